This is an optimization exercise on Yosys and OpenROAD, whose aim is small area, a short achievable clock period and few clock cycles, not a production implementation. Function was checked by simulation only, so behaviour that the tests miss may differ from the original. The runs stand in the order in which they began. Some may have run side by side, so a run need not build on the results above it, and the first need not be the original design. Some runs may be left out. An edit can pass the tests and still lose a function that they never use. Power and IR drop assume default switching activity.

==> design/flow/design.v <==
package hcb_pkg;
    localparam int MAX_LEAVES     = 64;
    localparam int WEIGHT_BITS    = 12;
    localparam int SYMBOL_W       = 8;
    localparam int WEIGHT_FIELD_W = 12;
    localparam int CODE_W         = 63;
    localparam int LEN_W          = 6;
    localparam int LEAF_IDX_W = $clog2(MAX_LEAVES);
    localparam int COUNT_W    = $clog2(MAX_LEAVES + 1);
    localparam int NODE_SLOTS = 2 * MAX_LEAVES;
    localparam int NODE_W     = $clog2(NODE_SLOTS);
    localparam int SUM_W      = WEIGHT_BITS + LEAF_IDX_W;
    localparam logic [SUM_W-1:0] WEIGHT_ABOVE_ALL = '1;
    typedef struct packed {
        logic [SYMBOL_W-1:0]       symbol;
        logic [WEIGHT_FIELD_W-1:0] weight;
        logic                      last_leaf;
    } hcb_leaf_t;
    typedef struct packed {
        logic [SYMBOL_W-1:0] out_symbol;
        logic [CODE_W-1:0]   code_bits;
        logic [LEN_W-1:0]    code_length;
        logic                overflowed;
        logic                last_code;
    } hcb_code_t;
    typedef struct packed {
        logic load;
        logic build_init;
        logic scan_init;
        logic scan_step;
        logic node_write;
        logic link_a;
        logic link_b;
        logic next_node;
        logic emit_init;
        logic walk_start;
        logic walk_read;
        logic walk_update;
        logic emit;
        logic next_leaf;
        logic batch_done;
    } hcb_cmd_t;
    typedef struct packed {
        logic multi_leaf;
        logic node_last;
        logic scan_at_end;
        logic walk_top;
        logic leaf_last;
        logic out_free;
    } hcb_status_t;
endpackage
module hcb_ctrl
(
    input  logic        clk,
    input  logic        rst_n,
    input  logic        leaf_valid,
    input  logic        leaf_last,
    output logic        leaf_ready,
    input  hcb_pkg::hcb_status_t status,
    output hcb_pkg::hcb_cmd_t    cmd
);
    typedef enum logic [3:0] {
        ST_LOAD,
        ST_SETUP,
        ST_SCAN_START,
        ST_SCAN,
        ST_SCAN_DRAIN,
        ST_MERGE_NODE,
        ST_MERGE_A,
        ST_MERGE_B,
        ST_EMIT_INIT,
        ST_WALK_START,
        ST_WALK_CHECK,
        ST_WALK_UPDATE,
        ST_EMIT
    } state_t;
    state_t state_reg;
    state_t state_next;
    always_comb
    begin
        state_next = state_reg;
        cmd        = '0;
        leaf_ready = 1'b0;
        unique case (state_reg)
            ST_LOAD:
            begin
                leaf_ready = 1'b1;
                cmd.load   = leaf_valid;
                if (leaf_valid && leaf_last)
                begin
                    state_next = ST_SETUP;
                end
            end
            ST_SETUP:
            begin
                if (status.multi_leaf)
                begin
                    cmd.build_init = 1'b1;
                    state_next     = ST_SCAN_START;
                end
                else
                begin
                    state_next = ST_EMIT_INIT;
                end
            end
            ST_SCAN_START:
            begin
                cmd.scan_init = 1'b1;
                state_next    = ST_SCAN;
            end
            ST_SCAN:
            begin
                cmd.scan_step = 1'b1;
                if (status.scan_at_end)
                begin
                    state_next = ST_SCAN_DRAIN;
                end
            end
            ST_SCAN_DRAIN:
            begin
                state_next = ST_MERGE_NODE;
            end
            ST_MERGE_NODE:
            begin
                cmd.node_write = 1'b1;
                state_next     = ST_MERGE_A;
            end
            ST_MERGE_A:
            begin
                cmd.link_a = 1'b1;
                state_next = ST_MERGE_B;
            end
            ST_MERGE_B:
            begin
                cmd.link_b = 1'b1;
                if (status.node_last)
                begin
                    state_next = ST_EMIT_INIT;
                end
                else
                begin
                    cmd.next_node = 1'b1;
                    state_next    = ST_SCAN_START;
                end
            end
            ST_EMIT_INIT:
            begin
                cmd.emit_init = 1'b1;
                state_next    = ST_WALK_START;
            end
            ST_WALK_START:
            begin
                cmd.walk_start = 1'b1;
                state_next     = ST_WALK_CHECK;
            end
            ST_WALK_CHECK:
            begin
                if (status.walk_top)
                begin
                    state_next = ST_EMIT;
                end
                else
                begin
                    cmd.walk_read = 1'b1;
                    state_next    = ST_WALK_UPDATE;
                end
            end
            ST_WALK_UPDATE:
            begin
                cmd.walk_update = 1'b1;
                state_next      = ST_WALK_CHECK;
            end
            ST_EMIT:
            begin
                if (status.out_free)
                begin
                    cmd.emit = 1'b1;
                    if (status.leaf_last)
                    begin
                        cmd.batch_done = 1'b1;
                        state_next     = ST_LOAD;
                    end
                    else
                    begin
                        cmd.next_leaf = 1'b1;
                        state_next    = ST_WALK_START;
                    end
                end
            end
            default:
            begin
                state_next = ST_LOAD;
            end
        endcase
    end
    always_ff @(posedge clk or negedge rst_n)
    begin
        if (!rst_n)
        begin
            state_reg <= ST_LOAD;
        end
        else
        begin
            state_reg <= state_next;
        end
    end
endmodule
module hcb_datapath
(
    input  logic        clk,
    input  logic        rst_n,
    input  hcb_pkg::hcb_leaf_t   leaf_data,
    input  logic        code_ready,
    output logic        code_valid,
    output hcb_pkg::hcb_code_t   code_data,
    input  hcb_pkg::hcb_cmd_t    cmd,
    output hcb_pkg::hcb_status_t status
);
    logic [hcb_pkg::SUM_W-1:0]    node_weight [hcb_pkg::NODE_SLOTS];
    logic [hcb_pkg::NODE_W-1:0]   node_parent [hcb_pkg::NODE_SLOTS];
    logic [hcb_pkg::NODE_W-1:0]   node_left   [hcb_pkg::NODE_SLOTS];
    logic [hcb_pkg::SYMBOL_W-1:0] leaf_symbol [hcb_pkg::MAX_LEAVES];
    logic [hcb_pkg::SUM_W-1:0]    weight_q;
    logic [hcb_pkg::NODE_W-1:0]   parent_q;
    logic [hcb_pkg::NODE_W-1:0]   left_q;
    logic [hcb_pkg::SYMBOL_W-1:0] sym_q;
    logic [hcb_pkg::COUNT_W-1:0] leaf_count_reg, leaf_count_next;
    logic               ovf_reg, ovf_next;
    logic [hcb_pkg::NODE_W-1:0]  k_reg, k_next;
    logic [hcb_pkg::NODE_W-1:0]  scan_idx_reg, scan_idx_next;
    logic               scan_vld_reg;
    logic [hcb_pkg::COUNT_W-1:0] leaf_idx_reg, leaf_idx_next;
    logic               code_valid_reg, code_valid_next;
    logic [hcb_pkg::NODE_W-1:0]  scan_pipe_idx_reg;
    logic [hcb_pkg::SUM_W-1:0]   best_w_reg, best_w_next;
    logic [hcb_pkg::NODE_W-1:0]  best_i_reg, best_i_next;
    logic [hcb_pkg::SUM_W-1:0]   second_w_reg, second_w_next;
    logic [hcb_pkg::NODE_W-1:0]  second_i_reg, second_i_next;
    logic [hcb_pkg::NODE_W-1:0]  cur_reg, cur_next;
    logic [hcb_pkg::NODE_W-1:0]  fnode_reg, fnode_next;
    logic [hcb_pkg::CODE_W-1:0]  code_reg, code_next;
    logic [hcb_pkg::LEN_W-1:0]   len_reg, len_next;
    hcb_pkg::hcb_code_t          out_reg;
    hcb_pkg::hcb_code_t          out_next;
    logic                  room;
    logic                  load_wr;
    logic [hcb_pkg::NODE_W-1:0]     load_node;
    logic [hcb_pkg::NODE_W-1:0]     total_nodes;
    logic [hcb_pkg::COUNT_W:0]      twice_count;
    logic [hcb_pkg::SUM_W-1:0]      merged_w;
    logic                  w_we, p_we, l_we;
    logic [hcb_pkg::NODE_W-1:0]     w_addr, p_addr, l_addr;
    logic [hcb_pkg::SUM_W-1:0]      w_data;
    logic [hcb_pkg::NODE_W-1:0]     p_data, l_data;
    logic                  rd_en;
    logic [hcb_pkg::NODE_W-1:0]     rd_addr;
    logic [hcb_pkg::LEAF_IDX_W-1:0] sym_rd_addr;
    assign room        = (leaf_count_reg < hcb_pkg::COUNT_W'(hcb_pkg::MAX_LEAVES));
    assign load_wr     = cmd.load && room;
    assign load_node   = hcb_pkg::NODE_W'(leaf_count_reg) + hcb_pkg::NODE_W'(1);
    assign twice_count = {leaf_count_reg, 1'b0};
    assign total_nodes = hcb_pkg::NODE_W'(twice_count - (hcb_pkg::COUNT_W + 1)'(1));
    assign merged_w    = best_w_reg + second_w_reg;
    always_comb
    begin
        w_we   = load_wr || cmd.node_write;
        w_addr = load_wr ? load_node : k_reg;
        w_data = load_wr ? hcb_pkg::SUM_W'(leaf_data.weight[hcb_pkg::WEIGHT_BITS-1:0]) : merged_w;
        l_we   = load_wr || cmd.node_write;
        l_addr = load_wr ? load_node : k_reg;
        l_data = load_wr ? '0 : best_i_reg;
        p_we   = load_wr || cmd.node_write || cmd.link_a || cmd.link_b;
        p_data = (cmd.link_a || cmd.link_b) ? k_reg : '0;
        priority if (load_wr)
        begin
            p_addr = load_node;
        end
        else if (cmd.node_write)
        begin
            p_addr = k_reg;
        end
        else if (cmd.link_a)
        begin
            p_addr = best_i_reg;
        end
        else
        begin
            p_addr = second_i_reg;
        end
    end
    always_comb
    begin
        rd_en = cmd.scan_step || cmd.walk_start || cmd.walk_read;
        priority if (cmd.scan_step)
        begin
            rd_addr = scan_idx_reg;
        end
        else if (cmd.walk_start)
        begin
            rd_addr = hcb_pkg::NODE_W'(leaf_idx_reg);
        end
        else
        begin
            rd_addr = parent_q;
        end
        sym_rd_addr = hcb_pkg::LEAF_IDX_W'(leaf_idx_reg - hcb_pkg::COUNT_W'(1));
    end
    always_ff @(posedge clk)
    begin
        if (w_we)
        begin
            node_weight[w_addr] <= w_data;
        end
        if (p_we)
        begin
            node_parent[p_addr] <= p_data;
        end
        if (l_we)
        begin
            node_left[l_addr] <= l_data;
        end
        if (load_wr)
        begin
            leaf_symbol[hcb_pkg::LEAF_IDX_W'(leaf_count_reg)] <= leaf_data.symbol;
        end
        if (rd_en)
        begin
            weight_q <= node_weight[rd_addr];
            parent_q <= node_parent[rd_addr];
            left_q   <= node_left[rd_addr];
        end
        if (cmd.walk_start)
        begin
            sym_q <= leaf_symbol[sym_rd_addr];
        end
    end
    always_comb
    begin
        leaf_count_next = leaf_count_reg;
        ovf_next        = ovf_reg;
        if (cmd.batch_done)
        begin
            leaf_count_next = '0;
            ovf_next        = 1'b0;
        end
        else if (cmd.load)
        begin
            if (room)
            begin
                leaf_count_next = leaf_count_reg + hcb_pkg::COUNT_W'(1);
            end
            else
            begin
                ovf_next = 1'b1;
            end
        end
        k_next = k_reg;
        if (cmd.build_init)
        begin
            k_next = load_node;
        end
        else if (cmd.next_node)
        begin
            k_next = k_reg + hcb_pkg::NODE_W'(1);
        end
        scan_idx_next = scan_idx_reg;
        if (cmd.scan_init)
        begin
            scan_idx_next = hcb_pkg::NODE_W'(1);
        end
        else if (cmd.scan_step)
        begin
            scan_idx_next = scan_idx_reg + hcb_pkg::NODE_W'(1);
        end
        best_w_next   = best_w_reg;
        best_i_next   = best_i_reg;
        second_w_next = second_w_reg;
        second_i_next = second_i_reg;
        if (cmd.scan_init)
        begin
            best_w_next   = hcb_pkg::WEIGHT_ABOVE_ALL;
            second_w_next = hcb_pkg::WEIGHT_ABOVE_ALL;
        end
        else if (scan_vld_reg && (parent_q == '0))
        begin
            if (weight_q < best_w_reg)
            begin
                second_w_next = best_w_reg;
                second_i_next = best_i_reg;
                best_w_next   = weight_q;
                best_i_next   = scan_pipe_idx_reg;
            end
            else if (weight_q < second_w_reg)
            begin
                second_w_next = weight_q;
                second_i_next = scan_pipe_idx_reg;
            end
        end
        leaf_idx_next = leaf_idx_reg;
        if (cmd.emit_init)
        begin
            leaf_idx_next = hcb_pkg::COUNT_W'(1);
        end
        else if (cmd.next_leaf)
        begin
            leaf_idx_next = leaf_idx_reg + hcb_pkg::COUNT_W'(1);
        end
        cur_next   = cur_reg;
        fnode_next = fnode_reg;
        code_next  = code_reg;
        len_next   = len_reg;
        if (cmd.walk_start)
        begin
            cur_next  = hcb_pkg::NODE_W'(leaf_idx_reg);
            code_next = '0;
            len_next  = '0;
        end
        else if (cmd.walk_read)
        begin
            fnode_next = parent_q;
        end
        else if (cmd.walk_update)
        begin
            code_next[len_reg] = (cur_reg != left_q);
            len_next           = len_reg + hcb_pkg::LEN_W'(1);
            cur_next           = fnode_reg;
        end
        out_next = out_reg;
        if (cmd.emit)
        begin
            out_next.out_symbol  = sym_q;
            out_next.code_bits   = code_reg;
            out_next.code_length = len_reg;
            out_next.overflowed  = ovf_reg;
            out_next.last_code   = (leaf_idx_reg == leaf_count_reg);
        end
        code_valid_next = code_valid_reg;
        if (cmd.emit)
        begin
            code_valid_next = 1'b1;
        end
        else if (code_ready)
        begin
            code_valid_next = 1'b0;
        end
    end
    always_ff @(posedge clk or negedge rst_n)
    begin
        if (!rst_n)
        begin
            leaf_count_reg <= '0;
            ovf_reg        <= 1'b0;
            k_reg          <= '0;
            scan_idx_reg   <= '0;
            scan_vld_reg   <= 1'b0;
            leaf_idx_reg   <= '0;
            code_valid_reg <= 1'b0;
        end
        else
        begin
            leaf_count_reg <= leaf_count_next;
            ovf_reg        <= ovf_next;
            k_reg          <= k_next;
            scan_idx_reg   <= scan_idx_next;
            scan_vld_reg   <= cmd.scan_step;
            leaf_idx_reg   <= leaf_idx_next;
            code_valid_reg <= code_valid_next;
        end
    end
    always_ff @(posedge clk)
    begin
        scan_pipe_idx_reg <= scan_idx_reg;
        best_w_reg        <= best_w_next;
        best_i_reg        <= best_i_next;
        second_w_reg      <= second_w_next;
        second_i_reg      <= second_i_next;
        cur_reg           <= cur_next;
        fnode_reg         <= fnode_next;
        code_reg          <= code_next;
        len_reg           <= len_next;
        out_reg           <= out_next;
    end
    assign status.multi_leaf  = (leaf_count_reg > hcb_pkg::COUNT_W'(1));
    assign status.node_last   = (k_reg == total_nodes);
    assign status.scan_at_end = (scan_idx_reg == (k_reg - hcb_pkg::NODE_W'(1)));
    assign status.walk_top    = (parent_q == '0) || (len_reg == '1);
    assign status.leaf_last   = (leaf_idx_reg == leaf_count_reg);
    assign status.out_free    = !code_valid_reg || code_ready;
    assign code_valid = code_valid_reg;
    assign code_data  = out_reg;
endmodule
module huffman_code_builder_core
(
    input  logic      clk,
    input  logic      rst_n,
    input  logic      leaf_valid,
    output logic      leaf_ready,
    input  hcb_pkg::hcb_leaf_t leaf_data,
    output logic      code_valid,
    input  logic      code_ready,
    output hcb_pkg::hcb_code_t code_data
);
    hcb_pkg::hcb_cmd_t    cmd;
    hcb_pkg::hcb_status_t status;
    hcb_ctrl u_ctrl (
        .clk        (clk),
        .rst_n      (rst_n),
        .leaf_valid (leaf_valid),
        .leaf_last  (leaf_data.last_leaf),
        .leaf_ready (leaf_ready),
        .status     (status),
        .cmd        (cmd)
    );
    hcb_datapath u_datapath (
        .clk        (clk),
        .rst_n      (rst_n),
        .leaf_data  (leaf_data),
        .code_ready (code_ready),
        .code_valid (code_valid),
        .code_data  (code_data),
        .cmd        (cmd),
        .status     (status)
    );
endmodule
module huffman_code_builder
(
    input  logic                clk,
    input  logic                rst_n,
    input  logic                leaf_valid,
    output logic                leaf_ready,
    input  logic [hcb_pkg::SYMBOL_W-1:0] leaf_symbol,
    input  logic [11:0]         leaf_weight,
    input  logic                leaf_last,
    output logic                code_valid,
    input  logic                code_ready,
    output logic [hcb_pkg::SYMBOL_W-1:0] code_symbol,
    output logic [hcb_pkg::CODE_W-1:0]   code_bits,
    output logic [hcb_pkg::LEN_W-1:0]    code_length,
    output logic                code_overflowed,
    output logic                code_last
);
    hcb_pkg::hcb_leaf_t leaf_data;
    hcb_pkg::hcb_code_t code_data;
    assign leaf_data.symbol    = leaf_symbol;
    assign leaf_data.weight    = leaf_weight;
    assign leaf_data.last_leaf = leaf_last;
    huffman_code_builder_core u_core (
        .clk        (clk),
        .rst_n      (rst_n),
        .leaf_valid (leaf_valid),
        .leaf_ready (leaf_ready),
        .leaf_data  (leaf_data),
        .code_valid (code_valid),
        .code_ready (code_ready),
        .code_data  (code_data)
    );
    assign code_symbol     = code_data.out_symbol;
    assign code_bits       = code_data.code_bits;
    assign code_length     = code_data.code_length;
    assign code_overflowed = code_data.overflowed;
    assign code_last       = code_data.last_code;
endmodule
==> design/flow/run.sh <==
#!/bin/bash
# synth_recipe.tcl (not shown) runs the flow's synth.tcl, then flattens the netlist and writes it again
# the make line also repeats each setting of config.mk as NAME=value (left out here)
make -C /OpenROAD-flow-scripts/flow DESIGN_CONFIG=/design/flow/config.mk WORK_HOME=/design/flow/orfs CLKGATE_MAP_FILE= SYNTH_SCRIPT=/design/flow/synth_recipe.tcl finish
==> design/flow/config.mk <==
export PLATFORM = sky130hd
export DESIGN_NAME = huffman_code_builder
export DESIGN_NICKNAME = huffman_code_builder
export VERILOG_FILES = /design/flow/design.v
export SDC_FILE = /design/flow/constraint.sdc
export NUM_CORES = 4
export LEC_CHECK = 0
export CAP_MARGIN = 20
export CORE_MARGIN = 2
export CORE_UTILIZATION = 35
export PLACE_DENSITY = 0.45
export SLEW_MARGIN = 20
==> design/flow/constraint.sdc <==
create_clock -name core_clock -period 6.5 [get_ports {clk}]
set_input_delay 1.3000 -clock core_clock [delete_from_list [all_inputs] [get_ports {clk}]]
set_output_delay 1.3000 -clock core_clock [all_outputs]
set_load 0.01 [all_outputs]
==> results by group, run 1 <==
CTS
  • H-tree depth: 6
  • Deepest clock path buffer count: 4
  • CTS resizes: 0
  • Hold-fix buffers at CTS: 0
  • Reg clk slew, reported paths: 0.06 ns
  • Clock sink total: 4902
  • CTS tree: done
  • Worst skew pair latency: 1.08 ns
  • Root Driver: clkbuf_16
  • Post-CTS Setup Inserts: 0
  • TritonCTS Buffers: 554

Logic synthesis
  • Count leader, synth: edfxtp_1
  • Post-synth top flop: edfxtp_1
  • Post-synthesis compound-gate area fraction: 0.0672
  • Largest family of logic cells by synthesized area: simple AND/OR/NAND/NOR gates
  • Post-synthesis mux area share: 0.0255
  • Mean Syn Cell Area: roughly 14 sq um
  • Post-synthesis adder-cell area fraction: 0.00410
  • #FFs+latches synth: ~5000
  • Area leader, netlist: edfxtp_1
  • Commonest cells in the netlist: edfxtp_1 (4755), nand2_1 (3404), nand3_1 (1508), nor2_1 (539), clkbuf_1 (474)
  • Xor-xnor portion of the synthesized cell area: 0.00324
  • Simple-Gate Fraction of Synth Area: 0.136
  • Ys Warns: 2
  • Yosys cell types: 87
  • Mapped Area: about 200000 sq um
  • Synth top area share: 0.725
  • Share of flip-flops with an asynchronous set or reset: 0.00714
  • Synth area leaders: edfxtp_1 (72%), nand2_1 (6.5%), nand3_1 (3.8%), mux4_2 (1.9%), a311oi_1 (1.7%)
  • Sequential area share after synthesis: 0.741
  • Number of synthesized flops with an enable pin: 4755
  • Mapped Cells: 14400

Setup path
  • Cell breakdown of the critical path: buf_4 -> nand2b_1 -> o21ai_0 -> nand3_4 -> buf_12 -> buf_4 -> a211oi_1 -> a311oi_1 -> a311oi_1 -> nor4_1 -> or4_1 -> a211o_1
  • Setup crit end: u_core.u_datapath.weight_q[15]$_DFFE_PP_
  • WP buf/inv: 3
  • Arrival time worst endpoint: between 6 and 7 ns
  • Worst Path Required: between 7 and 8 ns
  • Max FO, Critical Path: 40
  • Startpoint types: register
  • Worst Reg2Reg Path Length in Cells: 12
  • Critical R2R Capture: u_core.u_datapath.weight_q[15]$_DFFE_PP_
  • R2r startpoint: u_core.u_ctrl.state_reg[0]$_DFFE_PN0P_
  • Reg-to-reg slack, setup: about 0.60 ns
  • WP depth: 12
  • Worst setup path startpoint: u_core.u_ctrl.state_reg[0]$_DFFE_PN0P_
  • Max stage delay on crit path: 0.88 ns
  • Crit-path slowest cell: a311oi_1
  • Cell family with the largest share of critical-path delay: compound AO/OA/AOI/OAI gates
  • Worst setup path category: reg2reg
  • Worst setup EP type: register

Drt
  • Vias per inst: 5.52
  • DR DRC count: 0
  • Routed Antenna Nets: 0
  • Vias: roughly 120k
  • WL/cell: approximately 30 microns
  • Initial DRC Count: roughly 14000
  • Drt pass-1 iters: 5
  • Wirelength, routed: between 600000 and 700000 microns

Timing
  • PnR worst setup slack: approximately 0.60 ns
  • Final Setup Violations: 0
  • Worst rel slew slack: 0.162
  • Clock Skew: 0.0505 ns
  • RSZ-0062 raised after global routing: no
  • Fmax: between 150 and 200 MHz
  • Fin. Hold Viols: 0
  • Final worst-path cycle share: 0.907
  • Slew @ Worst Pin: 1.25 ns
  • Fin. max-slew vios: 0
  • Min Tclk post-route: around 6 ns

Job
  • Max-cap violation count: 0

Worst hold path
  • Hold Path Class: in2async

Global routing
  • Largest net degree at the start of global routing: roughly 130
  • Gr ovfl total: 0
  • Grt met1 use: 0.339
  • Top Usage Layer GRT: met2
  • Met2 Use GR: 0.352
  • GRT Util Overall: 0.229
  • Met3 Resource Use GR: 0.0363
  • First-pass GRT wire length: 943000 microns
  • Initial antenna violation count: 64
  • Vias in the first global route: approximately 120k

Die
  • # rows: between 200 and 300
  • Die Y: ~750 microns
  • Initial Util: 0.351
  • # IOs: 106
  • Die area: 569000 sq um
  • Core Area: between 500000 and 600000 sq um
  • Die span in x: between 700 and 800 microns

Layout
  • Max reg flops: 2304
  • Footprint of the multi-input gates: around 48000 sq um
  • Largest registers: u_core.u_datapath.node_weight: 2304 flops, u_core.u_datapath.node_left: 896 flops, u_core.u_datapath.node_parent: 896 flops
  • Fillers: 52100
  • Area growth from synthesis to layout: 16.0%
  • Share of layout cells above drive strength 1: 0.120
  • Final Core Density: 0.408
  • Nets@finish: between 10000 and 15000
  • Reg area: between 100000 and 150000 sq um
  • Largest Register: u_core.u_datapath.node_weight

Outcome
  • Status: complete, no violations

Place
  • GPL Wtd Cong: 0.859
  • Hpwl dp: 407000 microns
  • Dpl ws: between 0.5 and 0.6 ns
  • IO buf count: 105
## placed cells by master (no fill, tap or decap), types with 147 or more instances in the layout
cell	netlist	final
o21ai_0	310	288
buf_4	30	498
buf_12	0	147
and3_1	434	428
nand2_1	3404	3396
a31oi_1	219	218
a311oi_1	388	388
edfxtp_1	4755	4755
nor2_1	539	395
mux4_2	168	168
clkbuf_16	0	569
a211oi_1	320	320
nand3_1	1508	1503
## per-layer routing
layer | share of wire | vias to the layer above
met5 | 0.000069 | -
met4 | 0.025 | 6
met3 | 0.072 | 745
met2 | 0.45 | 4520
met1 | 0.45 | 64500
li1 | - | 55000
## cell families after synthesis
kind of cell | count (synthesis)
DFF | 4902
AOI/OAI and AO/OA | 1836
and+or+nand+nor | 6142
buffers and inverters | 1090
muxes | 291
xor gates and xnor gates | 73
adders and majority gates | 64
## layout make-up
type	count	area share
Sequential cell	4902	0.638
Clock inverter	264	0.0112
Clock buffer	709	0.0649
Antenna cell	18	0.000197
Multi-Input combinational cell	8406	0.209
Timing Repair Buffer	752	0.0339
Inverter	62	0.00102
Tap cell	7479	0.0409
## worst min-delay path by stage
| stage | depth (start not counted) | to |
|---|---|---|
| after floorplan | 0 | u_core.u_datapath.scan_pipe_idx_reg[2]$_DFF_P_ |
| after global placement | 0 | u_core.u_datapath.out_reg[76]$_DFFE_PP_ |
| after detailed placement | 0 | u_core.u_datapath.out_reg[73]$_DFFE_PP_ |
| after CTS | 1 | u_core.u_datapath.leaf_idx_reg[2]$_DFFE_PN0P_ |
| after global routing | 0 | u_core.u_datapath.out_reg[73]$_DFFE_PP_ |
| final | 1 | u_core.u_datapath.leaf_idx_reg[2]$_DFFE_PN0P_ |
## per-stage QoR
| stage | instance area (sq um) | hold slack [ns] | std cells | setup TNS (ns) |
|---|---|---|---|---|
| after floorplan | 197000 | 0.345 | 14400 | -1071.98 |
| after global placement | 211000 | 0.405 | 21600 | 0 |
| after detailed placement | 211000 | 0.408 | 21600 | 0 |
| after CTS | 228000 | 0.339 | 22600 | 0 |
| after global routing | 229000 | 0.425 | 22600 | 0 |
| final | 229000 | 0.404 | 22600 | 0 |
Testbench counts, summed over its fixed seeds: cycles 237,053.
Power of run 1 is not shown: the default activity estimate is doubtful for this run.
==> inputs of run 2 (changes only) <==
==> design/flow/design.v (replaced) <==
package hcb_pkg;
    localparam int MAX_LEAVES  = 64;
    localparam int WEIGHT_BITS = 12;
    localparam int SYMBOL_W    = 8;
    localparam int CODE_W      = 63;
    localparam int LEN_W       = 6;
    localparam int LEAF_IDX_W  = 6;
    localparam int SUM_W       = 18;
    localparam int IQ_DEPTH    = 32;
    localparam int STORE_W     = 32;
endpackage
module hcb_ctrl
(
    input  logic [32:0] code_in,
    input  logic        empty,       
    output logic [31:0] code_out,
    output logic [5:0]  len_out
);
    logic [32:0] s0, s1, s2, s3, s4, s5;
    logic [5:0]  pos;
    always_comb
    begin
        pos = '0;
        s0  = code_in;
        if (s0[15:0] == '0) begin s1 = s0 >> 16; pos[4] = 1'b1; end else s1 = s0;
        if (s1[7:0]  == '0) begin s2 = s1 >> 8;  pos[3] = 1'b1; end else s2 = s1;
        if (s2[3:0]  == '0) begin s3 = s2 >> 4;  pos[2] = 1'b1; end else s3 = s2;
        if (s3[1:0]  == '0) begin s4 = s3 >> 2;  pos[1] = 1'b1; end else s4 = s3;
        if (s4[0]    == '0) begin s5 = s4 >> 1;  pos[0] = 1'b1; end else s5 = s4;
        if (s5[0] == 1'b0) begin s5 = s5 >> 1; pos = 6'd32; end
        if (empty)
        begin
            code_out = '0;
            len_out  = '0;
        end
        else
        begin
            code_out = s5[32:1];
            len_out  = 6'd32 - pos;
        end
    end
endmodule
module hcb_code_unit
#(
    parameter int UNIT = 0
)
(
    input  logic        clk,
    input  logic        init,        
    input  logic        upd_v,
    input  logic        a_leaf_hit,  
    input  logic        b_leaf_hit,  
    input  logic [6:0]  upd_a,       
    input  logic [6:0]  upd_b,
    input  logic [5:0]  upd_j,       
    output logic [32:0] code
);
    logic        grp_int;            
    logic [5:0]  grp;                
    logic        hit_a, hit_b;
    assign hit_a = grp_int ? (upd_a[6] && (upd_a[5:0] == grp)) : a_leaf_hit;
    assign hit_b = grp_int ? (upd_b[6] && (upd_b[5:0] == grp)) : b_leaf_hit;
    always_ff @(posedge clk)
    begin
        if (init)
        begin
            grp_int <= 1'b0;
        end
        else if (upd_v && (hit_a || hit_b))
        begin
            grp_int <= 1'b1;
        end
        if (upd_v && (hit_a || hit_b))
        begin
            grp  <= upd_j;
            code <= grp_int ? {hit_b, code[32:1]} : {hit_b, 1'b1, 31'b0};
        end
    end
endmodule
module huffman_code_builder_core
(
    input  logic        clk,
    input  logic        rst_n,
    input  logic        leaf_valid,
    output logic        leaf_ready,
    input  logic [7:0]  leaf_symbol,
    input  logic [11:0] leaf_weight,
    input  logic        leaf_last,
    output logic        code_valid,
    input  logic        code_ready,
    output logic [7:0]  code_symbol,
    output logic [62:0] code_bits,
    output logic [5:0]  code_length,
    output logic        code_overflowed,
    output logic        code_last
);
    localparam int N  = hcb_pkg::MAX_LEAVES;
    localparam int WB = hcb_pkg::WEIGHT_BITS;
    localparam int SW = hcb_pkg::SUM_W;
    localparam int QD = hcb_pkg::IQ_DEPTH;
    typedef enum logic [1:0] {
        FE_LOAD,
        FE_FULL,
        FE_BUILD
    } fe_t;
    fe_t         fe_q, fe_d;
    logic        rdy_q;
    logic [6:0]  cnt_q, cnt_d;       
    logic        ovf_q, ovf_d;
    logic        take, store;
    logic        in_v_q;
    logic [WB-1:0] in_w_q;
    logic [5:0]  in_id_q;
    logic [7:0]  in_sym_q;
    logic [6:0]  nb_q;
    logic        ovfb_q;
    logic [5:0]  j_q;                
    logic [5:0]  ih_q;               
    logic        em_busy_q;          
    logic        rd_go_q;            
    logic [5:0]  rd_ptr_q;
    logic        build_start, build_one, merging, last_merge, clear_q;
    assign take  = leaf_valid && rdy_q;
    assign store = take && !cnt_q[6];
    assign build_start = (fe_q == FE_FULL) && !em_busy_q;
    assign build_one   = build_start && (cnt_q == 7'd1);
    assign merging     = (fe_q == FE_BUILD);
    assign last_merge  = merging && ({1'b0, j_q} == nb_q - 7'd2);
    assign clear_q     = build_one || last_merge;
    always_comb
    begin
        fe_d  = fe_q;
        cnt_d = cnt_q;
        ovf_d = ovf_q;
        unique case (fe_q)
            FE_LOAD:
            begin
                if (take && leaf_last)
                begin
                    fe_d = FE_FULL;
                end
            end
            FE_FULL:
            begin
                if (build_start)
                begin
                    fe_d = build_one ? FE_LOAD : FE_BUILD;
                end
            end
            default:
            begin
                if (last_merge)
                begin
                    fe_d = FE_LOAD;
                end
            end
        endcase
        if (build_start)
        begin
            cnt_d = '0;
            ovf_d = 1'b0;
        end
        else if (take)
        begin
            if (cnt_q[6])
            begin
                ovf_d = 1'b1;
            end
            else
            begin
                cnt_d = cnt_q + 7'd1;
            end
        end
    end
    logic em_busy_eff;
    logic [5:0] rd_ptr_eff;
    logic rdy_d;
    assign em_busy_eff = em_busy_q || build_start;
    assign rd_ptr_eff  = build_start ? 6'd0 : rd_ptr_q;
    assign rdy_d = (fe_d == FE_LOAD) &&
                   (cnt_d[6] || !em_busy_eff || (rd_ptr_eff > cnt_d[5:0]));
    always_ff @(posedge clk or negedge rst_n)
    begin
        if (!rst_n)
        begin
            fe_q   <= FE_LOAD;
            rdy_q  <= 1'b0;
            cnt_q  <= '0;
            ovf_q  <= 1'b0;
            in_v_q <= 1'b0;
        end
        else
        begin
            fe_q   <= fe_d;
            rdy_q  <= rdy_d;
            cnt_q  <= cnt_d;
            ovf_q  <= ovf_d;
            in_v_q <= store;
        end
    end
    always_ff @(posedge clk)
    begin
        in_w_q   <= leaf_weight;
        in_id_q  <= cnt_q[5:0];
        in_sym_q <= leaf_symbol;
    end
    logic [7:0] sym_mem [N];
    always_ff @(posedge clk)
    begin
        if (in_v_q)
        begin
            sym_mem[in_id_q] <= in_sym_q;
        end
    end
    logic          lv_q  [N];
    logic [WB-1:0] lw_q  [N];
    logic [5:0]    lid_q [N];
    logic [N-1:0]  gt;
    logic [1:0]    pop_l, pop_i;
    always_comb
    begin
        for (int i = 0; i < N; i++)
        begin
            gt[i] = !lv_q[i] || (lw_q[i] > in_w_q);
        end
    end
    always_ff @(posedge clk or negedge rst_n)
    begin
        if (!rst_n)
        begin
            for (int i = 0; i < N; i++)
            begin
                lv_q[i] <= 1'b0;
            end
        end
        else
        begin
            for (int i = 0; i < N; i++)
            begin
                if (clear_q)
                begin
                    lv_q[i] <= 1'b0;
                end
                else if (merging)
                begin
                    if (pop_l == 2'd1)
                    begin
                        lv_q[i] <= (i + 1 < N) ? lv_q[(i + 1) % N] : 1'b0;
                    end
                    else if (pop_l == 2'd2)
                    begin
                        lv_q[i] <= (i + 2 < N) ? lv_q[(i + 2) % N] : 1'b0;
                    end
                end
                else if (in_v_q && gt[i])
                begin
                    lv_q[i] <= (i > 0 && gt[(i + N - 1) % N]) ? lv_q[(i + N - 1) % N] : 1'b1;
                end
            end
        end
    end
    always_ff @(posedge clk)
    begin
        for (int i = 0; i < N; i++)
        begin
            if (merging)
            begin
                if (pop_l == 2'd1)
                begin
                    lw_q[i]  <= lw_q[(i + 1) % N];
                    lid_q[i] <= lid_q[(i + 1) % N];
                end
                else if (pop_l == 2'd2)
                begin
                    lw_q[i]  <= lw_q[(i + 2) % N];
                    lid_q[i] <= lid_q[(i + 2) % N];
                end
            end
            else if (in_v_q && gt[i])
            begin
                if (i > 0 && gt[(i + N - 1) % N])
                begin
                    lw_q[i]  <= lw_q[(i + N - 1) % N];
                    lid_q[i] <= lid_q[(i + N - 1) % N];
                end
                else
                begin
                    lw_q[i]  <= in_w_q;
                    lid_q[i] <= in_id_q;
                end
            end
        end
    end
    logic          qv_q [QD];
    logic [SW-1:0] qw_q [QD];
    logic [SW:0]   kl0, kl1, ki0, ki1;
    logic          c00, c10, c01;
    logic [SW-1:0] sum;
    logic [6:0]    m_a, m_b;
    assign kl0 = {!lv_q[0], {(SW-WB){1'b0}}, lw_q[0]};
    assign kl1 = {!lv_q[1], {(SW-WB){1'b0}}, lw_q[1]};
    assign ki0 = {!qv_q[0], qw_q[0]};
    assign ki1 = {!qv_q[1], qw_q[1]};
    assign c00 = (kl0 <= ki0);
    assign c10 = (kl1 <= ki0);
    assign c01 = (kl0 <= ki1);
    always_comb
    begin
        if (c00)
        begin
            m_a = {1'b0, lid_q[0]};
            if (c10)
            begin
                pop_l = 2'd2;
                pop_i = 2'd0;
                m_b   = {1'b0, lid_q[1]};
                sum   = SW'(lw_q[0]) + SW'(lw_q[1]);
            end
            else
            begin
                pop_l = 2'd1;
                pop_i = 2'd1;
                m_b   = {1'b1, ih_q};
                sum   = SW'(lw_q[0]) + qw_q[0];
            end
        end
        else
        begin
            m_a = {1'b1, ih_q};
            if (c01)
            begin
                pop_l = 2'd1;
                pop_i = 2'd1;
                m_b   = {1'b0, lid_q[0]};
                sum   = SW'(lw_q[0]) + qw_q[0];
            end
            else
            begin
                pop_l = 2'd0;
                pop_i = 2'd2;
                m_b   = {1'b1, ih_q + 6'd1};
                sum   = qw_q[0] + qw_q[1];
            end
        end
    end
    always_ff @(posedge clk or negedge rst_n)
    begin
        if (!rst_n)
        begin
            for (int i = 0; i < QD; i++)
            begin
                qv_q[i] <= 1'b0;
            end
        end
        else
        begin
            for (int i = 0; i < QD; i++)
            begin
                if (clear_q)
                begin
                    qv_q[i] <= 1'b0;
                end
                else if (merging)
                begin
                    logic sv, pv;
                    sv = (i + pop_i < QD) ? qv_q[(i + pop_i) % QD] : 1'b0;
                    pv = (i == 0) ? 1'b1 : ((i - 1 + pop_i < QD) ? qv_q[(i - 1 + pop_i) % QD] : 1'b0);
                    qv_q[i] <= sv || pv;
                end
            end
        end
    end
    always_ff @(posedge clk)
    begin
        for (int i = 0; i < QD; i++)
        begin
            if (merging)
            begin
                logic sv;
                sv = (i + pop_i < QD) ? qv_q[(i + pop_i) % QD] : 1'b0;
                if (sv)
                begin
                    qw_q[i] <= qw_q[(i + pop_i) % QD];
                end
                else
                begin
                    qw_q[i] <= sum;
                end
            end
        end
    end
    always_ff @(posedge clk)
    begin
        if (build_start)
        begin
            nb_q   <= cnt_q;
            ovfb_q <= ovf_q;
            j_q    <= '0;
            ih_q   <= '0;
        end
        else if (merging)
        begin
            j_q  <= j_q + 6'd1;
            ih_q <= ih_q + {4'd0, pop_i};
        end
    end
    logic        upd_v_q, upd_last_q;
    logic [6:0]  upd_a_q, upd_b_q;
    logic [5:0]  upd_j_q;
    logic [N-1:0] a_dec, b_dec;
    logic [32:0] unit_code [N];
    always_ff @(posedge clk or negedge rst_n)
    begin
        if (!rst_n)
        begin
            upd_v_q    <= 1'b0;
            upd_last_q <= 1'b0;
        end
        else
        begin
            upd_v_q    <= merging;
            upd_last_q <= last_merge;
        end
    end
    always_ff @(posedge clk)
    begin
        upd_a_q <= m_a;
        upd_b_q <= m_b;
        upd_j_q <= j_q;
    end
    always_comb
    begin
        for (int u = 0; u < N; u++)
        begin
            a_dec[u] = (upd_a_q == {1'b0, 6'(u)});
            b_dec[u] = (upd_b_q == {1'b0, 6'(u)});
        end
    end
    for (genvar u = 0; u < N; u++)
    begin : g_unit
        hcb_code_unit #(.UNIT(u)) u_unit (
            .clk        (clk),
            .init       (build_start),
            .upd_v      (upd_v_q),
            .a_leaf_hit (a_dec[u]),
            .b_leaf_hit (b_dec[u]),
            .upd_a      (upd_a_q),
            .upd_b      (upd_b_q),
            .upd_j      (upd_j_q),
            .code       (unit_code[u])
        );
    end
    logic        a_v_q;
    logic [32:0] a_code_q;
    logic [7:0]  a_sym_q;
    logic        a_last_q, a_ovf_q, a_one_q;
    logic        o_v_q;
    logic [7:0]  o_sym_q;
    logic [31:0] o_code_q;
    logic [5:0]  o_len_q;
    logic        o_last_q, o_ovf_q;
    logic        o_load, a_load, rd_fire;
    logic [31:0] f_code;
    logic [5:0]  f_len;
    assign o_load  = !o_v_q || code_ready;
    assign a_load  = !a_v_q || o_load;
    assign rd_fire = em_busy_q && rd_go_q && a_load;
    always_ff @(posedge clk or negedge rst_n)
    begin
        if (!rst_n)
        begin
            em_busy_q <= 1'b0;
            rd_go_q   <= 1'b0;
            rd_ptr_q  <= '0;
            a_v_q     <= 1'b0;
            o_v_q     <= 1'b0;
        end
        else
        begin
            if (build_start)
            begin
                em_busy_q <= 1'b1;
                rd_go_q   <= build_one;
                rd_ptr_q  <= '0;
            end
            else
            begin
                if (upd_v_q && upd_last_q)
                begin
                    rd_go_q <= 1'b1;
                end
                if (rd_fire)
                begin
                    rd_ptr_q <= rd_ptr_q + 6'd1;
                    if ({1'b0, rd_ptr_q} == nb_q - 7'd1)
                    begin
                        em_busy_q <= 1'b0;
                        rd_go_q   <= 1'b0;
                    end
                end
            end
            if (a_load)
            begin
                a_v_q <= rd_fire;
            end
            if (o_load)
            begin
                o_v_q <= a_v_q;
            end
        end
    end
    always_ff @(posedge clk)
    begin
        if (rd_fire)
        begin
            a_code_q <= unit_code[rd_ptr_q];
            a_sym_q  <= sym_mem[rd_ptr_q];
            a_last_q <= ({1'b0, rd_ptr_q} == nb_q - 7'd1);
            a_ovf_q  <= ovfb_q;
            a_one_q  <= (nb_q == 7'd1);
        end
        if (o_load && a_v_q)
        begin
            o_sym_q  <= a_sym_q;
            o_code_q <= f_code;
            o_len_q  <= f_len;
            o_last_q <= a_last_q;
            o_ovf_q  <= a_ovf_q;
        end
    end
    hcb_ctrl u_fmt (
        .code_in  (a_code_q),
        .empty    (a_one_q),
        .code_out (f_code),
        .len_out  (f_len)
    );
    assign leaf_ready      = rdy_q;
    assign code_valid      = o_v_q;
    assign code_symbol     = o_sym_q;
    assign code_bits       = {31'd0, o_code_q};
    assign code_length     = o_len_q;
    assign code_overflowed = o_ovf_q;
    assign code_last       = o_last_q;
endmodule
module huffman_code_builder
(
    input  logic                clk,
    input  logic                rst_n,
    input  logic                leaf_valid,
    output logic                leaf_ready,
    input  logic [7:0]          leaf_symbol,
    input  logic [11:0]         leaf_weight,
    input  logic                leaf_last,
    output logic                code_valid,
    input  logic                code_ready,
    output logic [7:0]          code_symbol,
    output logic [62:0]         code_bits,
    output logic [5:0]          code_length,
    output logic                code_overflowed,
    output logic                code_last
);
    huffman_code_builder_core u_core (
        .clk             (clk),
        .rst_n           (rst_n),
        .leaf_valid      (leaf_valid),
        .leaf_ready      (leaf_ready),
        .leaf_symbol     (leaf_symbol),
        .leaf_weight     (leaf_weight),
        .leaf_last       (leaf_last),
        .code_valid      (code_valid),
        .code_ready      (code_ready),
        .code_symbol     (code_symbol),
        .code_bits       (code_bits),
        .code_length     (code_length),
        .code_overflowed (code_overflowed),
        .code_last       (code_last)
    );
endmodule
==> run 2 against run 1 <==
Against the previous run:
- final area up 38%
- sequential share of layout area fell by 16 points
- core utilization is 1.1 points lower
==> results by group, run 2 <==
Setup path
  • WP depth: 12 (unchanged)
  • Worst setup path startpoint: u_core.qw_q[0][4]$_DFFE_PP_
  • Worst Reg2Reg Path Length in Cells: 12 (unchanged)
  • Worst Path Required: 7.45 ns (+0.13 ns)
  • Cell breakdown of the critical path: inv_1 -> ha_1 -> nand4_1 -> a211oi_1 -> o41ai_4 -> buf_4 -> nor2_4 -> buf_12 -> buf_4 -> a32o_1 -> inv_1 -> o21ai_0
  • Worst setup EP type: register
  • Startpoint types: register
  • Crit-path slowest cell: a32o_1
  • Worst setup path category: reg2reg
  • R2r startpoint: u_core.qw_q[0][4]$_DFFE_PP_
  • Cell family with the largest share of critical-path delay: buffers and inverters
  • WP buf/inv: 5 (+2)
  • Max FO, Critical Path: 71 (+78%)
  • Arrival time worst endpoint: 7.04 ns (+0.32 ns)
  • Reg-to-reg slack, setup: 0.41 ns (-0.19 ns)
  • Max stage delay on crit path: 0.99 ns (+0.11 ns)

Pwr
  • Maximum VDD drop: between 0.6 and 0.7 mV
  • Tot Pwr: about 180000 uW
  • PwrDens: 570 nW/um^2
  • Pleak: around 0.11 uW

Layout
  • Commonest non-fill, non-tap cell in the layout: edfxtp_1
  • Max reg flops: 2112 (-8.3%)
  • Largest registers: u_core.g_unit.u_unit.code: 2112 flops, u_core.lw_q: 768 flops, u_core.qw_q: 576 flops
  • Most frequent cells in the layout: edfxtp_1 (4836), nand2_1 (2937), a21oi_1 (2148), and2_1 (2051), mux2i_1 (1270)
  • Largest Register: u_core.g_unit.u_unit.code
  • Area growth from synthesis to layout: 13.1%
  • Share of layout cells above drive strength 1: 0.0973 (-0.0225)
  • Final Core Density: 0.396 (-0.0112)
  • Nets@finish: 25600 (+73%)

Logic synthesis
  • Ys Warns: 77 (+75)
  • Synth area leaders: edfxtp_1 (52%), and2_1 (4.6%), mux2i_1 (4.6%), nand2_1 (4.0%), ha_1 (3.9%)
  • Commonest cells in the netlist: edfxtp_1 (4836), nand2_1 (2942), a21oi_1 (2175), and2_1 (2054), clkbuf_1 (1599)
  • Yosys cell types: 97 (+11%)
  • Share of flip-flops with an asynchronous set or reset: 0.0236 (+0.0165)
  • Sequential area share after synthesis: 0.540 (-0.201)
  • Mapped Area: 279000 sq um (+42%)
  • Number of synthesized flops with an enable pin: 4836 (+1.7%)
  • Mapped Cells: 25200 (+75%)
  • #FFs+latches synth: 5078 (+3.6%)
  • Post-synth top flop: edfxtp_1
  • Area leader, netlist: edfxtp_1
  • Count leader, synth: edfxtp_1
  • Mean Syn Cell Area: 11.1 sq um (-19%)
  • Synth top area share: 0.520 (-0.204)

Outcome
  • Status: complete, no violations

Drt
  • WL/cell: 37.4 microns (+26%)
  • Drt pass-1 iters: 10 (+5)
  • DR DRC count: 0 (unchanged)
  • Wirelength, routed: 1340000 microns (+100%)
  • Vias: 230000 (+84%)
  • Initial DRC Count: 35000 (+140%)
  • Routed Antenna Nets: 0 (unchanged)
  • Vias per inst: 6.39 (+16%)

Timing
  • Fin. max-slew vios: 0 (unchanged)
  • Setup TNS: 0 ns (unchanged)
  • Fin. Hold Viols: 0 (unchanged)
  • Final Setup Violations: 0 (unchanged)
  • RSZ-0062 raised after global routing: no
  • Final worst-path cycle share: 0.937 (+0.0299)
  • Slew @ Worst Pin: 1.30 ns (+0.0549 ns)
  • Min Tclk post-route: 6.09 ns (+0.194 ns)
  • Clock Skew: 0.122 ns (+0.0714 ns)
  • Fmax: 164 MHz (-3.2%)
  • Worst rel slew slack: 0.129 (-0.0330)

Worst hold path
  • Hold Path Class: in2async

Die
  • # IOs: 106 (unchanged)
  • Die Y: 897 microns (+19%)
  • Die area: 804000 sq um (+41%)
  • # rows: 328 (+19%)
  • Die span in x: 897 microns (+19%)
  • Core Area: 796000 sq um (+42%)
  • Initial Util: 0.351 (-0.000803)

CTS
  • Clock sink total: 5078 (+3.6%)
  • Deepest clock path buffer count: 4 (unchanged)
  • CTS tree: done
  • Reg clk slew, reported paths: 0.07 ns (about the same)
  • Worst skew pair latency: 1.24 ns (+0.16 ns)
  • H-tree depth: 6 (unchanged)
  • Hold-fix buffers at CTS: 0 (unchanged)
  • Post-CTS Setup Inserts: 0 (unchanged)
  • TritonCTS Buffers: 625 (+13%)
  • Root Driver: clkbuf_16
  • CTS resizes: 0 (unchanged)

Global routing
  • Largest net degree at the start of global routing: 218 (+69%)
  • First-pass GRT wire length: 1830000 microns (+94%)
  • Initial antenna violation count: 129 (+100%)
  • Vias in the first global route: 218000 (+84%)
  • Gr ovfl total: 0 (unchanged)
  • GRT Util Overall: 0.320 (+0.0917)

Job
  • Max-cap violation count: 0 (unchanged)

Place
  • Hpwl dp: 873000 microns (+110%)
  • IO buf count: 74 (-30%)
  • GPL Wtd Cong: 0.959 (+12%)
run 2: changes by cell type in the layout (fill, tap and decap cells not counted), sizes merged, moves of 354 or more:
| cell | change |
|---|---|
| a311oi | -379 |
| nand2 | -462 |
| nand4 | +354 |
| xnor2 | +515 |
| and3 | +674 |
| ha | +811 |
| a22oi | +526 |
| a21oi | +2044 |
| o21ai | +450 |
| mux2i | +1157 |
| nand3 | -1043 |
| and2 | +2041 |
run 2: final timing paths:
path | end
setup / recovery | u_core.qw_q[10][13]$_DFFE_PP_
max in group asynchronous | u_core.qv_q[8]$_DFFE_PN0P_
hold / removal | u_core.lv_q[40]$_DFFE_PN0P_
hold reg to reg | u_core.upd_j_q[5]$_DFF_P_
min in group core_clock | u_core.upd_j_q[5]$_DFF_P_
setup reg to reg | u_core.qw_q[10][13]$_DFFE_PP_
run 2: metal layers:
metal	GRT usage	vias up	wire length [microns]
li1	-	94400	-
met1	0.433	117000	547000
met2	0.472	15100	572000
met3	0.0873	3320	144000
met4	0.161	44	80800
met5	0.00722	-	848
run 2: logic make-up after synthesis:
family | share of synthesized area
DFF | 0.540
muxes | 0.0612
AOI/OAI and AO/OA | 0.143
xor gates and xnor gates | 0.0264
and+or+nand+nor | 0.157
other | 0.0000134
adders and majority gates | 0.0395
buffers and inverters | 0.0337
run 2: layout make-up:
cell class,count,area (sq um)
fillers,77300,481000
flip-flops and latches,5078,151000
multi-input cells,17800,121000
clock buffers,844,17000
well taps,10600,13200
repair buffers,971,9230
clock inverters,295,2970
inverters,215,871
diodes,196,490
run 2: through the flow:
stage / instance area [sq um] / std cells / setup WS, ns / hold slack, ns
floorplan: 279000 / 25200 / 0.384 / 0.368
global placement: 295000 / 34600 / 0.631 / 0.401
detailed placement: 295000 / 34600 / 0.654 / 0.403
CTS: 315000 / 35800 / 0.624 / 0.115
global route: 315000 / 35800 / 0.418 / 0.159
finish: 316000 / 36000 / 0.408 / 0.157
run 2: where the power goes:
group / switching [uW] / internal [uW]
clock network: 15400 / 19800
logic: 58700 / 28400
registers: 9140 / 48300
total: 83300 / 96500
run 2: worst reg2reg max path, delay by kind of cell, from the launching register on:
family                   cells  cell delay (ns)
flip-flops                   1             0.67
AO/OA/AOI/OAI                4             1.92
adder cells (fa/ha/maj)      1             0.48
AND/OR/NAND/NOR              2             0.45
buffers and inverters        5             2.39
Testbench counts for the RTL of run 2, summed over its fixed seeds: cycles 6,155.
==> inputs of run 3 (changes only) <==
--- a/design/flow/design.v
+++ b/design/flow/design.v
@@ -9,24 +9,72 @@
     localparam int IQ_DEPTH    = 32;
     localparam int STORE_W     = 32;
+    function automatic logic gt_u12(input logic [11:0] a, input logic [11:0] b);
+        logic r;
+        r = 1'b0;
+        for (int i = 0; i < 12; i++)
+        begin
+            r = (a[i] & ~b[i]) | ((a[i] | ~b[i]) & r);
+        end
+        gt_u12 = r;
+    endfunction
+    function automatic logic gt_u19(input logic [18:0] a, input logic [18:0] b);
+        logic r;
+        r = 1'b0;
+        for (int i = 0; i < 19; i++)
+        begin
+            r = (a[i] & ~b[i]) | ((a[i] | ~b[i]) & r);
+        end
+        gt_u19 = r;
+    endfunction
+    function automatic logic [17:0] add18(input logic [17:0] a, input logic [17:0] b);
+        logic [17:0] g, p, gn, pn, x;
+        x = a ^ b;
+        g = a & b;
+        p = x;
+        for (int d = 1; d < 18; d = d * 2)
+        begin
+            gn = g;
+            pn = p;
+            for (int i = d; i < 18; i++)
+            begin
+                gn[i] = g[i] | (p[i] & g[i - d]);
+                pn[i] = p[i] & p[i - d];
+            end
+            g = gn;
+            p = pn;
+        end
+        add18 = x ^ {g[16:0], 1'b0};
+    endfunction
 endpackage
 module hcb_ctrl
 (
     input  logic [32:0] code_in,
+    input  logic [2:0]  pos_hi,      
     input  logic        empty,       
     output logic [31:0] code_out,
     output logic [5:0]  len_out
 );
-    logic [32:0] s0, s1, s2, s3, s4, s5;
+    logic [32:0] s4, s5;
     logic [5:0]  pos;
     always_comb
     begin
-        pos = '0;
-        s0  = code_in;
-        if (s0[15:0] == '0) begin s1 = s0 >> 16; pos[4] = 1'b1; end else s1 = s0;
-        if (s1[7:0]  == '0) begin s2 = s1 >> 8;  pos[3] = 1'b1; end else s2 = s1;
-        if (s2[3:0]  == '0) begin s3 = s2 >> 4;  pos[2] = 1'b1; end else s3 = s2;
-        if (s3[1:0]  == '0) begin s4 = s3 >> 2;  pos[1] = 1'b1; end else s4 = s3;
-        if (s4[0]    == '0) begin s5 = s4 >> 1;  pos[0] = 1'b1; end else s5 = s4;
-        if (s5[0] == 1'b0) begin s5 = s5 >> 1; pos = 6'd32; end
+        pos = {1'b0, pos_hi, 2'b00};
+        s4  = code_in;
+        if (s4[1:0] == '0)
+        begin
+            s4     = s4 >> 2;
+            pos[1] = 1'b1;
+        end
+        s5 = s4;
+        if (s5[0] == 1'b0)
+        begin
+            s5     = s5 >> 1;
+            pos[0] = 1'b1;
+        end
+        if (s5[0] == 1'b0)
+        begin
+            s5  = s5 >> 1;
+            pos = 6'd32;
+        end
         if (empty)
         begin
@@ -112,16 +160,25 @@
     logic [WB-1:0] in_w_q;
     logic [5:0]  in_id_q;
-    logic [7:0]  in_sym_q;
+    logic        ins_v_q;            
+    logic [WB-1:0] ins_w_q;
+    logic [5:0]  ins_id_q;
+    logic [7:0]  in_sym_q, ins_sym_q;
+    logic [5:0]  sym_wp_q, sym_rp_q;   
     logic [6:0]  nb_q;
     logic        ovfb_q;
     logic [5:0]  j_q;                
-    logic [5:0]  ih_q;               
-    logic        em_busy_q;          
-    logic        rd_go_q;            
-    logic [5:0]  rd_ptr_q;
+    logic [5:0]  ihx_q;              
+    logic [5:0]  ih_c;               
+    logic        em_busy_q, em_busy_d;   
+    logic        pend_q, pend_d;         
+    logic [5:0]  rd_ptr_q, rd_ptr_d;
+    logic [6:0]  ne_q;
+    logic        ovfe_q, onee_q;
+    logic        done_ev, last_rd, start_new, rd_fire;
     logic        build_start, build_one, merging, last_merge, clear_q;
     assign take  = leaf_valid && rdy_q;
     assign store = take && !cnt_q[6];
-    assign build_start = (fe_q == FE_FULL) && !em_busy_q;
+    assign build_start = (fe_q == FE_FULL) && !in_v_q && !pend_q &&
+                         (!em_busy_q || ({1'b0, rd_ptr_q} >= cnt_q));
     assign build_one   = build_start && (cnt_q == 7'd1);
     assign merging     = (fe_q == FE_BUILD);
@@ -173,11 +230,8 @@
         end
     end
-    logic em_busy_eff;
-    logic [5:0] rd_ptr_eff;
     logic rdy_d;
-    assign em_busy_eff = em_busy_q || build_start;
-    assign rd_ptr_eff  = build_start ? 6'd0 : rd_ptr_q;
-    assign rdy_d = (fe_d == FE_LOAD) &&
-                   (cnt_d[6] || !em_busy_eff || (rd_ptr_eff > cnt_d[5:0]));
+    logic [6:0] occ_q, occ_d;        
+    assign occ_d = occ_q + {6'd0, store} - {6'd0, rd_fire};
+    assign rdy_d = (fe_d == FE_LOAD) && (cnt_d[6] || !occ_d[6]);
     always_ff @(posedge clk or negedge rst_n)
     begin
@@ -189,4 +243,5 @@
             ovf_q  <= 1'b0;
             in_v_q <= 1'b0;
+            ins_v_q <= 1'b0;
         end
         else
@@ -197,4 +252,5 @@
             ovf_q  <= ovf_d;
             in_v_q <= store;
+            ins_v_q <= in_v_q;
         end
     end
@@ -203,12 +259,36 @@
         in_w_q   <= leaf_weight;
         in_id_q  <= cnt_q[5:0];
+        ins_w_q  <= in_w_q;
+        ins_id_q <= in_id_q;
         in_sym_q <= leaf_symbol;
+        ins_sym_q <= in_sym_q;
     end
     logic [7:0] sym_mem [N];
     always_ff @(posedge clk)
     begin
-        if (in_v_q)
+        if (ins_v_q)
         begin
-            sym_mem[in_id_q] <= in_sym_q;
+            sym_mem[sym_wp_q] <= ins_sym_q;
+        end
+    end
+    always_ff @(posedge clk or negedge rst_n)
+    begin
+        if (!rst_n)
+        begin
+            sym_wp_q <= '0;
+            sym_rp_q <= '0;
+            occ_q    <= '0;
+        end
+        else
+        begin
+            if (ins_v_q)
+            begin
+                sym_wp_q <= sym_wp_q + 6'd1;
+            end
+            if (rd_fire)
+            begin
+                sym_rp_q <= sym_rp_q + 6'd1;
+            end
+            occ_q <= occ_d;
         end
     end
@@ -217,12 +297,82 @@
     logic [5:0]    lid_q [N];
     logic [N-1:0]  gt;
-    logic [1:0]    pop_l, pop_i;
+    logic [1:0]    pop_l, pop_i;     
+    logic [1:0]    pl_q;             
+    logic          pq1, pq2;         
+    logic          push_q;           
+    logic          pi2_q, pix_q;
+    logic          hpl_q, hpi_q;
+    logic [1:0]    pih;              
+    logic [SW-1:0] sum_q;            
+    logic          qv_q [QD];
+    logic [SW-1:0] qw_q [QD];
+    logic [QD-1:0] q_sv, q_pv;       
+    logic [SW-1:0] q_sw [QD];
+    assign pq2 = pi2_q;
+    assign pq1 = push_q && !pix_q;
+    always_comb
+    begin
+        for (int i = 0; i < QD; i++)
+        begin
+            logic s1v, s2v, p1v, p2v;
+            s1v = (i + 1 < QD) ? qv_q[(i + 1) % QD] : 1'b0;
+            s2v = (i + 2 < QD) ? qv_q[(i + 2) % QD] : 1'b0;
+            p1v = (i == 0) ? 1'b1 : qv_q[(i + QD - 1) % QD];
+            p2v = (i == 0) ? 1'b1 : s1v;
+            unique case ({pq2, pq1})
+                2'b01:
+                begin
+                    q_sv[i] = s1v;
+                    q_pv[i] = (i == 0) ? 1'b1 : qv_q[i];
+                    q_sw[i] = qw_q[(i + 1) % QD];
+                end
+                2'b10:
+                begin
+                    q_sv[i] = s2v;
+                    q_pv[i] = (i == 0) ? 1'b1 : s1v;
+                    q_sw[i] = qw_q[(i + 2) % QD];
+                end
+                default:
+                begin
+                    q_sv[i] = qv_q[i];
+                    q_pv[i] = p1v;
+                    q_sw[i] = qw_q[i];
+                end
+            endcase
+        end
+    end
+    logic [N-1:0]  gt_q, cmp;
+    logic          cmp_new;
     always_comb
     begin
         for (int i = 0; i < N; i++)
         begin
-            gt[i] = !lv_q[i] || (lw_q[i] > in_w_q);
+            cmp[i] = !lv_q[i] || hcb_pkg::gt_u12(lw_q[i], in_w_q);
+        end
+        cmp_new = hcb_pkg::gt_u12(ins_w_q, in_w_q);
+        for (int i = 0; i < N; i++)
+        begin
+            if (!ins_v_q)
+            begin
+                gt[i] = cmp[i];
+            end
+            else if (i > 0 && gt_q[(i + N - 1) % N])
+            begin
+                gt[i] = cmp[(i + N - 1) % N];
+            end
+            else if (gt_q[i])
+            begin
+                gt[i] = cmp_new;
+            end
+            else
+            begin
+                gt[i] = cmp[i];
+            end
         end
     end
+    always_ff @(posedge clk)
+    begin
+        gt_q <= gt;
+    end
     always_ff @(posedge clk or negedge rst_n)
     begin
@@ -233,4 +383,14 @@
                 lv_q[i] <= 1'b0;
             end
+            for (int i = 0; i < QD; i++)
+            begin
+                qv_q[i] <= 1'b0;
+            end
+            pl_q   <= '0;
+            push_q <= 1'b0;
+            pi2_q  <= 1'b0;
+            pix_q  <= 1'b0;
+            hpl_q  <= 1'b0;
+            hpi_q  <= 1'b0;
         end
         else
@@ -244,18 +404,35 @@
                 else if (merging)
                 begin
-                    if (pop_l == 2'd1)
+                    if (pl_q == 2'd1)
                     begin
                         lv_q[i] <= (i + 1 < N) ? lv_q[(i + 1) % N] : 1'b0;
                     end
-                    else if (pop_l == 2'd2)
+                    else if (pl_q == 2'd2)
                     begin
                         lv_q[i] <= (i + 2 < N) ? lv_q[(i + 2) % N] : 1'b0;
                     end
                 end
-                else if (in_v_q && gt[i])
+                else if (ins_v_q && gt_q[i])
                 begin
-                    lv_q[i] <= (i > 0 && gt[(i + N - 1) % N]) ? lv_q[(i + N - 1) % N] : 1'b1;
+                    lv_q[i] <= (i > 0 && gt_q[(i + N - 1) % N]) ? lv_q[(i + N - 1) % N] : 1'b1;
                 end
             end
+            for (int i = 0; i < QD; i++)
+            begin
+                if (clear_q)
+                begin
+                    qv_q[i] <= 1'b0;
+                end
+                else if (merging)
+                begin
+                    qv_q[i] <= q_sv[i] || (push_q && q_pv[i]);
+                end
+            end
+            pl_q   <= (merging && !clear_q) ? pop_l : 2'd0;
+            push_q <= merging && !clear_q;
+            pi2_q  <= merging && !clear_q && (pop_i == 2'd2);
+            pix_q  <= merging && !clear_q && (pop_i != 2'd1);
+            hpl_q  <= merging && !clear_q && (pop_l != 2'd0);
+            hpi_q  <= merging && !clear_q && (pop_i != 2'd0);
         end
     end
@@ -266,10 +443,10 @@
             if (merging)
             begin
-                if (pop_l == 2'd1)
+                if (pl_q == 2'd1)
                 begin
                     lw_q[i]  <= lw_q[(i + 1) % N];
                     lid_q[i] <= lid_q[(i + 1) % N];
                 end
-                else if (pop_l == 2'd2)
+                else if (pl_q == 2'd2)
                 begin
                     lw_q[i]  <= lw_q[(i + 2) % N];
@@ -277,7 +454,7 @@
                 end
             end
-            else if (in_v_q && gt[i])
+            else if (ins_v_q && gt_q[i])
             begin
-                if (i > 0 && gt[(i + N - 1) % N])
+                if (i > 0 && gt_q[(i + N - 1) % N])
                 begin
                     lw_q[i]  <= lw_q[(i + N - 1) % N];
@@ -286,34 +463,83 @@
                 else
                 begin
-                    lw_q[i]  <= in_w_q;
-                    lid_q[i] <= in_id_q;
+                    lw_q[i]  <= ins_w_q;
+                    lid_q[i] <= ins_id_q;
                 end
             end
         end
+        for (int i = 0; i < QD; i++)
+        begin
+            if (merging)
+            begin
+                qw_q[i] <= q_sv[i] ? q_sw[i] : sum_q;
+            end
+        end
+        sum_q <= sum;
     end
-    logic          qv_q [QD];
-    logic [SW-1:0] qw_q [QD];
-    logic [SW:0]   kl0, kl1, ki0, ki1;
+    logic          hl0_v, hl1_v, ha0_v, ha1_v;
+    logic [WB-1:0] hl0_w, hl1_w;
+    logic [5:0]    hl0_id, hl1_id;
+    logic [SW-1:0] ha0_w, ha1_w;
+    logic          hi0_v, hi1_v;
+    logic [SW-1:0] hi0_w, hi1_w;
     logic          c00, c10, c01;
     logic [SW-1:0] sum;
     logic [6:0]    m_a, m_b;
-    assign kl0 = {!lv_q[0], {(SW-WB){1'b0}}, lw_q[0]};
-    assign kl1 = {!lv_q[1], {(SW-WB){1'b0}}, lw_q[1]};
-    assign ki0 = {!qv_q[0], qw_q[0]};
-    assign ki1 = {!qv_q[1], qw_q[1]};
-    assign c00 = (kl0 <= ki0);
-    assign c10 = (kl1 <= ki0);
-    assign c01 = (kl0 <= ki1);
+    always_comb
+    begin
+        if (hpl_q && hpi_q)
+        begin
+            hl0_v = lv_q[1]; hl0_w = lw_q[1]; hl0_id = lid_q[1];
+            hl1_v = lv_q[2]; hl1_w = lw_q[2]; hl1_id = lid_q[2];
+        end
+        else if (hpl_q)
+        begin
+            hl0_v = lv_q[2]; hl0_w = lw_q[2]; hl0_id = lid_q[2];
+            hl1_v = lv_q[3]; hl1_w = lw_q[3]; hl1_id = lid_q[3];
+        end
+        else
+        begin
+            hl0_v = lv_q[0]; hl0_w = lw_q[0]; hl0_id = lid_q[0];
+            hl1_v = lv_q[1]; hl1_w = lw_q[1]; hl1_id = lid_q[1];
+        end
+        if (hpl_q && hpi_q)
+        begin
+            ha0_v = qv_q[1]; ha0_w = qw_q[1];
+            ha1_v = qv_q[2]; ha1_w = qw_q[2];
+        end
+        else if (hpi_q)
+        begin
+            ha0_v = qv_q[2]; ha0_w = qw_q[2];
+            ha1_v = qv_q[3]; ha1_w = qw_q[3];
+        end
+        else
+        begin
+            ha0_v = qv_q[0]; ha0_w = qw_q[0];
+            ha1_v = qv_q[1]; ha1_w = qw_q[1];
+        end
+        hi0_v = ha0_v || push_q;
+        hi0_w = ha0_v ? ha0_w : sum_q;
+        hi1_v = ha1_v || (ha0_v && push_q);
+        hi1_w = ha1_v ? ha1_w : sum_q;
+    end
+    logic hi0_big, hi1_big;
+    assign hi0_big = (hi0_w[SW-1:WB] != '0);
+    assign hi1_big = (hi1_w[SW-1:WB] != '0);
+    assign c00 = !hi0_v || (hl0_v && (hi0_big || !hcb_pkg::gt_u12(hl0_w, hi0_w[WB-1:0])));
+    assign c10 = !hi0_v || (hl1_v && (hi0_big || !hcb_pkg::gt_u12(hl1_w, hi0_w[WB-1:0])));
+    assign c01 = !hi1_v || (hl0_v && (hi1_big || !hcb_pkg::gt_u12(hl0_w, hi1_w[WB-1:0])));
+    logic [SW-1:0] s_ll, s_li, s_ii;
+    assign s_ll = hcb_pkg::add18(SW'(hl0_w), SW'(hl1_w));
+    assign s_li = hcb_pkg::add18(SW'(hl0_w), hi0_w);
+    assign s_ii = hcb_pkg::add18(hi0_w, hi1_w);
     always_comb
     begin
         if (c00)
         begin
-            m_a = {1'b0, lid_q[0]};
             if (c10)
             begin
                 pop_l = 2'd2;
                 pop_i = 2'd0;
-                m_b   = {1'b0, lid_q[1]};
-                sum   = SW'(lw_q[0]) + SW'(lw_q[1]);
+                sum   = s_ll;
             end
             else
@@ -321,17 +547,14 @@
                 pop_l = 2'd1;
                 pop_i = 2'd1;
-                m_b   = {1'b1, ih_q};
-                sum   = SW'(lw_q[0]) + qw_q[0];
+                sum   = s_li;
             end
         end
         else
         begin
-            m_a = {1'b1, ih_q};
             if (c01)
             begin
                 pop_l = 2'd1;
                 pop_i = 2'd1;
-                m_b   = {1'b0, lid_q[0]};
-                sum   = SW'(lw_q[0]) + qw_q[0];
+                sum   = s_li;
             end
             else
@@ -339,55 +562,34 @@
                 pop_l = 2'd0;
                 pop_i = 2'd2;
-                m_b   = {1'b1, ih_q + 6'd1};
-                sum   = qw_q[0] + qw_q[1];
+                sum   = s_ii;
             end
         end
     end
-    always_ff @(posedge clk or negedge rst_n)
+    logic          ud_c00_q, ud_c10_q, ud_c01_q;
+    logic [5:0]    ud_l0_q, ud_l1_q, ud_ih_q;
+    always_ff @(posedge clk)
     begin
-        if (!rst_n)
+        ud_c00_q <= c00;
+        ud_c10_q <= c10;
+        ud_c01_q <= c01;
+        ud_l0_q  <= hl0_id;
+        ud_l1_q  <= hl1_id;
+        ud_ih_q  <= ih_c;
+    end
+    always_comb
+    begin
+        if (ud_c00_q)
         begin
-            for (int i = 0; i < QD; i++)
-            begin
-                qv_q[i] <= 1'b0;
-            end
+            m_a = {1'b0, ud_l0_q};
+            m_b = ud_c10_q ? {1'b0, ud_l1_q} : {1'b1, ud_ih_q};
         end
         else
         begin
-            for (int i = 0; i < QD; i++)
-            begin
-                if (clear_q)
-                begin
-                    qv_q[i] <= 1'b0;
-                end
-                else if (merging)
-                begin
-                    logic sv, pv;
-                    sv = (i + pop_i < QD) ? qv_q[(i + pop_i) % QD] : 1'b0;
-                    pv = (i == 0) ? 1'b1 : ((i - 1 + pop_i < QD) ? qv_q[(i - 1 + pop_i) % QD] : 1'b0);
-                    qv_q[i] <= sv || pv;
-                end
-            end
-        end
-    end
-    always_ff @(posedge clk)
-    begin
-        for (int i = 0; i < QD; i++)
-        begin
-            if (merging)
-            begin
-                logic sv;
-                sv = (i + pop_i < QD) ? qv_q[(i + pop_i) % QD] : 1'b0;
-                if (sv)
-                begin
-                    qw_q[i] <= qw_q[(i + pop_i) % QD];
-                end
-                else
-                begin
-                    qw_q[i] <= sum;
-                end
-            end
+            m_a = {1'b1, ud_ih_q};
+            m_b = ud_c01_q ? {1'b0, ud_l0_q} : {1'b1, ud_ih_q + 6'd1};
         end
     end
+    assign pih   = {hpi_q && !hpl_q, hpi_q && hpl_q};
+    assign ih_c  = ihx_q + {4'd0, pih};
     always_ff @(posedge clk)
     begin
@@ -397,10 +599,10 @@
             ovfb_q <= ovf_q;
             j_q    <= '0;
-            ih_q   <= '0;
+            ihx_q  <= '0;
         end
         else if (merging)
         begin
             j_q  <= j_q + 6'd1;
-            ih_q <= ih_q + {4'd0, pop_i};
+            ihx_q <= ih_c;
         end
     end
@@ -423,8 +625,8 @@
         end
     end
+    assign upd_a_q = m_a;
+    assign upd_b_q = m_b;
     always_ff @(posedge clk)
     begin
-        upd_a_q <= m_a;
-        upd_b_q <= m_b;
         upd_j_q <= j_q;
     end
@@ -451,8 +653,14 @@
         );
     end
+    logic [N-1:0] rd_oh_q;           
     logic        a_v_q;
     logic [32:0] a_code_q;
     logic [7:0]  a_sym_q;
     logic        a_last_q, a_ovf_q, a_one_q;
+    logic        p_v_q;
+    logic [32:0] p_code_q;
+    logic [2:0]  p_pos_q;
+    logic [7:0]  p_sym_q;
+    logic        p_last_q, p_ovf_q, p_one_q;
     logic        o_v_q;
     logic [7:0]  o_sym_q;
@@ -460,10 +668,44 @@
     logic [5:0]  o_len_q;
     logic        o_last_q, o_ovf_q;
-    logic        o_load, a_load, rd_fire;
+    logic        p_load, a_load;
+    logic        s_v_q;
+    logic [7:0]  s_sym_q;
+    logic [31:0] s_code_q;
+    logic [5:0]  s_len_q;
+    logic        s_last_q, s_ovf_q;
+    logic        push_ok, push, pop;
     logic [31:0] f_code;
     logic [5:0]  f_len;
-    assign o_load  = !o_v_q || code_ready;
-    assign a_load  = !a_v_q || o_load;
-    assign rd_fire = em_busy_q && rd_go_q && a_load;
+    logic [32:0] rd_code, n_code;
+    logic [7:0]  rd_sym;
+    logic [2:0]  n_pos;
+    logic        at_last;
+    assign push_ok = !s_v_q;
+    assign push    = p_v_q && push_ok;
+    assign pop     = o_v_q && code_ready;
+    assign p_load  = !p_v_q || push_ok;
+    assign a_load  = !a_v_q || p_load;
+    assign rd_fire = em_busy_q && a_load;
+    assign at_last = ({1'b0, rd_ptr_q} == ne_q - 7'd1);
+    assign last_rd = rd_fire && at_last;
+    assign done_ev   = build_one || (upd_v_q && upd_last_q);
+    assign start_new = (done_ev && (!em_busy_q || last_rd)) || (pend_q && last_rd);
+    always_comb
+    begin
+        pend_d    = pend_q ? !last_rd : (done_ev && em_busy_q && !last_rd);
+        em_busy_d = start_new || (em_busy_q && !last_rd);
+        if (start_new)
+        begin
+            rd_ptr_d = '0;
+        end
+        else if (rd_fire)
+        begin
+            rd_ptr_d = rd_ptr_q + 6'd1;
+        end
+        else
+        begin
+            rd_ptr_d = rd_ptr_q;
+        end
+    end
     always_ff @(posedge clk or negedge rst_n)
     begin
@@ -471,40 +713,32 @@
         begin
             em_busy_q <= 1'b0;
-            rd_go_q   <= 1'b0;
+            pend_q    <= 1'b0;
             rd_ptr_q  <= '0;
             a_v_q     <= 1'b0;
+            p_v_q     <= 1'b0;
             o_v_q     <= 1'b0;
+            s_v_q     <= 1'b0;
         end
         else
         begin
-            if (build_start)
+            em_busy_q <= em_busy_d;
+            pend_q    <= pend_d;
+            rd_ptr_q  <= rd_ptr_d;
+            if (a_load)
             begin
-                em_busy_q <= 1'b1;
-                rd_go_q   <= build_one;
-                rd_ptr_q  <= '0;
+                a_v_q <= rd_fire;
             end
-            else
+            if (p_load)
             begin
-                if (upd_v_q && upd_last_q)
-                begin
-                    rd_go_q <= 1'b1;
-                end
-                if (rd_fire)
-                begin
-                    rd_ptr_q <= rd_ptr_q + 6'd1;
-                    if ({1'b0, rd_ptr_q} == nb_q - 7'd1)
-                    begin
-                        em_busy_q <= 1'b0;
-                        rd_go_q   <= 1'b0;
-                    end
-                end
+                p_v_q <= a_v_q;
             end
-            if (a_load)
+            if (!o_v_q || pop)
             begin
-                a_v_q <= rd_fire;
+                o_v_q <= s_v_q || push;
+                s_v_q <= s_v_q && push;
             end
-            if (o_load)
+            else
             begin
-                o_v_q <= a_v_q;
+                s_v_q <= s_v_q || push;
             end
         end
@@ -512,24 +746,94 @@
     always_ff @(posedge clk)
     begin
+        if (start_new)
+        begin
+            ne_q    <= build_one ? cnt_q : nb_q;
+            ovfe_q  <= build_one ? ovf_q : ovfb_q;
+            onee_q  <= build_one || (nb_q == 7'd1);
+            rd_oh_q <= {{(N-1){1'b0}}, 1'b1};
+        end
+        else if (rd_fire)
+        begin
+            rd_oh_q <= {rd_oh_q[N-2:0], 1'b0};
+        end
+    end
+    always_comb
+    begin
+        rd_code = '0;
+        rd_sym  = '0;
+        for (int u = 0; u < N; u++)
+        begin
+            rd_code = rd_code | ({33{rd_oh_q[u]}} & unit_code[u]);
+            rd_sym  = rd_sym  | ({8{sym_rp_q == 6'(u)}} & sym_mem[u]);
+        end
+    end
+    always_comb
+    begin
+        logic [7:0] z;
+        for (int k = 0; k < 8; k++)
+        begin
+            z[k] = (a_code_q[4*k +: 4] == 4'd0);
+        end
+        n_pos[2] = &z[3:0];
+        n_pos[1] = n_pos[2] ? &z[5:4] : &z[1:0];
+        unique case (n_pos[2:1])
+            2'b00:   n_pos[0] = z[0];
+            2'b01:   n_pos[0] = z[2];
+            2'b10:   n_pos[0] = z[4];
+            default: n_pos[0] = z[6];
+        endcase
+        n_code = a_code_q >> {n_pos, 2'b00};
+    end
+    always_ff @(posedge clk)
+    begin
         if (rd_fire)
         begin
-            a_code_q <= unit_code[rd_ptr_q];
-            a_sym_q  <= sym_mem[rd_ptr_q];
-            a_last_q <= ({1'b0, rd_ptr_q} == nb_q - 7'd1);
-            a_ovf_q  <= ovfb_q;
-            a_one_q  <= (nb_q == 7'd1);
-        end
-        if (o_load && a_v_q)
-        begin
-            o_sym_q  <= a_sym_q;
-            o_code_q <= f_code;
-            o_len_q  <= f_len;
-            o_last_q <= a_last_q;
-            o_ovf_q  <= a_ovf_q;
+            a_code_q <= rd_code;
+            a_sym_q  <= rd_sym;
+            a_last_q <= at_last;
+            a_ovf_q  <= ovfe_q;
+            a_one_q  <= onee_q;
+        end
+        if (p_load && a_v_q)
+        begin
+            p_code_q <= n_code;
+            p_pos_q  <= n_pos;
+            p_sym_q  <= a_sym_q;
+            p_last_q <= a_last_q;
+            p_ovf_q  <= a_ovf_q;
+            p_one_q  <= a_one_q;
+        end
+        if (!o_v_q || pop)
+        begin
+            if (s_v_q)
+            begin
+                o_sym_q  <= s_sym_q;
+                o_code_q <= s_code_q;
+                o_len_q  <= s_len_q;
+                o_last_q <= s_last_q;
+                o_ovf_q  <= s_ovf_q;
+            end
+            else if (push)
+            begin
+                o_sym_q  <= p_sym_q;
+                o_code_q <= f_code;
+                o_len_q  <= f_len;
+                o_last_q <= p_last_q;
+                o_ovf_q  <= p_ovf_q;
+            end
+        end
+        if (push && (s_v_q || (o_v_q && !pop)))
+        begin
+            s_sym_q  <= p_sym_q;
+            s_code_q <= f_code;
+            s_len_q  <= f_len;
+            s_last_q <= p_last_q;
+            s_ovf_q  <= p_ovf_q;
         end
     end
     hcb_ctrl u_fmt (
-        .code_in  (a_code_q),
-        .empty    (a_one_q),
+        .code_in  (p_code_q),
+        .pos_hi   (p_pos_q),
+        .empty    (p_one_q),
         .code_out (f_code),
         .len_out  (f_len)
--- a/design/flow/config.mk
+++ b/design/flow/config.mk
@@ -8,5 +8,8 @@
 export CAP_MARGIN = 20
 export CORE_MARGIN = 2
-export CORE_UTILIZATION = 35
-export PLACE_DENSITY = 0.45
+export CORE_UTILIZATION = 50
+export CTS_BUF_LIST = sky130_fd_sc_hd__clkbuf_8
+export PLACE_DENSITY = 0.6
+export SETUP_SLACK_MARGIN = 3.5
 export SLEW_MARGIN = 20
+export TNS_END_PERCENT = 10
==> run 3 against run 2 <==
Against the previous run:
- final cell count fell by 11%
- wire length fell by 15%
- count of clock-buffer cells in the layout up 129
- register-to-register slack improved by 2.3 ns
- maximum frequency up 62%
- core utilization is 18 points higher
- worst hold slack better by 0.13 ns
- critical path type unchanged
- largest power group unchanged
==> results by group, run 3 <==
Drt
  • WL/cell: 35.7 microns (-4.4%)
  • Drt pass-1 iters: 10 (unchanged)
  • Vias: 218000 (-5.1%)
  • Routed Antenna Nets: 0 (unchanged)
  • Vias per inst: 6.79 (+6.4%)
  • DR DRC count: 0 (unchanged)
  • Wirelength, routed: 1150000 microns (-15%)
  • Initial DRC Count: 32400 (-7.5%)

Pwr
  • Maximum VDD drop: 0.458 mV (-25%)
  • Switching share of total power: 0.440 (-0.0237)
  • Flop pwr share: 0.390 (+0.071)
  • Internal: 98000 uW (+1.6%)
  • Sw power: 76900 uW (-7.7%)
  • Clk pwr share: 0.170 (-0.026)
  • Tot Pwr: 175000 uW (-2.7%)
  • Comb power frac: 0.441 (-0.043)
  • Pleak: 0.108 uW (-2.7%)
  • PwrDens: 549 nW/um^2 (-3.6%)

Place
  • Hpwl dp: 711000 microns (-19%)
  • Placed Instances: 29600 (-15%)
  • GPL Wtd Cong: 1.02 (+6.5%)
  • IO buf count: 74 (unchanged)
  • Dpl ws: 1.63 ns (+0.977 ns)
  • Post-DP Area: 285000 sq um (-3.3%)

Worst hold path
  • Hold depth: 1
  • Hold Crit Start: leaf_symbol[4]
  • Hold endpoint: u_core.in_sym_q[4]$_DFF_P_
  • Hold Path Class: in2reg

Logic synthesis
  • Commonest cells in the netlist: edfxtp_1 (4940), and2_1 (2006), mux2i_1 (1996), clkbuf_1 (1722), a21oi_1 (1621)
  • Mapped Cells: 23700 (-6.1%)
  • Share of flip-flops with an asynchronous set or reset: 0.0276 (+0.00401)
  • Count leader, synth: edfxtp_1
  • Area leader, netlist: edfxtp_1
  • Yosys cell types: 102 (+5.2%)
  • Sequential area share after synthesis: 0.571 (+0.0308)
  • Synth area leaders: edfxtp_1 (54%), mux2i_1 (7.2%), and2_1 (4.5%), a211oi_1 (3.2%), a21oi_1 (2.9%)
  • Synth top area share: 0.535 (+0.0151)
  • Mapped Area: 277000 sq um (-0.73%)
  • Post-synth top flop: edfxtp_1
  • #FFs+latches synth: 5390 (+6.1%)
  • Number of synthesized flops with an enable pin: 4940 (+2.2%)
  • Ys Warns: 79 (+2.6%)
  • Mean Syn Cell Area: 11.7 sq um (+5.7%)

Timing
  • Min Tclk post-route: 3.77 ns (-2.33 ns)
  • Clock Skew: 0.169 ns (+0.0470 ns)
  • Worst rel slew slack: 0.135 (+0.00601)
  • Final worst-path cycle share: 0.579 (-0.358)
  • Fin. Hold Viols: 0 (unchanged)
  • Setup TNS: 0 ns (unchanged)
  • Final Setup Violations: 0 (unchanged)
  • RSZ-0062 raised after global routing: yes
  • Fmax: 266 MHz (+62%)
  • PnR worst setup slack: 2.73 ns (+2.33 ns)
  • Slew @ Worst Pin: 1.30 ns (-0.00593 ns)
  • Fin. max-slew vios: 0 (unchanged)

Layout
  • Commonest non-fill, non-tap cell in the layout: edfxtp_1
  • Largest registers: u_core.g_unit.u_unit.code: 2112 flops, u_core.lw_q: 768 flops, u_core.qw_q: 576 flops
  • Most frequent cells in the layout: edfxtp_1 (4940), and2_1 (2002), mux2i_1 (1977), a21oi_1 (1536), nor2b_1 (1246)
  • Post-route cell area: 319000 sq um (+0.95%)
  • Share of layout cells above drive strength 1: 0.148 (+0.0511)
  • Nets@finish: 24100 (-6.0%)
  • Fin cells: 32100 (-11%)
  • Largest Register: u_core.g_unit.u_unit.code
  • Area growth from synthesis to layout: 15.0%
  • Max reg flops: 2112 (unchanged)

Setup path
  • Startpoint types: register
  • Arrival time worst endpoint: 4.88 ns (-2.16 ns)
  • Cell breakdown of the critical path: buf_4 -> a22o_1 -> a221oi_1 -> nand4_1 -> or4_1
  • Max stage delay on crit path: 1.01 ns (+0.02 ns)
  • Max FO, Critical Path: 20 (-72%)
  • R2r startpoint: u_core.rd_oh_q[14]$_SDFFE_PN0P_
  • Reg-to-reg slack, setup: 2.73 ns (+2.33 ns)
  • Crit-path slowest cell: a221oi_1
  • Worst setup EP type: register
  • Worst setup path category: reg2reg
  • Worst Path Required: 7.61 ns (+0.16 ns)
  • Worst Reg2Reg Path Length in Cells: 5 (-7)
  • Critical R2R Capture: u_core.a_code_q[19]$_DFFE_PP_

Die
  • Initial Util: 0.502 (+0.151)
  • # IOs: 106 (unchanged)
  • Die Y: 748 microns (-17%)
  • Core Area: 552000 sq um (-31%)
  • Die area: 560000 sq um (-30%)
  • Die span in x: 748 microns (-17%)
  • # rows: 273 (-17%)

Global routing
  • First-pass GRT wire length: 1540000 microns (-16%)
  • Initial antenna violation count: 99 (-23%)
  • Largest net degree at the start of global routing: 230 (+5.5%)
  • Vias in the first global route: 201000 (-8.1%)
  • GRT Util Overall: 0.379 (+0.0582)
  • Gr ovfl total: 0 (unchanged)

CTS
  • CTS tree: done
  • Worst skew pair latency: 1.49 ns (+0.25 ns)
  • Clock sink total: 5390 (+6.1%)
  • H-tree depth: 6 (unchanged)
  • Deepest clock path buffer count: 4 (unchanged)
  • Reg clk slew, reported paths: 0.06 ns (about the same)
  • Root Driver: clkbuf_8
  • TritonCTS Buffers: 912 (+46%)

Outcome
  • Status: complete, no violations

Job
  • Max-cap violation count: 0 (unchanged)
## run 3: worst max-delay path by stage
stage,start,end,slack (ns)
after detailed placement,u_core.hpi_q$_DFF_PN0_,u_core.sum_q[12]$_DFF_P_,1.63
after floorplan,u_core.ud_ih_q[2]$_DFF_P_,u_core.g_unit[57].u_unit.code[0]$_SDFFCE_PN0P_,2.93
after global routing,u_core.hpi_q$_DFF_PN0_,u_core.sum_q[12]$_DFF_P_,2.87
final,u_core.rd_oh_q[14]$_SDFFE_PN0P_,u_core.a_code_q[19]$_DFFE_PP_,2.73
after global placement,u_core.hpi_q$_DFF_PN0_,u_core.sum_q[12]$_DFF_P_,1.65
after CTS,u_core.o_sym_q[4]$_DFFE_PP_,code_symbol[4],3.00
## run 3: cell type report
class / instances / area (sq um)
fillers: 45700 / 234000
diodes: 63 / 158
flip-flops and latches: 5390 / 158000
repair inverters: 2 / 25.0
well taps: 7287 / 9120
clock inverters: 736 / 3730
inverters: 315 / 1310
clock buffers: 973 / 13400
repair buffers: 1390 / 16700
multi-input cells: 15900 / 116000
## run 3: cell families (layout without fill, tap and decap cells)
family / Yosys count / count (layout) / share of synthesized area
and+or+nand+nor: 6613 / 6622 / 0.131
AOI/OAI and AO/OA: 6119 / 6143 / 0.153
DFF: 5390 / 5390 / 0.571
buffers and inverters: 2424 / 3416 / 0.0340
muxes: 2079 / 2079 / 0.0755
xor gates and xnor gates: 860 / 860 / 0.0272
adders and majority gates: 199 / 199 / 0.00824
other: 1 / 94 / 0.0000135
## run 3: metrics by stage
stage	hold WS [ns]	util
floorplan	0.310	-
global placement	0.310	0.516
detailed placement	0.312	0.516
CTS	0.216	0.563
global route	0.263	0.576
finish	0.291	0.577
## run 3: per-layer routing
layer	wire (microns)	GRT usage
met5	1320	0.00561
met2	485000	0.556
met3	161000	0.139
met4	68900	0.168
met1	430000	0.501
## run 3: power by group through the flow
stage,Combinational (uW),Clock (uW),Sequential (uW)
after global placement,63600,0,68100
after CTS,72000,29800,67300
after global routing,81800,31200,68500
after floorplan,46800,0,60000
after detailed placement,64600,0,68000
final,77000,29700,68100
## run 3: worst max-delay path: cells and delay by family (launching register included)
kind	cells	cell delay, ns
AOI/OAI and AO/OA	2	1.42
and+or+nand+nor	2	1.00
DFF	1	0.55
buffers and inverters	1	0.37
## run 3: timing repair
| action | 4_1_cts | 5_1_grt |
|---|---|---|
| endpoints found under the hold margin | 43 | 0 |
| pin swaps | 132 | 228 |
| setup buffers | 354 | 231 |
| gates cloned | 93 | 77 |
| resized for setup | 839 | 723 |
| hold buffers | 1 | 0 |
| setup endpoints to repair | 5430 | 5584 |
Testbench counts for the RTL of run 3, summed over its fixed seeds: cycles 5,720.

afterwards: timing with drivers on the ports:
The results above use ideal ports. As a check the final layouts listed here were re-extracted and re-timed, cells and wires unchanged.
Step 1: set_driving_cell puts a clkbuf_16 on clk and a buf_2 on each other input, an assumption about the parent block.
Step 2, shift: input delay + t, output delay - t, t = (earliest + latest rising clock arrival at the registers) / 2. This alone moves slack from input paths to output paths.
Slacks: ideal ports / drivers / drivers and shift; pairs: ideal ports / drivers.
| run | t, ns | setup WS [ns] | cell pins on the clock port's net |
|---|---|---|---|
| run 1 | 1.179 | 0.602 / 0.602 / 0.602 | 1 |
| run 2 | 1.319 | 0.408 / 0.408 / 0.408 | 1 |
| run 3 | 1.550 | 2.735 / 2.735 / 2.093 | 1 |
After both steps every run listed still meets setup and hold. For run 3, which loses most, drivers alone change the setup slack by 0.000 ns; drivers and shift together by -0.642 ns.
